Background: an optimization exercise with open tools, aiming at small area and a short achievable clock period. Do not read the settings as production practice.
RTL that was checked went through simulation tests only; none was proved equivalent to the original.
The runs stand in the order in which they began. Some may have run side by side, so a run need not build on the results above it, and the first need not be the original design.
Not every run is shown, and edits may drop behaviour that the tests do not exercise.
For runs 2 and 3, only the layout was checked, not whether the RTL still works.
Power is estimated from default activity; no workload was simulated.

$ cat flow/constraint.sdc
create_clock -name core_clock -period 16.0 [get_ports {mem_debug_clk_gate}]
set_input_delay 3.2000 -clock core_clock [delete_from_list [all_inputs] [get_ports {mem_debug_clk_gate}]]
set_output_delay 3.2000 -clock core_clock [all_outputs]
set_load 0.01 [all_outputs]
$ cat flow/run.sh
#!/bin/bash
# synth_recipe.tcl (not shown) runs the flow's synth.tcl, then flattens the netlist and writes it again
# the make line also repeats each setting of config.mk as NAME=value (left out here)
make -C /OpenROAD-flow-scripts/flow DESIGN_CONFIG=/design/flow/config.mk WORK_HOME=/design/flow/orfs CLKGATE_MAP_FILE= SYNTH_SCRIPT=/design/flow/synth_recipe.tcl finish
$ cat flow/design.v
package mpa_core_pkg;
    localparam int data_width = 32;
    localparam int im_depth = 32;
    localparam int dm_depth = 32;
    localparam logic [data_width-1:0] reset_pc = '0;
    typedef logic [data_width-1:0] word_t;
    typedef enum logic [1:0] {
        dbg_none = 2'd0,   
        dbg_im   = 2'd1,   
        dbg_dm   = 2'd2,   
        dbg_mr   = 2'd3    
    } debug_func_e;
    typedef struct packed {
        logic        mem_debug;   
        debug_func_e func;        
        logic        we;          
        word_t       addr;        
        word_t       din;         
    } dbg_req_t;
endpackage
package mips_isa_pkg;
    localparam int opcode_w  = 6;
    localparam int reg_idx_w = 5;
    localparam int imm_w     = 16;
    localparam int num_regs = 2 ** reg_idx_w;   
    typedef enum logic [opcode_w-1:0] {
        op_special = 6'b00_0000,   
        op_lui     = 6'b00_1111,
        op_lb      = 6'b10_0000,
        op_lh      = 6'b10_0001,
        op_lw      = 6'b10_0011,
        op_lbu     = 6'b10_0100,
        op_lhu     = 6'b10_0101
    } opcode_e;
    typedef enum logic [2:0] {
        ld_none,        
        ld_upper_imm,   
        ld_byte,        
        ld_byte_u,      
        ld_half,        
        ld_half_u,      
        ld_word         
    } load_kind_e;
    typedef struct packed {
        opcode_e              opcode;
        logic [reg_idx_w-1:0] rs;    
        logic [reg_idx_w-1:0] rt;    
        logic [imm_w-1:0]     imm;   
    } mips_instr_t;
    typedef struct packed {
        logic       reg_we;      
        load_kind_e load_kind;
    } ctrl_t;
endpackage
module mpa_fetch (
    input  logic                      mem_debug_clk_gate,
    input  logic                      HW_RSTn,
    input  mpa_core_pkg::dbg_req_t    dbg,
    output mips_isa_pkg::mips_instr_t instr,
    output mpa_core_pkg::word_t       im_rdata
);
    localparam int im_aw = $clog2(mpa_core_pkg::im_depth);   
    mpa_core_pkg::word_t            pc;
    mpa_core_pkg::word_t            pc_next;
    mpa_core_pkg::word_t            im_mem [0:mpa_core_pkg::im_depth-1];   
    logic [im_aw-1:0] im_idx;
    logic             im_we;
    assign im_idx = dbg.mem_debug ? dbg.addr[im_aw+1:2] : pc[im_aw+1:2];
    assign im_we  = dbg.mem_debug && dbg.we && (dbg.func == mpa_core_pkg::dbg_im);
    assign im_rdata = im_mem[im_idx];
    assign instr    = im_rdata;   
    assign pc_next = {{(mpa_core_pkg::data_width-im_aw-2){1'b0}}, pc[im_aw+1:2] + 1'b1, 2'b00};
    always_ff @(posedge mem_debug_clk_gate or negedge HW_RSTn) begin
        if (!HW_RSTn) begin
            pc <= mpa_core_pkg::reset_pc;
        end else if (dbg.mem_debug) begin
            pc <= mpa_core_pkg::reset_pc;   
        end else begin
            pc <= pc_next;
        end
    end
    always_ff @(posedge mem_debug_clk_gate) begin
        if (im_we) begin
            im_mem[im_idx] <= dbg.din;
        end
    end
endmodule
module mpa_decoder (
    input  mips_isa_pkg::mips_instr_t instr,
    output mips_isa_pkg::ctrl_t       ctrl
);
    always_comb begin
        case (instr.opcode)
            mips_isa_pkg::op_lui: begin
                ctrl.reg_we    = 1'b1;
                ctrl.load_kind = mips_isa_pkg::ld_upper_imm;
            end
            mips_isa_pkg::op_lb: begin
                ctrl.reg_we    = 1'b1;
                ctrl.load_kind = mips_isa_pkg::ld_byte;
            end
            mips_isa_pkg::op_lbu: begin
                ctrl.reg_we    = 1'b1;
                ctrl.load_kind = mips_isa_pkg::ld_byte_u;
            end
            mips_isa_pkg::op_lh: begin
                ctrl.reg_we    = 1'b1;
                ctrl.load_kind = mips_isa_pkg::ld_half;
            end
            mips_isa_pkg::op_lhu: begin
                ctrl.reg_we    = 1'b1;
                ctrl.load_kind = mips_isa_pkg::ld_half_u;
            end
            mips_isa_pkg::op_lw: begin
                ctrl.reg_we    = 1'b1;
                ctrl.load_kind = mips_isa_pkg::ld_word;
            end
            default: begin
                ctrl.reg_we    = 1'b0;
                ctrl.load_kind = mips_isa_pkg::ld_none;
            end
        endcase
    end
endmodule
module mpa_regfile (
    input  logic                      mem_debug_clk_gate,
    input  logic                      HW_RSTn,
    input  mpa_core_pkg::dbg_req_t    dbg,
    input  mips_isa_pkg::mips_instr_t instr,
    input  mips_isa_pkg::ctrl_t       ctrl,
    input  mpa_core_pkg::word_t       wb_data,
    output mpa_core_pkg::word_t       rs_data,
    output mpa_core_pkg::word_t       dbg_rdata
);
    mpa_core_pkg::word_t                regs [0:mips_isa_pkg::num_regs-1];
    logic [mips_isa_pkg::reg_idx_w-1:0] dbg_idx;
    logic [mips_isa_pkg::reg_idx_w-1:0] wr_idx;
    mpa_core_pkg::word_t                wr_data;
    logic                 wr_en;
    assign dbg_idx = dbg.addr[mips_isa_pkg::reg_idx_w-1:0];   
    always_comb begin
        if (dbg.mem_debug) begin
            wr_en   = dbg.we && (dbg.func == mpa_core_pkg::dbg_mr);
            wr_idx  = dbg_idx;
            wr_data = dbg.din;
        end else begin
            wr_en   = ctrl.reg_we;
            wr_idx  = instr.rt;   
            wr_data = wb_data;
        end
    end
    always_ff @(posedge mem_debug_clk_gate or negedge HW_RSTn) begin
        if (!HW_RSTn) begin
            for (int i = 0; i < mips_isa_pkg::num_regs; i++) begin
                regs[i] <= '0;
            end
        end else if (wr_en && (wr_idx != '0)) begin   
            regs[wr_idx] <= wr_data;
        end
    end
    assign rs_data   = regs[instr.rs];   
    assign dbg_rdata = regs[dbg_idx];
endmodule
module mpa_load_unit (
    input  logic                      mem_debug_clk_gate,
    input  mpa_core_pkg::dbg_req_t    dbg,
    input  mips_isa_pkg::mips_instr_t instr,
    input  mips_isa_pkg::ctrl_t       ctrl,
    input  mpa_core_pkg::word_t       rs_data,
    output mpa_core_pkg::word_t       wb_data,
    output mpa_core_pkg::word_t       dm_rdata
);
    localparam int dm_aw = $clog2(mpa_core_pkg::dm_depth);   
    mpa_core_pkg::word_t            dm_mem [0:mpa_core_pkg::dm_depth-1];   
    mpa_core_pkg::word_t            imm_sext;
    mpa_core_pkg::word_t            eff_addr;
    logic [dm_aw-1:0] dm_idx;
    logic             dm_we;
    assign imm_sext = {{(mpa_core_pkg::data_width-mips_isa_pkg::imm_w){instr.imm[mips_isa_pkg::imm_w-1]}}, instr.imm};
    assign eff_addr = rs_data + imm_sext;
    assign dm_idx = dbg.mem_debug ? dbg.addr[dm_aw+1:2] : eff_addr[dm_aw+1:2];
    assign dm_we  = dbg.mem_debug && dbg.we && (dbg.func == mpa_core_pkg::dbg_dm);
    assign dm_rdata = dm_mem[dm_idx];   
    always_ff @(posedge mem_debug_clk_gate) begin
        if (dm_we) begin
            dm_mem[dm_idx] <= dbg.din;
        end
    end
    always_comb begin
        case (ctrl.load_kind)
            mips_isa_pkg::ld_upper_imm: wb_data = {instr.imm, {(mpa_core_pkg::data_width-mips_isa_pkg::imm_w){1'b0}}};
            mips_isa_pkg::ld_byte: begin
                wb_data = {{(mpa_core_pkg::data_width-8){dm_rdata[7]}}, dm_rdata[7:0]};
            end
            mips_isa_pkg::ld_byte_u: begin
                wb_data = {{(mpa_core_pkg::data_width-8){1'b0}}, dm_rdata[7:0]};
            end
            mips_isa_pkg::ld_half: begin
                wb_data = {{(mpa_core_pkg::data_width-16){dm_rdata[15]}}, dm_rdata[15:0]};
            end
            mips_isa_pkg::ld_half_u: begin
                wb_data = {{(mpa_core_pkg::data_width-16){1'b0}}, dm_rdata[15:0]};
            end
            mips_isa_pkg::ld_word:   wb_data = dm_rdata;
            default:   wb_data = '0;   
        endcase
    end
endmodule
module mpa_mips_top (
    input  logic                   mem_debug_clk_gate,
    input  logic                   HW_RSTn,
    input  logic                   dbg_mem_debug,   
    input  logic [1:0]             dbg_func,        
    input  logic                   dbg_we,          
    input  logic [31:0]            dbg_addr,        
    input  logic [31:0]            dbg_din,         
    output logic [31:0]            dout
);
    mpa_core_pkg::dbg_req_t    dbg;         
    assign dbg.mem_debug = dbg_mem_debug;
    assign dbg.func      = mpa_core_pkg::debug_func_e'(dbg_func);
    assign dbg.we        = dbg_we;
    assign dbg.addr      = dbg_addr;
    assign dbg.din       = dbg_din;
    mips_isa_pkg::mips_instr_t instr;       
    mips_isa_pkg::ctrl_t       ctrl;
    mpa_core_pkg::word_t       im_rdata;    
    mpa_core_pkg::word_t       dm_rdata;    
    mpa_core_pkg::word_t       mr_rdata;    
    mpa_core_pkg::word_t       rs_data;
    mpa_core_pkg::word_t       wb_data;
    mpa_fetch u_fetch (
        .mem_debug_clk_gate (mem_debug_clk_gate),
        .HW_RSTn            (HW_RSTn),
        .dbg                (dbg),
        .instr              (instr),
        .im_rdata           (im_rdata)
    );
    mpa_decoder u_decoder (
        .instr (instr),
        .ctrl  (ctrl)
    );
    mpa_regfile u_regfile (
        .mem_debug_clk_gate (mem_debug_clk_gate),
        .HW_RSTn            (HW_RSTn),
        .dbg                (dbg),
        .instr              (instr),
        .ctrl               (ctrl),
        .wb_data            (wb_data),
        .rs_data            (rs_data),
        .dbg_rdata          (mr_rdata)
    );
    mpa_load_unit u_load_unit (
        .mem_debug_clk_gate (mem_debug_clk_gate),
        .dbg                (dbg),
        .instr              (instr),
        .ctrl               (ctrl),
        .rs_data            (rs_data),
        .wb_data            (wb_data),
        .dm_rdata           (dm_rdata)
    );
    always_comb begin
        case (dbg.func)
            mpa_core_pkg::dbg_im:  dout = im_rdata;
            mpa_core_pkg::dbg_dm:  dout = dm_rdata;
            mpa_core_pkg::dbg_mr:  dout = mr_rdata;
            default: dout = '0;   
        endcase
    end
endmodule
$ cat flow/config.mk
export PLATFORM = sky130hd
export DESIGN_NAME = mpa_mips_top
export DESIGN_NICKNAME = mpa_mips_top
export VERILOG_FILES = /design/flow/design.v
export SDC_FILE = /design/flow/constraint.sdc
export NUM_CORES = 4
export LEC_CHECK = 0
export CAP_MARGIN = 20
export CORE_MARGIN = 2
export CORE_UTILIZATION = 40
export SETUP_SLACK_MARGIN = 0.3
export SLEW_MARGIN = 20
==> summary.txt, run 1 <==
CP dominant cell by count buf_4; Cells after Synth 9264; Port Buffers 76; largest net degree at the start of global routing 180; routed wl met3 51490 um; Worst VDD drop ~0.11 mV; CTS tree built; Total GRT Usage 0.2805; Max FO, Critical Path 25; Avg Inst Size Synth 13.56 sq um; Switch Pwr just over 5000 uW; die width 564.4 um; Max-Cap Viols 0; measured slew at the worst slew-check pin 1281 ps; root buf cell clkbuf_16; minimum clock period 15670 ps; die height ~560 um; Final setup viols 0; period utilization 0.9793; combinational share of power 0.135; Area after DPL ~130000 sq um; Starting Density 0.4024; Startpoint Class input port; clk sink count just over 3000; CP arrival 12470 ps; vias around 87000; die area 318500 sq um; RSZ-0062 raised after global routing false; final hold vios 0; Crit-path slowest cell nor2_1; Cell Rows approximately 200; # fillers 27218; initial antenna violation count 16; final wirelength about 460000 um; DRT antenna net count 0; Slew Viols, Final 0; cell internal pwr between 10000 and 15000 uW; GRT overflow 0; cts bufs inserted between 300 and 400; status timing/DRC/antenna clean; Worst Path Buf+Inv 7; Static Leak about 0.051 uW; uppermost layer routed met5; vias in the first global route 83237; final hold slack 370.2 ps; WL met2 202100 um; Pre-antenna DRT Iters 10; CP top delay family simple AND/OR/NAND/NOR gates; Post-synth EDFFs 2048; CP Class input port to primary output; wl on met1 175400 um; ys flop type edfxtp_1; CTS Buffer Depth 4; fin area 143700 sq um; Hold Crit Class register to register; #FFs+latches synth 3077; Worst Setup End Kind primary output; WL/cell 33.07 um; Post-CTS Hold Buffers 0; clock-pin slew on the worst setup and hold paths 60 ps; post-synth cell types between 90 and 100; Iteration-0 DRC Markers 12910; net count after synthesis 9340; Final Skew 95.00 ps; Power Dens Cells 131.2 nW/um^2; Synth Cell Area roughly 130000 sq um; Slew headroom 0.1394; Flop pwr share 0.469; Total Power 18850 uW; first-pass GRT wire length 635100 um; fraction of layout cells with a size suffix above 1 0.1594; DRC violations left 0; Fmax 63.82 MHz; Vias/cell 6.295; sw frac 0.2708; Area growth, synth to finish 14.41%; gpl congestion 0.9441; FFs w/ async S/R, synth 0.3344; I/O pin cnt 102; Ys Warns 6; Clock Power Share 0.396; Layout Nets 9437; detailed placement HPWL 261000 um; Clk Latency, worst-skew pair between 900 and 1000 ps; sequential share of the synthesized area 0.6947; H-tree levels 5; total core area roughly 310000 sq um; delay of the slowest critical-path stage 940 ps; CP Data Required Time between 10000 and 15000 ps
==> synthesized netlist by cell type (28+ instances only) <==
cell / instances / share of area
edfxtp_1: 2048 / 0.49
nand2_1: 1499 / 0.045
dfrtp_1: 1029 / 0.21
o21ai_0: 1006 / 0.040
clkbuf_1: 521 / 0.016
a22oi_1: 359 / 0.021
nand3_1: 280 / 0.011
mux4_2: 245 / 0.044
o21ai_1: 243 / 0.0097
nor2_1: 235 / 0.0070
mux2i_1: 173 / 0.014
a221oi_1: 164 / 0.011
a22o_1: 158 / 0.011
nand4_1: 128 / 0.0064
buf_2: 121 / 0.0048
a21oi_1: 94 / 0.0037
mux2_2: 79 / 0.0071
and3_1: 67 / 0.0033
nor3_1: 61 / 0.0024
a211oi_1: 47 / 0.0028
buf_4: 41 / 0.0025
buf_1: 39 / 0.0012
nor4_1: 31 / 0.0015
o22ai_1: 31 / 0.0015
a31oi_1: 30 / 0.0015
o211ai_1: 30 / 0.0018
and4_1: 28 / 0.0020
==> kinds of logic (layout without fill, tap and decap cells) <==
family	Yosys count	after routing	share of synthesized area
adder cells (fa/ha/maj)	6	6	0.0005977
other	0	12	0
AND/OR/NAND/NOR	2511	2511	0.08933
XOR/XNOR	4	4	0.0002790
multiplexers	498	498	0.06491
flip-flops	3077	3077	0.6947
buffers and inverters	779	1127	0.02744
AO/OA/AOI/OAI	2389	2389	0.1228
==> layout make-up <==
cell class / count / area [sq um] / area share
Clock inverter: 164 / 1679 / 0.01168
Antenna cell: 12 / 30.03 / 0.0002090
Multi-Input combinational cell: 5408 / 36220 / 0.2521
Tap cell: 4140 / 5180 / 0.03605
Sequential cell: 3077 / 87250 / 0.6072
Clock buffer: 411 / 8707 / 0.06059
Timing Repair Buffer: 539 / 4582 / 0.03189
Inverter: 13 / 48.80 / 0.0003396
==> power by group through the flow <==
stage / sequential [uW] / clock [uW] / combinational, uW
6_report: 8830 / 7460 / 2550
2_1_floorplan: 8940 / 0 / 1280
4_1_cts: 8820 / 7520 / 2480
5_1_grt: 8840 / 7840 / 2660
3_5_place_dp: 8980 / 0 / 2460
3_3_place_gp: 8970 / 0 / 2430
==> metrics by stage <==
step / std cells / utilization / TNS (ps) / setup WS (ps)
final: 13764 / 0.4603 / 0 / 331.8
after global routing: 13756 / 0.4603 / 0 / 297.9
after CTS: 13744 / 0.4594 / 0 / 370.8
after detailed placement: 13164 / 0.4258 / -92.65 / -65.36
after global placement: 13157 / 0.4256 / -119.1 / -64.94
after floorplan: 9264 / - / 0 / 2098
==> worst paths after layout <==
path / from / endpoint / slack, ps / cells after the start
worst max-delay path: dbg_addr[6] / dout[18] / 330 / 31
worst min-delay path: u_regfile.regs[0][28] / u_regfile.regs[0][28] / 370 / 0
worst max register to register: u_fetch.pc[2] / u_regfile.regs[30][29] / 6200 / 32
worst min register to register: u_regfile.regs[0][28] / u_regfile.regs[0][28] / 370 / 0
max in group asynchronous: HW_RSTn / u_regfile.regs[30][26] / 11270 / 3
min in group asynchronous: HW_RSTn / u_regfile.regs[30][18] / 2340 / 1
==> flip-flops by register name, summed over array words and instances (netlist names) <==
| signal | cells |
|---|---|
| u_regfile.regs | 1024 |
| u_load_unit.dm_mem | 1024 |
| u_fetch.im_mem | 1024 |
| u_fetch.pc | 5 |
==> timing repair <==
action | 4_1_cts | 5_1_grt
endpoints found under the setup margin | 23 | 28
resized for setup | 9 | 23
pin swaps | 2 | 3
setup buffers | 5 | 3
==> layer usage <==
| layer | vias to the layer above | track usage |
|---|---|---|
| li1 | 35479 | - |
| met1 | 44113 | 0.3776 |
| met2 | 5802 | 0.4254 |
| met3 | 1241 | 0.06604 |
| met4 | 4 | 0.1422 |
| met5 | - | 0 |
==> cells in the final DEF (no fill, tap or decap), types with 22 or more instances in the layout <==
cell type	Yosys	final
mux4_2	245	245
nor2_1	235	144
nand2_1	1499	1482
and2_1	22	23
edfxtp_1	2048	2048
bufinv_16	0	23
nand4_1	128	128
nor3_1	61	56
clkinv_2	0	58
nor2_4	0	87
buf_12	0	34
clkbuf_8	0	23
a22o_1	158	157
clkdlybuf4s50_1	0	37
dfrtp_1	1029	1029
a21oi_1	94	93
clkinv_1	1	50
mux2_2	79	79
buf_4	41	419
and3_1	67	61
a31oi_1	30	30
o21ai_0	1006	1004
o221ai_1	22	22
clkbuf_16	0	326
a221oi_1	164	164
mux2i_1	173	172
and4_1	28	28
clkbuf_1	521	62
nand3_1	280	272
o22ai_1	31	28
a22oi_1	359	354
a211oi_1	47	43
o21ai_1	243	245
buf_2	121	34
o211ai_1	30	30
==> run 2, diff against run 1 <==
==> flow/design.v (replaced) <==
package mpa_core_pkg;
    localparam int data_width = 32;
    localparam int im_depth = 32;
    localparam int dm_depth = 32;
    localparam logic [data_width-1:0] reset_pc = '0;
    typedef logic [data_width-1:0] word_t;
    typedef enum logic [1:0] {
        dbg_none = 2'd0,   
        dbg_im   = 2'd1,   
        dbg_dm   = 2'd2,   
        dbg_mr   = 2'd3    
    } debug_func_e;
    typedef struct packed {
        logic        mem_debug;   
        debug_func_e func;        
        logic        we;          
        word_t       addr;        
        word_t       din;         
    } dbg_req_t;
endpackage
package mips_isa_pkg;
    localparam int opcode_w  = 6;
    localparam int reg_idx_w = 5;
    localparam int imm_w     = 16;
    localparam int num_regs = 2 ** reg_idx_w;   
    typedef enum logic [opcode_w-1:0] {
        op_special = 6'b00_0000,   
        op_lui     = 6'b00_1111,
        op_lb      = 6'b10_0000,
        op_lh      = 6'b10_0001,
        op_lw      = 6'b10_0011,
        op_lbu     = 6'b10_0100,
        op_lhu     = 6'b10_0101
    } opcode_e;
    typedef enum logic [2:0] {
        ld_none,        
        ld_upper_imm,   
        ld_byte,        
        ld_byte_u,      
        ld_half,        
        ld_half_u,      
        ld_word         
    } load_kind_e;
    typedef struct packed {
        opcode_e              opcode;
        logic [reg_idx_w-1:0] rs;    
        logic [reg_idx_w-1:0] rt;    
        logic [imm_w-1:0]     imm;   
    } mips_instr_t;
    typedef struct packed {
        logic       reg_we;      
        load_kind_e load_kind;
    } ctrl_t;
endpackage
module mpa_mips_top (
    input  logic                   mem_debug_clk_gate,
    input  logic                   HW_RSTn,
    input  logic                   dbg_mem_debug,   
    input  logic [1:0]             dbg_func,        
    input  logic                   dbg_we,          
    input  logic [31:0]            dbg_addr,        
    input  logic [31:0]            dbg_din,         
    output logic [31:0]            dout
);
    function automatic logic [31:0] dec32(input logic [4:0] idx);
        dec32 = 32'h0;
        dec32[idx] = 1'b1;
    endfunction
    logic [31:0][31:0] im_mem;    
    logic [31:0][31:0] dm_mem;    
    logic [31:0][31:0] regs;    
    logic [4:0]  pc_nxt;           
    logic        at_start;         
    logic [31:0] instr_q;          
    logic [6:0]  rs_q;             
    wire       md    = dbg_mem_debug;
    wire [4:0] a_mem = dbg_addr[6:2];
    wire [4:0] a_reg = dbg_addr[4:0];
    wire [31:0] dec_am = dec32(a_mem);
    wire [31:0] dec_ar = dec32(a_reg);
    wire im_we = md & dbg_we & (dbg_func == 2'd1);
    wire dm_we = md & dbg_we & (dbg_func == 2'd2);
    wire [31:0] instr  = at_start ? im_mem[0] : instr_q;
    wire [5:0]  opcode = instr[31:26];
    wire [4:0]  rt     = instr[20:16];
    wire [15:0] imm    = instr[15:0];
    wire [31:0] im_sel = md ? dec_am : dec32(pc_nxt);
    logic [31:0] im_rd;
    wire [6:0]  ea     = rs_q + imm[6:0];
    wire [31:0] dm_sel = md ? dec_am : dec32(ea[6:2]);
    logic [31:0] dm_rd;
    logic [31:0] mr_rd;
    logic [6:0]  rs_rd;
    wire [31:0] im0_nxt   = (im_we && (a_mem == 5'd0)) ? dbg_din : im_mem[0];
    wire [31:0] instr_nxt = md ? im0_nxt : im_rd;
    wire [4:0]  rs_nxt    = instr_nxt[25:21];
    wire [31:0] rs_sel    = dec32(rs_nxt);
    always_comb begin
        im_rd = 32'h0;
        dm_rd = 32'h0;
        mr_rd = 32'h0;
        rs_rd = 7'h0;
        for (int i = 0; i < 32; i++) begin
            im_rd = im_rd | ({32{im_sel[i]}} & im_mem[i]);
            dm_rd = dm_rd | ({32{dm_sel[i]}} & dm_mem[i]);
        end
        for (int i = 1; i < 32; i++) begin
            mr_rd = mr_rd | ({32{dec_ar[i]}} & regs[i]);
            rs_rd = rs_rd | ({7{rs_sel[i]}} & regs[i][6:0]);
        end
    end
    logic        ld_we;
    logic [31:0] wb_data;
    always_comb begin
        ld_we   = 1'b1;
        case (opcode)
            6'h0f:   wb_data = {imm, 16'h0000};
            6'h20:   wb_data = {{24{dm_rd[7]}}, dm_rd[7:0]};
            6'h24:   wb_data = {24'h0, dm_rd[7:0]};
            6'h21:   wb_data = {{16{dm_rd[15]}}, dm_rd[15:0]};
            6'h25:   wb_data = {16'h0, dm_rd[15:0]};
            6'h23:   wb_data = dm_rd;
            default: begin
                wb_data = 32'h0;
                ld_we   = 1'b0;
            end
        endcase
    end
    wire        rf_we   = md ? (dbg_we & (dbg_func == 2'd3)) : ld_we;
    wire [4:0]  rf_widx = md ? a_reg : rt;
    wire [31:0] rf_wd   = md ? dbg_din : wb_data;
    wire [31:0] rf_wsel = rf_we ? dec32(rf_widx) : 32'h0;
    wire [6:0]  rs_val_nxt = (rs_nxt == 5'd0) ? 7'h0 :
                             (rf_we && (rf_widx == rs_nxt)) ? rf_wd[6:0] : rs_rd;
    always_ff @(posedge mem_debug_clk_gate or negedge HW_RSTn) begin
        if (!HW_RSTn) begin
            pc_nxt   <= 5'd1;
            at_start <= 1'b1;
            rs_q     <= 7'h0;
        end else begin
            pc_nxt   <= md ? 5'd1 : pc_nxt + 5'd1;
            at_start <= 1'b0;
            rs_q     <= rs_val_nxt;
        end
    end
    always_ff @(posedge mem_debug_clk_gate) begin
        instr_q <= instr_nxt;
    end
    always_ff @(posedge mem_debug_clk_gate or negedge HW_RSTn) begin
        if (!HW_RSTn) begin
            for (int i = 1; i < 32; i++) regs[i] <= 32'h0;
        end else begin
            for (int i = 1; i < 32; i++)
                regs[i] <= ({32{rf_wsel[i]}} & rf_wd) | ({32{~rf_wsel[i]}} & regs[i]);
        end
    end
    always_ff @(posedge mem_debug_clk_gate) begin
        for (int i = 0; i < 32; i++) begin
            im_mem[i] <= im_mem[i] ^ ({32{im_we & dec_am[i]}} & (im_mem[i] ^ dbg_din));
            dm_mem[i] <= dm_mem[i] ^ ({32{dm_we & dec_am[i]}} & (dm_mem[i] ^ dbg_din));
        end
    end
    always_comb begin
        case (dbg_func)
            2'd1:    dout = md ? im_rd : instr;
            2'd2:    dout = dm_rd;
            2'd3:    dout = mr_rd;
            default: dout = 32'h0;
        endcase
    end
endmodule
==> run 2 against run 1 <==
Net effect: still clean; fmax up 12%; count of clock-buffer cells in the layout up 20; first-iteration DRC count up 27%; via count up 7.0%; sequential cell count up 8; final area down 0.74%; critical endpoint is now dout[30]; highest routed layer unchanged.
==> summary.txt, run 2 <==
post-synth cell types ~110; RSZ-0062 raised after global routing false; DRT antenna net count 0; Post-CTS Hold Buffers 0; area fraction of the dominant cell type after synthesis 0.4952; vias in the first global route 87981; Flop pwr share 0.451; most common cell after layout, fill and taps aside edfxtp_1; Worst VDD drop 0.09736 mV; Cell Rows 204; Avg Inst Size Synth 13.23 sq um; H-tree levels 5; dpl cells approximately 13000; worst hold path cell count 2; Fmax between 70 and 80 MHz; DRC violations left 0; Cells after Synth 9387; Post-Layout Cell Count 13902; GRT overflow 0; cell internal pwr 13930 uW; most frequent cells in the layout 2048 x edfxtp_1, 1342 x nand2_1, 1003 x dfrtp_1; Final Core Density 0.4618; timing startpoint of the critical path dbg_addr[2]; worst r2r src at_start; CTS Buffer Depth 4; R2R cell count 23; Max-Cap Viols 0; Area after DPL 131900 sq um; combinational share of power 0.160; detailed placement HPWL 304400 um; clock-pin slew on the worst setup and hold paths roughly 60 ps; ys flop type edfxtp_1; Vias/cell 6.669; Compound-Gate Fraction of Synth Area 0.1698; commonest cells in the netlist 2048 x edfxtp_1, 1373 x nand2_1, 1003 x dfrtp_1, 994 x o21ai_0, 592 x clkbuf_1; sequential share of the synthesized area 0.7029; vias 92715; Startpoint Class input port; Slew Viols, Final 0; Area growth, synth to finish 14.85%; Pre-antenna DRT Iters 9; initial antenna violation count 29; cell taking the most area after synthesis edfxtp_1; Clk Latency, worst-skew pair 970 ps; largest net degree at the start of global routing 180; xor and xnor area share after synthesis 0.002317; fin area 142600 sq um; sw frac 0.2901; Max FO, Critical Path 23; Total GRT Usage 0.3144; adder-cell share of the synthesized area 0.002620; CP Data Required Time 12800 ps; Layout Nets roughly 9600; first-pass GRT wire length between 600000 and 700000 um; Post-CTS Repair Setup Buffers 0; Final Worst Setup Slack 1959 ps; Slew headroom 0.1341; Port Buffers between 70 and 80; Iteration-0 DRC Markers 16409; Hold Crit Class register to register; final wirelength 508000 um; # fillers 27211; final hold vios 0; minimum clock period 14040 ps; root buf cell clkbuf_16; total core area about 300000 sq um; cts bufs inserted 329; die area roughly 310000 sq um; Worst R2R Setup Slack 6660 ps; area share of and/or/nand/nor cells after synthesis 0.08640; WL/cell roughly 37 um; Clock Power Share 0.388; period utilization 0.8776; Post-synth EDFFs about 2000; Power Dens Cells about 140 nW/um^2; CTS tree built; Synth Cell Area about 120000 sq um; combinational family with the most area after synthesis compound AO/OA/AOI/OAI gates; net count after synthesis 9483; Final setup viols 0; Starting Density 0.4021; gpl congestion roughly 0.98; Worst Setup End Kind primary output; Final Skew 110.4 ps; die height between 500 and 600 um; fraction of layout cells with a size suffix above 1 0.1345; most numerous cell in the Yosys netlist edfxtp_1; measured slew at the worst slew-check pin 1285 ps; Static Leak 0.05048 uW; Ys Warns 1; die width 561.2 um; Area contributors post-synth edfxtp_1 50%, dfrtp_1 20%, nand2_1 4.2%, o21ai_0 4.0%, a22oi_1 2.7%; CP Class input port to primary output; Switch Pwr between 5000 and 6000 uW; clk sink count ~3100; Place WS between 2000 and 2500 ps; FFs w/ async S/R, synth 0.3258; Post-CTS Resized 0; #FFs+latches synth 3085; CP arrival around 11000 ps; I/O pin cnt 102; setup tns final 0 ps; mux contribution to synthesized area 0.01168; status timing/DRC/antenna clean
==> run 2: changes by cell type after synthesis, moves of 54 or more <==
cell	change
a221oi_1	+205
a222oi_1	+213
a22o_1	+193
a22oi_1	+90
buf_2	-54
clkbuf_1	+71
mux2i_1	-130
mux4_2	-244
nand2_1	-126
nand3_1	-84
nand4_1	+94
nor2_1	+64
o21ai_1	-197
==> run 2: cells by family (layout without fill, tap and decap cells) <==
group,after synthesis,after routing
compound gates,2949,2949
xor+xnor,32,32
fa+ha+maj,26,26
buf+inv,766,1149
flops,3085,3085
mux,132,132
other cells,1,13
simple gates,2396,2396
==> run 2: power groups by stage <==
stage	logic, uW	registers, uW	clock network (uW)
finish	3150	8850	7620
global route	3210	8870	7960
CTS	3000	8850	7650
detailed placement	2990	9010	0
global placement	2960	9000	0
floorplan	1380	8960	0
==> run 2: worst max path at each step <==
stage | endpoint | slack [ps]
CTS | dout[7] | 2210
floorplan | dout[31] | 5790
detailed placement | dout[30] | 2200
global route | dout[2] | 1860
global placement | dout[7] | 2180
finish | dout[30] | 1960
==> run 2: stage by stage <==
stage	hold WS, ps	power [uW]
3_3_place_gp	460.5	11950
6_report	479.0	19620
3_5_place_dp	470.0	12000
4_1_cts	482.9	19490
5_1_grt	499.1	20040
2_1_floorplan	448.8	10340
==> run 2: final cells by class <==
class / count / area (sq um) / area share
Antenna cell: 12 / 30.03 / 0.0002105
Clock buffer: 431 / 8941 / 0.06269
Inverter: 35 / 131.4 / 0.0009211
Multi-Input combinational cell: 5536 / 35360 / 0.2479
Timing Repair Buffer: 523 / 4085 / 0.02864
Sequential cell: 3085 / 87290 / 0.6120
Clock inverter: 160 / 1639 / 0.01149
Tap cell: 4120 / 5155 / 0.03614
==> run 2: critical path: stages <==
cell             delay (ps)
clkdlybuf4s50_1         460
buf_4                   310
inv_1                   220
ha_1                    510
nor2b_1                 270
nor2b_1                 160
ha_1                    510
inv_2                   290
a21o_1                  580
buf_4                   400
o22ai_4                 210
buf_4                   410
nand2_1                 150
nand4_1                 100
a211oi_1                890
nand4_1                 590
nor2_1                  240
a21oi_1                 140
o221ai_1                270
nand2_1                 290
clkdlybuf4s50_1         580
==> run 2: routing by layer <==
metal / track usage / vias to the layer above / wire length, um / part of all wire
met2: 0.4726 / 7104 / 222100 / 0.44
met4: 0.1753 / 20 / 32900 / 0.065
met5: 0 / - / 174 / 0.00034
li1: - / 36988 / - / -
met3: 0.08323 / 1437 / 66580 / 0.13
met1: 0.4139 / 47166 / 186300 / 0.37
==> run 3, diff against run 2 <==
--- a/flow/design.v
+++ b/flow/design.v
@@ -68,7 +68,8 @@
     endfunction
     logic [31:0][31:0] im_mem;    
     logic [31:0][31:0] dm_mem;    
-    logic [31:0][31:0] regs;    
+    logic [31:0][31:0] regs;       
+    logic [31:0]       rf_vld;     
     logic [4:0]  pc_nxt;           
     logic        at_start;         
     logic [31:0] instr_q;          
@@ -105,8 +106,8 @@
             dm_rd = dm_rd | ({32{dm_sel[i]}} & dm_mem[i]);
         end
         for (int i = 1; i < 32; i++) begin
-            mr_rd = mr_rd | ({32{dec_ar[i]}} & regs[i]);
-            rs_rd = rs_rd | ({7{rs_sel[i]}} & regs[i][6:0]);
+            mr_rd = mr_rd | ({32{dec_ar[i] & rf_vld[i]}} & regs[i]);
+            rs_rd = rs_rd | ({7{rs_sel[i] & rf_vld[i]}} & regs[i][6:0]);
         end
     end
     logic        ld_we;
@@ -129,7 +130,7 @@
     wire        rf_we   = md ? (dbg_we & (dbg_func == 2'd3)) : ld_we;
     wire [4:0]  rf_widx = md ? a_reg : rt;
     wire [31:0] rf_wd   = md ? dbg_din : wb_data;
-    wire [31:0] rf_wsel = rf_we ? dec32(rf_widx) : 32'h0;
+    wire [31:0] rf_wsel = (rf_we ? dec32(rf_widx) : 32'h0) & 32'hffff_fffe;
     wire [6:0]  rs_val_nxt = (rs_nxt == 5'd0) ? 7'h0 :
                              (rf_we && (rf_widx == rs_nxt)) ? rf_wd[6:0] : rs_rd;
     always_ff @(posedge mem_debug_clk_gate or negedge HW_RSTn) begin
@@ -148,11 +149,14 @@
     end
     always_ff @(posedge mem_debug_clk_gate or negedge HW_RSTn) begin
         if (!HW_RSTn) begin
-            for (int i = 1; i < 32; i++) regs[i] <= 32'h0;
+            rf_vld <= 32'h0;
         end else begin
-            for (int i = 1; i < 32; i++)
-                regs[i] <= ({32{rf_wsel[i]}} & rf_wd) | ({32{~rf_wsel[i]}} & regs[i]);
+            rf_vld <= rf_vld | rf_wsel;
         end
+    end
+    always_ff @(posedge mem_debug_clk_gate) begin
+        for (int i = 1; i < 32; i++)
+            if (rf_wsel[i]) regs[i] <= rf_wd;
     end
     always_ff @(posedge mem_debug_clk_gate) begin
         for (int i = 0; i < 32; i++) begin
--- a/flow/config.mk
+++ b/flow/config.mk
@@ -8,5 +8,6 @@
 export CAP_MARGIN = 20
 export CORE_MARGIN = 2
 export CORE_UTILIZATION = 40
-export SETUP_SLACK_MARGIN = 0.3
+export SETUP_SLACK_MARGIN = 5
 export SLEW_MARGIN = 20
+export TNS_END_PERCENT = 100
==> run 3 against run 2 <==
Net effect: still clean; worst hold slack improved by 4.5 ps; combinational power increased by 13%; die area shrank 4.3%; clock skew fell by 2.3 ps; sequential share of layout area grew 4.9 points; area after synthesis fell by 4.3%; global-route usage shrank 0.95 points; non-clock buffer count up 103; core utilization increased by 1.3 points; fmax up 26%; final area down 1.3%; critical path type unchanged; critical endpoint is now dout[21]; largest power group unchanged; highest routed layer unchanged.
==> summary.txt, run 3 <==
WL met2 210700 um; wl on met1 164900 um; CP Data Required Time 12800 ps; die width between 500 and 600 um; Hold Crit Class register to register; root buf cell clkbuf_16; routed wl met3 63250 um; multi-input logic area roughly 27000 sq um; post-synth cell types 108; minimum clock period 11150 ps; Cell Rows 200; net count after synthesis 7197; final hold vios 0; Max-Cap Viols 0; Port Buffers 76; worst r2r src pc_nxt[1]; measured slew at the worst slew-check pin 1259 ps; Final setup viols 0; Slew headroom 0.1552; DRC violations left 0; Final Core Density 0.4753; FFs w/ async S/R, synth 0.01412; commonest cells in the netlist 3040 x edfxtp_1, 796 x a22oi_1, 396 x nand2_1, 339 x clkbuf_1, 271 x nor2_1; die height around 550 um; DRT antenna net count 0; cts bufs inserted 319; sequential share of the synthesized area 0.7830; status timing/DRC/antenna clean; setup tns final 0 ps; gpl congestion 0.9753; largest net degree at the start of global routing 67; WL/cell 40.07 um; final wirelength 473000 um; Power Dens Cells between 100 and 150 nW/um^2; total core area 296300 sq um; R2R Path End rs_q[2]; initial antenna violation count 35; Area growth, synth to finish 18.52%; delay of the slowest critical-path stage around 620 ps; Vias/cell 6.775; ys flop type edfxtp_1; CTS Buffer Depth 4; Final Skew 108.2 ps; RSZ-0062 raised after global routing true; fraction of layout cells with a size suffix above 1 0.1946; Max FO, Critical Path 8; Worst R2R Setup Slack about 7000 ps; Starting Density 0.4010; # fillers 24917; HP Start rf_vld[16]; clk sink count roughly 3100; Ys Warns 1; CP dominant cell by count buf_4; die area 301400 sq um; Worst Setup End Kind primary output; Min-Delay Endpoint rf_vld[16]; vias 79953; fin area 140800 sq um; Area after DPL 126800 sq um; H-tree levels 5; timing startpoint of the critical path dbg_addr[3]; Avg Inst Size Synth 16.73 sq um; Post-synth EDFFs ~3000; Sequential Area approximately 93000 sq um; Startpoint Class input port; CP Class input port to primary output; Slew Viols, Final 0; Pre-antenna DRT Iters 7; Post-CTS Hold Buffers 0; first-pass GRT wire length roughly 630000 um; ordered list of cells on the worst path clkdlybuf4s15_2 > inv_2 > ha_4 > nor3b_4 > ha_4 > nand3b_4 > buf_4 > buf_4 > buf_4 > buf_4 > nor2_2 > a32oi_1 > o2111ai_1 > nor4_1 > a221oi_2 > nor2_1 > nor2_2 > clkdlybuf4s50_1; clock-pin slew on the worst setup and hold paths ~60 ps; #FFs+latches synth 3116; Fmax about 90 MHz; cell taking the most area after synthesis edfxtp_1; most frequent cells in the layout 3040 x edfxtp_1, 795 x a22oi_1, 449 x buf_4; area fraction of the dominant cell type after synthesis 0.7683; GRT overflow 0; Cells after Synth 7100; uppermost layer routed met5; Area contributors post-synth edfxtp_1 77%, a22oi_1 5.0%, a221oi_1 1.8%, a22o_1 1.6%, nand2_1 1.3%; Synth Cell Area 118800 sq um; Worst VDD drop 0.1302 mV; Total Power 20170 uW; period utilization 0.6971; worst hold path cell count 1; detailed placement HPWL between 200000 and 300000 um; I/O pin cnt 102; Layout Nets between 7000 and 8000; Static Leak 0.04493 uW; Clk Latency, worst-skew pair 940 ps; R2R cell count 24; Iteration-0 DRC Markers 14681; most numerous cell in the Yosys netlist edfxtp_1; Total GRT Usage 0.3049; CP arrival 7950 ps; CTS tree built; most common cell after layout, fill and taps aside edfxtp_1; vias in the first global route between 70000 and 80000; Crit-path slowest cell clkdlybuf4s50_1
-- run 3: report_power, final --
| part | internal [uW] | leakage, uW | switching, uW | total (uW) |
|---|---|---|---|---|
| combinational | 1030 | 0.0116 | 2530 | 3560 |
| clock | 4290 | 0.00506 | 3190 | 7480 |
| sequential | 9060 | 0.0283 | 65.3 | 9120 |
| total | 14400 | 0.0449 | 5780 | 20200 |
-- run 3: cell type report --
type	instances	area share
flip-flops and latches	3116	0.6607
multi-input cells	3501	0.1900
clock buffers	380	0.05965
repair buffers	626	0.03968
well taps	3939	0.03500
clock inverters	194	0.01383
inverters	34	0.0009241
diodes	12	0.0002132
-- run 3: worst max path at each step --
| stage | slack (ps) | to | cells past startpoint |
|---|---|---|---|
| 2_1_floorplan | 6210 | dout[12] | 17 |
| 3_3_place_gp | 2300 | dout[2] | 16 |
| 3_5_place_dp | 2340 | dout[8] | 16 |
| 4_1_cts | 4910 | dout[1] | 22 |
| 5_1_grt | 4890 | dout[21] | 21 |
| 6_report | 4850 | dout[21] | 18 |
-- run 3: logic make-up (layout without fill, tap and decap cells) --
family,count (synthesis),after routing,synth area share
buffers and inverters,484,1234,0.01596
multiplexers,63,63,0.005655
XOR/XNOR,36,36,0.003064
other,1,13,0.00003156
AO/OA/AOI/OAI,1881,1882,0.1263
adder cells (fa/ha/maj),27,27,0.002843
AND/OR/NAND/NOR,1492,1492,0.06311
flip-flops,3116,3116,0.7830
-- run 3: layer usage --
metal / track usage / vias up
li1: - / 30767
met1: 0.3895 / 40952
met2: 0.4687 / 6738
met3: 0.07869 / 1462
met4: 0.1828 / 34
met5: 0 / -
-- run 3: critical path: cells and delay by family --
kind	cells	cell delay [ps]
adders and majority gates	2	530
buffers and inverters	7	1850
AOI/OAI and AO/OA	3	940
and+or+nand+nor	6	1420
-- run 3: what timing repair did --
action,in CTS,in global routing
setup buffers,169,26
hold endpoints to repair,0,0
pin swaps,98,49
resized for setup,339,96
cloned,5,4
setup endpoints to repair,39,32
-- run 3: stage by stage --
stage	hold WS [ps]	std cells	worst slack [ps]
detailed placement	466.8	11012	2340
global route	507.9	11793	4893
floorplan	445.4	7100	6212
finish	483.5	11802	4846
CTS	480.9	11760	4913
global placement	462.8	11012	2296
==> run 4, diff against run 3 <==
--- a/flow/design.v
+++ b/flow/design.v
@@ -63,11 +63,14 @@
     output logic [31:0]            dout
 );
     function automatic logic [31:0] dec32(input logic [4:0] idx);
-        dec32 = 32'h0;
-        dec32[idx] = 1'b1;
+        for (int i = 0; i < 32; i++) dec32[i] = (idx == i[4:0]);
     endfunction
-    logic [31:0][31:0] im_mem;    
-    logic [31:0][31:0] dm_mem;    
+    function automatic logic [31:0] rd32(input logic [31:0][31:0] mem, input logic [31:0] sel);
+        rd32 = 32'h0;
+        for (int i = 0; i < 32; i++) rd32 = rd32 | ({32{sel[i]}} & mem[i]);
+    endfunction
+    logic [31:0][31:0] im_mem;     
+    logic [31:0][31:0] dm_mem;     
     logic [31:0][31:0] regs;       
     logic [31:0]       rf_vld;     
     logic [4:0]  pc_nxt;           
@@ -77,39 +80,26 @@
     wire       md    = dbg_mem_debug;
     wire [4:0] a_mem = dbg_addr[6:2];
     wire [4:0] a_reg = dbg_addr[4:0];
+    wire       f_im  = (dbg_func == 2'd1);
+    wire       f_dm  = (dbg_func == 2'd2);
+    wire       f_mr  = (dbg_func == 2'd3);
     wire [31:0] dec_am = dec32(a_mem);
     wire [31:0] dec_ar = dec32(a_reg);
-    wire im_we = md & dbg_we & (dbg_func == 2'd1);
-    wire dm_we = md & dbg_we & (dbg_func == 2'd2);
+    wire im_we = md & dbg_we & f_im;
+    wire dm_we = md & dbg_we & f_dm;
     wire [31:0] instr  = at_start ? im_mem[0] : instr_q;
     wire [5:0]  opcode = instr[31:26];
     wire [4:0]  rt     = instr[20:16];
     wire [15:0] imm    = instr[15:0];
-    wire [31:0] im_sel = md ? dec_am : dec32(pc_nxt);
-    logic [31:0] im_rd;
+    wire [31:0] im_sel = ({32{md}} & dec_am) | ({32{~md}} & dec32(pc_nxt));
+    wire [31:0] im_rd  = rd32(im_mem, im_sel);
     wire [6:0]  ea     = rs_q + imm[6:0];
-    wire [31:0] dm_sel = md ? dec_am : dec32(ea[6:2]);
-    logic [31:0] dm_rd;
-    logic [31:0] mr_rd;
-    logic [6:0]  rs_rd;
-    wire [31:0] im0_nxt   = (im_we && (a_mem == 5'd0)) ? dbg_din : im_mem[0];
-    wire [31:0] instr_nxt = md ? im0_nxt : im_rd;
-    wire [4:0]  rs_nxt    = instr_nxt[25:21];
-    wire [31:0] rs_sel    = dec32(rs_nxt);
-    always_comb begin
-        im_rd = 32'h0;
-        dm_rd = 32'h0;
-        mr_rd = 32'h0;
-        rs_rd = 7'h0;
-        for (int i = 0; i < 32; i++) begin
-            im_rd = im_rd | ({32{im_sel[i]}} & im_mem[i]);
-            dm_rd = dm_rd | ({32{dm_sel[i]}} & dm_mem[i]);
-        end
-        for (int i = 1; i < 32; i++) begin
-            mr_rd = mr_rd | ({32{dec_ar[i] & rf_vld[i]}} & regs[i]);
-            rs_rd = rs_rd | ({7{rs_sel[i] & rf_vld[i]}} & regs[i][6:0]);
-        end
-    end
+    wire [31:0] dm_sel = ({32{md}} & dec_am) | ({32{~md}} & dec32(ea[6:2]));
+    wire [31:0] dm_rd  = rd32(dm_mem, dm_sel);
+    wire [31:0] mr_rd  = rd32(regs, dec_ar & rf_vld & 32'hffff_fffe);
+    wire [4:0]  im0_rs_nxt = (im_we && (a_mem == 5'd0)) ? dbg_din[25:21] : im_mem[0][25:21];
+    wire [4:0]  rs_nxt     = md ? im0_rs_nxt : im_rd[25:21];
+    wire [31:0] rs_rd      = rd32(regs, dec32(rs_nxt) & rf_vld & 32'hffff_fffe);
     logic        ld_we;
     logic [31:0] wb_data;
     always_comb begin
@@ -127,49 +117,34 @@
             end
         endcase
     end
-    wire        rf_we   = md ? (dbg_we & (dbg_func == 2'd3)) : ld_we;
+    wire        rf_we   = md ? (dbg_we & f_mr) : ld_we;
     wire [4:0]  rf_widx = md ? a_reg : rt;
     wire [31:0] rf_wd   = md ? dbg_din : wb_data;
-    wire [31:0] rf_wsel = (rf_we ? dec32(rf_widx) : 32'h0) & 32'hffff_fffe;
-    wire [6:0]  rs_val_nxt = (rs_nxt == 5'd0) ? 7'h0 :
-                             (rf_we && (rf_widx == rs_nxt)) ? rf_wd[6:0] : rs_rd;
+    wire [31:0] rf_wsel = {32{rf_we}} & dec32(rf_widx) & 32'hffff_fffe;
+    wire [6:0]  rs_val_nxt = (rf_we && (rf_widx == rs_nxt) && (rs_nxt != 5'd0)) ? rf_wd[6:0] : rs_rd[6:0];
     always_ff @(posedge mem_debug_clk_gate or negedge HW_RSTn) begin
         if (!HW_RSTn) begin
             pc_nxt   <= 5'd1;
             at_start <= 1'b1;
             rs_q     <= 7'h0;
+            rf_vld   <= 32'h0;
         end else begin
             pc_nxt   <= md ? 5'd1 : pc_nxt + 5'd1;
-            at_start <= 1'b0;
+            at_start <= md;
             rs_q     <= rs_val_nxt;
+            rf_vld   <= rf_vld | rf_wsel;
         end
     end
     always_ff @(posedge mem_debug_clk_gate) begin
-        instr_q <= instr_nxt;
-    end
-    always_ff @(posedge mem_debug_clk_gate or negedge HW_RSTn) begin
-        if (!HW_RSTn) begin
-            rf_vld <= 32'h0;
-        end else begin
-            rf_vld <= rf_vld | rf_wsel;
+        instr_q <= im_rd;
+        for (int i = 1; i < 32; i++)
+            if (rf_wsel[i]) regs[i] <= rf_wd;
+        for (int i = 0; i < 32; i++) begin
+            if (im_we && dec_am[i]) im_mem[i] <= dbg_din;
+            if (dm_we && dec_am[i]) dm_mem[i] <= dbg_din;
         end
     end
-    always_ff @(posedge mem_debug_clk_gate) begin
-        for (int i = 1; i < 32; i++)
-            if (rf_wsel[i]) regs[i] <= rf_wd;
-    end
-    always_ff @(posedge mem_debug_clk_gate) begin
-        for (int i = 0; i < 32; i++) begin
-            im_mem[i] <= im_mem[i] ^ ({32{im_we & dec_am[i]}} & (im_mem[i] ^ dbg_din));
-            dm_mem[i] <= dm_mem[i] ^ ({32{dm_we & dec_am[i]}} & (dm_mem[i] ^ dbg_din));
-        end
-    end
-    always_comb begin
-        case (dbg_func)
-            2'd1:    dout = md ? im_rd : instr;
-            2'd2:    dout = dm_rd;
-            2'd3:    dout = mr_rd;
-            default: dout = 32'h0;
-        endcase
-    end
+    assign dout = ({32{f_im}} & (md ? im_rd : instr)) |
+                  ({32{f_dm}} & dm_rd) |
+                  ({32{f_mr}} & mr_rd);
 endmodule
--- a/flow/config.mk
+++ b/flow/config.mk
@@ -7,7 +7,10 @@
 export LEC_CHECK = 0
 export CAP_MARGIN = 20
 export CORE_MARGIN = 2
-export CORE_UTILIZATION = 40
+export CORE_UTILIZATION = 60
+export CTS_BUF_LIST = sky130_fd_sc_hd__clkbuf_16
+export CTS_CLUSTER_DIAMETER = 60
+export CTS_CLUSTER_SIZE = 24
 export SETUP_SLACK_MARGIN = 5
 export SLEW_MARGIN = 20
 export TNS_END_PERCENT = 100
==> run 4 against run 3 <==
Net effect: largest power group unchanged; still clean on timing, DRC and antenna; via count decreased by 2.4%; worst hold slack gained 13 ps; critical path depth shrank 3; wire length down 2.5%; clock power shrank 28%.
==> summary.txt, run 4 <==
Hold Crit Class register to register; Top Usage Layer GRT met2; Worst VDD drop 0.1631 mV; timing startpoint of the critical path dbg_addr[3]; #FFs+latches synth 3116; R2R cell count 15; DRT antenna net count 0; clock-pin slew on the worst setup and hold paths ~90 ps; fraction of layout cells with a size suffix above 1 0.1553; CP top delay family buffers and inverters; setup tns final 0 ps; H-tree levels 4; Post-CTS Hold Buffers 0; Area growth, synth to finish 11.43%; cell taking the most area after synthesis edfxtp_1; CTS tree built; most numerous cell in the Yosys netlist edfxtp_1; die height 448.2 um; WL/cell between 40 and 50 um; status timing/DRC/antenna clean; RSZ-0062 raised after global routing true; GR Layer Usage met3 0.1489; Clk Latency, worst-skew pair 910 ps; Slew headroom 0.1619; Vias/cell 7.909; met1 layer usage reported by global route 0.6140; total core area 196800 sq um; Final setup viols 0; Slew Viols, Final 0; clk sink count 3116; CTS Buffer Depth 3; Pre-antenna DRT Iters 10; Final Skew between 30 and 40 ps; CP arrival roughly 8000 ps; worst hold path cell count 1; Max-Cap Viols 0; vias in the first global route 72097; worst r2r src at_start; largest net degree at the start of global routing 67; Cells after Synth 6867; minimum clock period 11140 ps; most frequent cells in the layout 3040 x edfxtp_1, 607 x a22oi_1, 369 x a22o_1; post-synth cell types 113; Startpoint Class input port; FFs w/ async S/R, synth 0.01412; Layout Nets 7145; Total GRT Usage 0.4574; Static Leak roughly 0.042 uW; final wirelength 461000 um; Cell Rows approximately 160; root buf cell clkbuf_16; Area contributors post-synth edfxtp_1 77%, a22oi_1 3.8%, a22o_1 2.8%, a221oi_1 2.7%, nand4_1 1.6%; CP dominant cell by count clkdlybuf4s50_1; commonest cells in the netlist 3040 x edfxtp_1, 607 x a22oi_1, 376 x a22o_1, 364 x a221oi_1, 313 x clkbuf_1; cts bufs inserted between 150 and 200; HP Start rf_vld[28]; final hold vios 0; GRT overflow 0; first-pass GRT wire length around 620000 um; die width roughly 450 um; initial antenna violation count 24; detailed placement HPWL 262100 um; R2R Path End regs[177]; Max FO, Critical Path 28; net count after synthesis approximately 6900; ordered list of cells on the worst path clkdlybuf4s50_1 > buf_8 > and2_1 > buf_4 > a22o_2 > buf_6 > a22o_1 > a221oi_1 > nand4_1 > or3_1 > nor2_4 > nor2_1 > o211ai_1 > o21ai_0 > clkdlybuf4s50_1; met2 Usage GRT 0.6648; Post-synth EDFFs 3040; vias a little under 80000; CP Data Required Time 12800 ps; Avg Inst Size Synth 17.24 sq um; ys flop type edfxtp_1; period utilization 0.6962; Synth Cell Area 118400 sq um; die area 200900 sq um; Fmax 89.77 MHz; I/O pin cnt 102; Worst Setup End Kind primary output; Final Core Density 0.6703; most common cell after layout, fill and taps aside edfxtp_1; final hold slack 497.0 ps; gpl congestion 1.013; Min-Delay Endpoint rf_vld[28]; measured slew at the worst slew-check pin between 1000 and 1500 ps; DRC violations left 0; delay of the slowest critical-path stage 590 ps; Starting Density 0.6015; Ys Warns 1; Power Dens Cells 123.3 nW/um^2; Crit-path slowest cell clkdlybuf4s50_1; Port Buffers 76; sequential share of the synthesized area 0.7858; Worst R2R Setup Slack 8170 ps; CP Class input port to primary output; area fraction of the dominant cell type after synthesis 0.7711; Worst Path Buf+Inv 5; Iteration-0 DRC Markers 16048; top flop regs dm_mem x1024, im_mem x1024, regs x992
==> run 4: cell count changes after synthesis, sizes merged, moves of 16 or more <==
cell	delta
a221oi	+118
a22o	+158
a22oi	-188
a31oi	-43
and3	+30
buf	+33
clkbuf	-24
ha	-16
mux2i	-16
nand2	-189
nand3	-62
nand4	+57
nor2	-53
o32ai	-19
==> run 4: final cells by class <==
type	instances	area [sq um]
antenna	14	35.03
inverter	40	152.6
multi-input combinational	3254	25190
clock inverter	139	1483
fill	13311	64890
tap	2640	3303
timing repair buffer	466	3837
sequential	3116	93030
clock buffer	195	4880
==> run 4: cell families after synthesis <==
| family | count (synthesis) | synth area share |
|---|---|---|
| adders and majority gates | 11 | 0.001163 |
| AOI/OAI and AO/OA | 1862 | 0.1291 |
| xor gates and xnor gates | 15 | 0.001416 |
| buffers and inverters | 499 | 0.01723 |
| muxes | 57 | 0.005253 |
| and+or+nand+nor | 1307 | 0.06002 |
| DFF | 3116 | 0.7858 |
==> run 4: worst max-delay path by stage <==
stage | to | depth (start not counted)
floorplan | dout[21] | 13
global placement | dout[10] | 13
detailed placement | dout[10] | 13
CTS | dout[30] | 12
global route | dout[26] | 14
finish | dout[3] | 15
==> run 4: power breakdown <==
part | internal (uW) | leakage [uW] | switching (uW)
Clock | 2470 | 0.00314 | 2890
Combinational | 439 | 0.0102 | 1330
Sequential | 9030 | 0.0283 | 94.9
Total | 11900 | 0.0417 | 4320
==> run 4: per-stage QoR <==
stage          area, sq um  std cells  power (uW)  worst slack (ps)
6_report            131900       9864       16260              4860
5_1_grt             131900       9854       16510              4895
4_1_cts             131500       9827       16110              4940
3_5_place_dp        124500       9464       10900              3434
3_3_place_gp        124500       9462       10890              3428
2_1_floorplan       118400       6867        9915              6916
==> run 4: per-layer routing <==
layer / up-vias / wire (um)
li1: 29551 / -
met1: 39425 / 156000
met2: 7433 / 198800
met3: 1586 / 73840
met4: 16 / 32290
met5: - / 104
==> run 4: repair_timing <==
| item | in CTS | in global routing |
|---|---|---|
| pin swaps | 13 | 10 |
| setup endpoints to repair | 32 | 25 |
| gates cloned | 3 | 0 |
| resized for setup | 98 | 44 |
| setup buffers | 26 | 22 |
==> run 5, diff against run 4 <==
--- a/flow/design.v
+++ b/flow/design.v
@@ -96,7 +96,7 @@
     wire [6:0]  ea     = rs_q + imm[6:0];
     wire [31:0] dm_sel = ({32{md}} & dec_am) | ({32{~md}} & dec32(ea[6:2]));
     wire [31:0] dm_rd  = rd32(dm_mem, dm_sel);
-    wire [31:0] mr_rd  = rd32(regs, dec_ar & rf_vld & 32'hffff_fffe);
+    wire [31:0] mr_rd  = rd32(regs, dec_ar & rf_vld & {{31{f_mr}}, 1'b0});
     wire [4:0]  im0_rs_nxt = (im_we && (a_mem == 5'd0)) ? dbg_din[25:21] : im_mem[0][25:21];
     wire [4:0]  rs_nxt     = md ? im0_rs_nxt : im_rd[25:21];
     wire [31:0] rs_rd      = rd32(regs, dec32(rs_nxt) & rf_vld & 32'hffff_fffe);
@@ -146,5 +146,5 @@
     end
     assign dout = ({32{f_im}} & (md ? im_rd : instr)) |
                   ({32{f_dm}} & dm_rd) |
-                  ({32{f_mr}} & mr_rd);
+                  mr_rd;
 endmodule
==> flow/flow/run.sh (new file) <==
#!/bin/bash
set -euo pipefail
bash standard.sh SETUP_SLACK_MARGIN=10 "BUFFER_PORTS_ARGS=-buffer_cell sky130_fd_sc_hd__buf_4" finish > standard_flow.log 2>&1
==> flow/standard.sh (new file) <==
#!/bin/bash
# synth_recipe.tcl (not shown) runs the flow's synth.tcl, then flattens the netlist and writes it again
# the make line also repeats each setting of config.mk as NAME=value (left out here)
make -C /OpenROAD-flow-scripts/flow DESIGN_CONFIG=/design/flow/config.mk WORK_HOME=/design/flow/orfs CLKGATE_MAP_FILE= SYNTH_SCRIPT=/design/flow/synth_recipe.tcl "${@:-finish}"
--- a/flow/config.mk
+++ b/flow/config.mk
@@ -11,6 +11,5 @@
 export CTS_BUF_LIST = sky130_fd_sc_hd__clkbuf_16
 export CTS_CLUSTER_DIAMETER = 60
 export CTS_CLUSTER_SIZE = 24
-export SETUP_SLACK_MARGIN = 5
 export SLEW_MARGIN = 20
 export TNS_END_PERCENT = 100
removed: flow/run.sh
==> run 5 against run 4 <==
Net effect: die area fell by 1.6%; sequential cell count unchanged; final cell count down 0.23%; synthesized cell count fell by 3.7%; area after synthesis decreased by 1.6%; core utilization up 4.8 points; final area rose by 5.0%; critical path depth fell by 1; register-to-register slack gained 1500 ps; worst hold slack got worse by 7.0 ps; highest routed layer unchanged.
==> summary.txt, run 5 <==
most numerous cell in the Yosys netlist edfxtp_1; Starting Density 0.6042; CTS Buffer Depth 3; measured slew at the worst slew-check pin roughly 1400 ps; #FFs+latches synth 3116; clk sink count between 3000 and 4000; Cells after Synth 6613; top flop regs dm_mem x1024, im_mem x1024, regs x992; commonest cells in the netlist 3040 x edfxtp_1, 723 x a22oi_1, 364 x clkbuf_1, 299 x a22o_1, 288 x a221oi_1; status timing/DRC/antenna clean; Power Dens Cells 117.5 nW/um^2; Slew headroom 0.07055; die area 197700 sq um; fraction of layout cells with a size suffix above 1 0.2470; setup tns final 0 ps; Final Skew 29.26 ps; initial antenna violation count 23; minimum clock period 9838 ps; Final Core Density 0.7187; CP Class input port to primary output; Layout Nets 7252; Area growth, synth to finish 18.95%; first-pass GRT wire length 625300 um; final wirelength 477700 um; most frequent cells in the layout 3040 x edfxtp_1, 692 x a22oi_1, 467 x buf_4; most common cell after layout, fill and taps aside edfxtp_1; Hold Crit Class register to register; ys flop type edfxtp_1; Port Buffers 76; Avg Inst Size Synth approximately 18 sq um; Clk Latency, worst-skew pair around 890 ps; I/O pin cnt 102; CP Data Required Time approximately 13000 ps; period utilization 0.6149; total core area 192800 sq um; Fmax 101.6 MHz; Total Power 16270 uW; DRC violations left 0; FFs w/ async S/R, synth 0.01412; Post-synth EDFFs 3040; die height approximately 440 um; post-synth cell types 79; DRT antenna net count 0; Cell Rows 161; Post-CTS Hold Buffers 0; timing startpoint of the critical path dbg_mem_debug; dpl cells ~9000; Final setup viols 0; clock-pin slew on the worst setup and hold paths 70 ps; Worst VDD drop between 0.1 and 0.15 mV; largest net degree at the start of global routing 68; WL/cell 48.54 um; Vias/cell 8.020; Synth Cell Area 116500 sq um; HP Start pc_nxt[0]; Slew Viols, Final 0; Max FO, Critical Path 5; detailed placement HPWL 230700 um; worst r2r src pc_nxt[3]; CTS tree built; Pre-antenna DRT Iters 10; final hold vios 0; root buf cell clkbuf_16; net count after synthesis 6694; die width 444.6 um; Max-Cap Viols 0; GRT overflow 0; Total GRT Usage 0.4731; Area contributors post-synth edfxtp_1 78%, a22oi_1 4.7%, a22o_1 2.2%, a221oi_1 2.2%, nand4_1 1.3%; RSZ-0062 raised after global routing true; Worst Setup End Kind primary output; Ys Warns 33; sequential share of the synthesized area 0.7987; gpl congestion 0.9887; cts bufs inserted around 180; CP arrival 6640 ps; # fillers ~12000; vias about 79000; Iteration-0 DRC Markers 15976; Post-Layout Cell Count around 9800; area fraction of the dominant cell type after synthesis 0.7838; cell taking the most area after synthesis edfxtp_1; vias in the first global route 72448; Startpoint Class input port; H-tree levels 4; Static Leak between 0.04 and 0.05 uW
-- run 5: area by class of cell --
class | instances | area (sq um) | area share
Antenna cell | 16 | 40.04 | 0.0002890
Timing Repair Buffer | 785 | 9438 | 0.06812
Clock buffer | 190 | 4755 | 0.03432
Clock inverter | 123 | 1341 | 0.009681
Timing Repair inverter | 1 | 16.27 | 0.0001174
Multi-Input combinational cell | 3065 | 26660 | 0.1924
Sequential cell | 3116 | 93030 | 0.6715
Tap cell | 2526 | 3161 | 0.02281
Inverter | 19 | 105.1 | 0.0007586
-- run 5: worst paths after layout --
path / to / slack (ps) / cells after the start
worst max-delay path: dout[19] / 6160 / 14
worst min-delay path: pc_nxt[0] / 490 / 1
worst max register to register: rs_q[2] / 9690 / 14
worst min register to register: pc_nxt[0] / 490 / 1
max in group asynchronous: rf_vld[1] / 13130 / 1
min in group asynchronous: rf_vld[13] / 2360 / 1
-- run 5: repair_timing --
item | 4_1_cts | 5_1_grt
setup buffers | 271 | 127
cloned | 57 | 20
resized for setup | 705 | 250
pin swaps | 223 | 198
endpoints found under the setup margin | 2044 | 898
-- run 5: kinds of logic (layout without fill, tap and decap cells) --
family	count (synthesis)	count (layout)	share of synthesized area
other	0	16	0
xor gates and xnor gates	11	11	0.0008272
buffers and inverters	458	1118	0.01539
DFF	3116	3116	0.7987
and+or+nand+nor	1197	1199	0.05660
adders and majority gates	11	11	0.001182
AOI/OAI and AO/OA	1758	1782	0.1216
muxes	62	62	0.005597
-- run 5: layer usage --
layer  routed length (um)  GRT usage
met5                  356   0.002442
met4                37580     0.2843
met3                81790     0.1704
met2               203700     0.6863
met1               154300     0.6170
-- run 5: metrics by stage --
stage               area (sq um)  setup WS [ps]  hold slack [ps]
floorplan                 118400           7395            445.5
global placement          122600           4770            463.5
detailed placement        122700           4744            462.6
CTS                       135800           6357            479.5
global route              138500           6321            515.1
finish                    138500           6162            490.0
-- run 5: critical path: stages --
cell	delay, ps
buf_16	140
buf_16	140
nor4bb_4	150
buf_4	160
a22o_4	290
buf_12	160
buf_16	150
a22o_1	200
a221oi_2	200
nand4_1	160
or3_4	400
o211ai_1	680
nand3_2	360
buf_6	230
-- run 5: report_power, final --
group	switching, uW	total (uW)	internal, uW
registers	62.3	9070	9010
logic	1310	1960	647
clock network	2780	5240	2460
==> run 6, diff against run 5 <==
==> flow/flow/run.sh (replaced) <==
#!/bin/bash
set -euo pipefail
bash standard.sh SETUP_SLACK_MARGIN=7 "BUFFER_PORTS_ARGS=-buffer_cell sky130_fd_sc_hd__buf_4" finish > standard_flow.log 2>&1
==> run 6 against run 5 <==
Net effect: worst setup slack worse by 460 ps; sequential share of layout area up 0.97 points; combinational power down 5%; first-iteration DRC count up 3.6%; worst hold slack about the same; largest cell class unchanged; still clean.
==> summary.txt, run 6 <==
CP Data Required Time approximately 13000 ps; Total GRT Usage 0.4708; die width 444.6 um; sequential share of the synthesized area 0.7987; CP Class input port to primary output; vias in the first global route 70986; Ys Warns 33; CTS tree built; root buf cell clkbuf_16; Final setup viols 0; GRT overflow 0; post-synth cell types 79; net count after synthesis 6694; initial antenna violation count 23; Max-Cap Viols 0; largest net degree at the start of global routing 68; Max FO, Critical Path 14; setup tns final 0 ps; Final Core Density 0.7084; Worst VDD drop between 0.1 and 0.15 mV; Cells after Synth 6613; die height around 440 um; vias 78074; detailed placement HPWL about 230000 um; cts bufs inserted between 150 and 200; period utilization 0.6435; Hold Crit Class register to register; most frequent cells in the layout 3040 x edfxtp_1, 708 x a22oi_1, 418 x buf_4; cell taking the most area after synthesis edfxtp_1; status timing/DRC/antenna clean; measured slew at the worst slew-check pin 1282 ps; Starting Density 0.6042; total core area 192800 sq um; CTS Buffer Depth 3; commonest cells in the netlist 3040 x edfxtp_1, 723 x a22oi_1, 364 x clkbuf_1, 299 x a22o_1, 288 x a221oi_1; Post-CTS Hold Buffers 0; CP arrival 7100 ps; Port Buffers 76; Static Leak 0.04404 uW; Pre-antenna DRT Iters 14; clk sink count just over 3000; WL/cell 48.55 um; top flop regs dm_mem x1024, im_mem x1024, regs x992; Power Dens Cells 119.3 nW/um^2; I/O pin cnt 102; fraction of layout cells with a size suffix above 1 0.2180; most common cell after layout, fill and taps aside edfxtp_1; Area contributors post-synth edfxtp_1 78%, a22oi_1 4.7%, a22o_1 2.2%, a221oi_1 2.2%, nand4_1 1.3%; Cell Rows 161; Slew headroom 0.1416; final wirelength 473800 um; minimum clock period 10300 ps; #FFs+latches synth about 3100; Worst Setup End Kind primary output; Synth Cell Area 116500 sq um; Area growth, synth to finish 17.26%; Layout Nets 7152; Iteration-0 DRC Markers 16559; H-tree levels 4; Slew Viols, Final 0; Fmax between 90 and 100 MHz; gpl congestion 0.9918; FFs w/ async S/R, synth 0.01412; ys flop type edfxtp_1; # fillers 12006; DRT antenna net count 0; Post-synth EDFFs 3040; area fraction of the dominant cell type after synthesis 0.7838; Final Skew around 76 ps; Total Power between 15000 and 20000 uW; die area 197700 sq um; Startpoint Class input port; DRC violations left 0; Vias/cell 8.000; Avg Inst Size Synth 17.61 sq um; most numerous cell in the Yosys netlist edfxtp_1; final hold vios 0; clock-pin slew on the worst setup and hold paths 80 ps; RSZ-0062 raised after global routing true; Clk Latency, worst-skew pair between 900 and 1000 ps; first-pass GRT wire length ~620000 um
run 6: cell counts after synthesis:
Identical to the previous run, type by type.
run 6: stage by stage:
stage | setup WS [ps] | hold slack (ps) | area [sq um] | cells
2_1_floorplan | 7017 | 445.5 | 116500 | 6613
3_3_place_gp | 4465 | 462.6 | 122200 | 9049
3_5_place_dp | 4477 | 465.8 | 122200 | 9050
4_1_cts | 6321 | 489.5 | 134900 | 9650
5_1_grt | 5923 | 507.7 | 136500 | 9745
6_report | 5704 | 489.7 | 136600 | 9759
run 6: cell type report:
class / instances / area, sq um / share of cell area
Antenna cell: 16 / 40.04 / 0.0002932
Timing Repair Buffer: 709 / 8552 / 0.06262
Sequential cell: 3116 / 93040 / 0.6812
Clock buffer: 194 / 4855 / 0.03555
Tap cell: 2526 / 3161 / 0.02314
Clock inverter: 140 / 1483 / 0.01086
Inverter: 19 / 77.57 / 0.0005680
Multi-Input combinational cell: 3039 / 25370 / 0.1858
run 6: critical path: stages:
cell and delay (ps):
buf_16 140, buf_16 160, nor4bb_4 150, buf_6 140, buf_4 140, nand2_4 130, nand2_4 140, buf_12 200
a22oi_1 210, nand3_1 110, or4_4 650, o211ai_1 1000, nand3_2 390, buf_6 240
run 6: layer usage:
| metal | vias to the layer above | track usage | part of all wire |
|---|---|---|---|
| li1 | 29035 | - | - |
| met1 | 39190 | 0.6089 | 0.32 |
| met2 | 7937 | 0.6848 | 0.43 |
| met3 | 1892 | 0.1652 | 0.16 |
| met4 | 20 | 0.2987 | 0.082 |
| met5 | - | 0 | 0.00032 |
run 6: where the power goes:
part / internal (uW) / switching, uW / leakage, uW
Combinational: 600 / 1260 / 0.0122
Sequential: 9010 / 55.9 / 0.0287
Clock: 2500 / 2870 / 0.00312
run 6: what timing repair did:
item,in CTS,in global routing
gates cloned,39,10
setup buffers,227,83
pin swaps,189,118
endpoints found under the setup margin,38,32
resized for setup,652,139
run 6: worst paths after layout:
check | start | endpoint | slack [ps] | cells past startpoint
worst min register to register | rf_vld[27] | rf_vld[27] | 490 | 1
worst min-delay path | rf_vld[27] | rf_vld[27] | 490 | 1
worst max-delay path | dbg_mem_debug | dout[20] | 5700 | 14
min in group asynchronous | HW_RSTn | rf_vld[7] | 2320 | 1
max in group asynchronous | HW_RSTn | pc_nxt[1] | 13150 | 1
worst max register to register | pc_nxt[2] | rs_q[5] | 9020 | 16
run 6: logic make-up after synthesis:
| family | Yosys count | synth area share |
|---|---|---|
| buffers and inverters | 458 | 0.01539 |
| xor gates and xnor gates | 11 | 0.0008272 |
| AOI/OAI and AO/OA | 1758 | 0.1216 |
| and+or+nand+nor | 1197 | 0.05660 |
| DFF | 3116 | 0.7987 |
| adders and majority gates | 11 | 0.001182 |
| muxes | 62 | 0.005597 |
==> run 7, diff against run 6 <==
==> flow/flow/run.sh (replaced) <==
#!/bin/bash
set -euo pipefail
bash standard.sh SETUP_SLACK_MARGIN=10 "BUFFER_PORTS_ARGS=-buffer_cell sky130_fd_sc_hd__buf_4" finish > standard_flow.log 2>&1
--- a/flow/config.mk
+++ b/flow/config.mk
@@ -8,8 +8,9 @@
 export CAP_MARGIN = 20
 export CORE_MARGIN = 2
 export CORE_UTILIZATION = 60
-export CTS_BUF_LIST = sky130_fd_sc_hd__clkbuf_16
+export CTS_BUF_LIST = sky130_fd_sc_hd__clkbuf_8
 export CTS_CLUSTER_DIAMETER = 60
-export CTS_CLUSTER_SIZE = 24
+export CTS_CLUSTER_SIZE = 16
+export GPL_ROUTABILITY_DRIVEN = 0
 export SLEW_MARGIN = 20
 export TNS_END_PERCENT = 100
==> run 7 against run 6 <==
Net effect: largest cell class unchanged; wire length grew 0.17%; final cell count rose by 0.93%; global-route usage increased by 0.15 points; area after synthesis stayed put; die area unchanged; register-to-register slack improved by 1100 ps; still clean on timing, DRC and antenna; non-clock buffer count rose by 79; sequential share of layout area increased by 0.47 points; first-iteration DRC count down 0.76%.
==> summary.txt, run 7 <==
Place WS 4477 ps; Vias/cell 8.083; final hold slack 502.2 ps; Static Leak 0.04357 uW; mux contribution to synthesized area 0.005597; Clk Latency, worst-skew pair 1080 ps; GRT overflow 0; setup tns final 0 ps; I/O pin cnt 102; Port Buffers 76; Hold Crit Class register to register; Worst R2R Setup Slack 10070 ps; area share of and/or/nand/nor cells after synthesis 0.05660; measured slew at the worst slew-check pin 1297 ps; CP Data Required Time 12800 ps; root buf cell clkbuf_8; Compound-Gate Fraction of Synth Area 0.1216; adder-cell share of the synthesized area 0.001182; DRC violations left 0; detailed placement HPWL 230800 um; minimum clock period 9975 ps; DRT antenna net count 0; most common cell after layout, fill and taps aside edfxtp_1; Final Worst Setup Slack 6025 ps; Slew Viols, Final 0; ordered list of cells on the worst path buf_16 > buf_6 > buf_16 > nand3b_1 > buf_6 > buf_6 > o22ai_4 > buf_12 > buf_12 > buf_12 > a22oi_2 > nand4_1 > or4_4 > o211ai_1 > nand3_4 > buf_6; period utilization 0.6234; Total Power 14950 uW; initial antenna violation count 27; Area growth, synth to finish 16.45%; die height 444.6 um; worst r2r src pc_nxt[3]; Avg Inst Size Synth 17.61 sq um; R2R Path End rs_q[4]; clk sink count 3116; status timing/DRC/antenna clean; #FFs+latches synth 3116; Worst VDD drop between 0.1 and 0.15 mV; Post-CTS Hold Buffers 0; Ys Warns 33; vias 79620; HP Start pc_nxt[0]; Area contributors post-synth edfxtp_1 78%, a22oi_1 4.7%, a22o_1 2.2%, a221oi_1 2.2%, nand4_1 1.3%; commonest cells in the netlist 3040 x edfxtp_1, 723 x a22oi_1, 364 x clkbuf_1, 299 x a22o_1, 288 x a221oi_1; post-synth cell types 79; Layout Nets 7289; Worst Setup End Kind primary output; # fillers about 12000; combinational family with the most area after synthesis compound AO/OA/AOI/OAI gates; CTS tree built; final wirelength 474600 um; clock-pin slew on the worst setup and hold paths 100 ps; FFs w/ async S/R, synth 0.01412; cts bufs inserted 222; WL/cell 48.18 um; largest net degree at the start of global routing 68; H-tree levels 4; Synth Cell Area 116500 sq um; Slew headroom 0.1315; most numerous cell in the Yosys netlist edfxtp_1; net count after synthesis 6694; Post-synth EDFFs slightly above 3000; Pre-antenna DRT Iters 22; fraction of layout cells with a size suffix above 1 0.2391; Cells after Synth between 6000 and 7000; Fmax around 100 MHz; Startpoint Class input port; area fraction of the dominant cell type after synthesis 0.7838; CTS Buffer Depth 3; top flop regs dm_mem x1024, im_mem x1024, regs x992; cell taking the most area after synthesis edfxtp_1; Total GRT Usage 0.4723; Final setup viols 0; timing startpoint of the critical path dbg_mem_debug; first-pass GRT wire length 623400 um; Final Skew between 40 and 50 ps; CP Class input port to primary output; Worst Setup EP dout[20]; ys flop type edfxtp_1; Max-Cap Viols 0; delay of the slowest critical-path stage 680 ps; total core area 192800 sq um; R2R cell count 15; Power Dens Cells around 110 nW/um^2; CP dominant cell by count buf_6; Cell Rows approximately 160; Max FO, Critical Path 5; Starting Density 0.6042; die width between 400 and 500 um; sequential share of the synthesized area 0.7987; Crit-path slowest cell o211ai_1; final hold vios 0; xor and xnor area share after synthesis 0.0008272; CP arrival just under 7000 ps; most frequent cells in the layout 3040 x edfxtp_1, 695 x a22oi_1, 490 x buf_4; Iteration-0 DRC Markers ~16000; vias in the first global route a little over 70000; die area 197700 sq um; RSZ-0062 raised after global routing true
## run 7: cell counts after synthesis
No cell type changed its count.
## run 7: power breakdown
group / total (uW) / internal (uW) / switching (uW)
Combinational: 1960 / 650 / 1310
Clock: 3920 / 1370 / 2550
Sequential: 9070 / 9010 / 55.6
Total: 14900 / 11000 / 3910
## run 7: timing repair
item | 4_1_cts | 5_1_grt
endpoints found under the setup margin | 2053 | 854
pin swaps | 240 | 164
setup buffers | 309 | 100
gates resized for setup | 733 | 141
cloned | 63 | 6
## run 7: worst min path at each step
stage | slack (ps) | end | depth (start not counted)
after floorplan | 450 | rf_vld[19] | 1
after global placement | 460 | rf_vld[31] | 1
after detailed placement | 460 | rf_vld[31] | 1
after CTS | 500 | pc_nxt[0] | 1
after global routing | 530 | pc_nxt[0] | 1
final | 500 | pc_nxt[0] | 1
## run 7: cells by family after synthesis
family,Yosys count
DFF,3116
AOI/OAI and AO/OA,1758
and+or+nand+nor,1197
buffers and inverters,458
muxes,62
xor gates and xnor gates,11
adders and majority gates,11
## run 7: critical path, delay by kind of cell
| family | cells | cell delay (ps) |
|---|---|---|
| buf+inv | 9 | 1420 |
| simple gates | 4 | 1200 |
| compound gates | 3 | 930 |
## run 7: cell type report
type | instances | area (sq um) | share of cell area
Clock inverter | 93 | 581.8 | 0.004290
Inverter | 19 | 105.1 | 0.0007749
Tap cell | 2526 | 3161 | 0.02330
Timing Repair Buffer | 788 | 9170 | 0.06761
Multi-Input combinational cell | 3061 | 26390 | 0.1945
Clock buffer | 229 | 3152 | 0.02324
Antenna cell | 18 | 45.04 | 0.0003321
Sequential cell | 3116 | 93030 | 0.6859
## run 7: per-layer routing
metal | vias up | wire (um) | part of all wire | global-route usage
li1 | 29232 | - | - | -
met1 | 39918 | 152900 | 0.32 | 0.6115
met5 | - | 380 | 0.00080 | 0.0007326
met2 | 8328 | 202300 | 0.43 | 0.6832
met3 | 2114 | 80940 | 0.17 | 0.1815
met4 | 28 | 38060 | 0.080 | 0.2796
## run 7: per-stage QoR
stage / instance area (sq um) / instances / utilization
floorplan: 118400 / 6613 / -
global placement: 122600 / 9031 / 0.6360
detailed placement: 122600 / 9032 / 0.6361
CTS: 134000 / 9726 / 0.6952
global route: 135600 / 9835 / 0.7034
finish: 135600 / 9850 / 0.7036
==> run 8, diff against run 7 <==
--- a/flow/config.mk
+++ b/flow/config.mk
@@ -11,6 +11,5 @@
 export CTS_BUF_LIST = sky130_fd_sc_hd__clkbuf_8
 export CTS_CLUSTER_DIAMETER = 60
 export CTS_CLUSTER_SIZE = 16
-export GPL_ROUTABILITY_DRIVEN = 0
 export SLEW_MARGIN = 20
 export TNS_END_PERCENT = 100
==> run 8 against run 7 <==
Net effect: sequential power about the same; register-to-register slack got worse by 690 ps; die area unchanged; critical endpoint is now dout[19].
==> summary.txt, run 8 <==
area fraction of the dominant cell type after synthesis 0.7838; Layout Nets 7271; Hold Crit Class register to register; minimum clock period 9942 ps; Worst VDD drop a little over 0.09 mV; DRT antenna net count 0; die area 197700 sq um; Worst Setup End Kind primary output; CP Class input port to primary output; gpl congestion slightly below 1; Startpoint Class input port; CP Data Required Time 12800 ps; cell taking the most area after synthesis edfxtp_1; Synth Cell Area 116500 sq um; Area growth, synth to finish 16.67%; final wirelength 479400 um; largest net degree at the start of global routing 68; Slew Viols, Final 0; Worst R2R Setup Slack between 9000 and 10000 ps; initial antenna violation count 32; sw frac 0.2614; setup tns final 0 ps; ys flop type edfxtp_1; Starting Density 0.6042; Flop pwr share 0.606; Clk Latency, worst-skew pair 1100 ps; commonest cells in the netlist 3040 x edfxtp_1, 723 x a22oi_1, 364 x clkbuf_1, 299 x a22o_1, 288 x a221oi_1; post-synth cell types 79; WL/cell 48.79 um; Slew headroom 0.1938; vias around 79000; most frequent cells in the layout 3040 x edfxtp_1, 694 x a22oi_1, 463 x buf_4; Post-Layout Cell Count just under 10000; R2R cell count 15; detailed placement HPWL 230700 um; final hold slack 494.8 ps; Avg Inst Size Synth 17.61 sq um; Sequential Area 93030 sq um; Static Leak 0.04355 uW; Post-CTS Hold Buffers 0; I/O pin cnt 102; Ys Warns 33; most common cell after layout, fill and taps aside edfxtp_1; HP Start pc_nxt[0]; Final Skew 114.0 ps; clock-pin slew on the worst setup and hold paths roughly 90 ps; CP arrival about 6700 ps; Iteration-0 DRC Markers between 15000 and 20000; worst r2r src pc_nxt[3]; top flop regs dm_mem x1024, im_mem x1024, regs x992; period utilization 0.6214; Post-synth EDFFs 3040; CTS Buffer Depth 3; combinational share of power 0.130; Total GRT Usage 0.4772; Cell Rows 161; Max-Cap Viols 0; final hold vios 0; die height 444.6 um; dpl cells between 9000 and 10000; Pre-antenna DRT Iters 22; Clock Power Share 0.265; Final setup viols 0; fraction of layout cells with a size suffix above 1 0.2383; measured slew at the worst slew-check pin between 1000 and 1500 ps; Area contributors post-synth edfxtp_1 78%, a22oi_1 4.7%, a22o_1 2.2%, a221oi_1 2.2%, nand4_1 1.3%; Power Dens Cells 110.2 nW/um^2; status timing/DRC/antenna clean; CTS tree built; Port Buffers 76; multi-input logic area 26590 sq um; H-tree levels 4; RSZ-0062 raised after global routing true; root buf cell clkbuf_8; vias in the first global route slightly above 70000; Fmax 100.6 MHz; Cells after Synth 6613; sequential share of the synthesized area 0.7987; worst hold path cell count 1; Min-Delay Endpoint pc_nxt[0]; Vias/cell 8.051; R2R Path End rs_q[2]; net count after synthesis 6694; first-pass GRT wire length between 600000 and 700000 um; clk sink count around 3100; # fillers 12054; #FFs+latches synth a little over 3000; FFs w/ async S/R, synth 0.01412; Final Core Density 0.7049; Switch Pwr 3916 uW; Max FO, Critical Path 27; most numerous cell in the Yosys netlist edfxtp_1; DRC violations left 0; cts bufs inserted 221; cell internal pwr 11060 uW; die width 444.6 um; total core area 192800 sq um; GRT overflow 0
==> run 8: cell counts after synthesis <==
No cell type changed its count.
==> run 8: routing by layer <==
layer / routed length [um] / vias to the layer above / share of wire / track usage
met5: 467 / - / 0.00097 / 0
met3: 83560 / 2028 / 0.17 / 0.1853
li1: - / 29190 / - / -
met1: 154400 / 39578 / 0.32 / 0.6169
met2: 202700 / 8290 / 0.42 / 0.6887
met4: 38290 / 26 / 0.080 / 0.2856
==> run 8: worst max path at each step <==
stage / depth (start not counted) / from / slack, ps / endpoint
CTS: 14 / dbg_mem_debug / 6350 / dout[19]
detailed placement: 12 / dbg_mem_debug / 4740 / dout[10]
global route: 13 / dbg_mem_debug / 6200 / dout[21]
global placement: 12 / dbg_mem_debug / 4770 / dout[10]
floorplan: 12 / dbg_mem_debug / 7400 / dout[31]
finish: 14 / dbg_mem_debug / 6060 / dout[19]
==> run 8: layout make-up <==
cell class,count,share of cell area
inverters,19,0.0007734
well taps,2526,0.02326
clock inverters,85,0.004981
multi-input cells,3061,0.1957
clock buffers,225,0.02279
repair buffers,770,0.06738
flip-flops and latches,3116,0.6846
diodes,23,0.0004235
repair inverters,1,0.0001197
==> run 8: cells by family (layout without fill, tap and decap cells) <==
kind of cell,Yosys count,in the layout,synth area share
xor gates and xnor gates,11,11,0.0008272
other,0,23,0
buffers and inverters,458,1100,0.01539
and+or+nand+nor,1197,1199,0.05660
adders and majority gates,11,11,0.001182
DFF,3116,3116,0.7987
muxes,62,62,0.005597
AOI/OAI and AO/OA,1758,1778,0.1216
==> run 8: power by group through the flow <==
stage / logic [uW] / clock network, uW / registers (uW)
final: 1940 / 3960 / 9070
after global routing: 1940 / 4200 / 9070
after CTS: 1730 / 3930 / 9060
after detailed placement: 1400 / 0 / 9250
after global placement: 1390 / 0 / 9250
after floorplan: 655 / 0 / 9220
==> run 8: critical path, cell delays in order <==
cell and delay, ps:
buf_16 140, buf_16 140, nor4bb_4 150, buf_4 140
buf_4 180, nand2_2 180, nand2_1 140, buf_12 210
a221oi_1 300, nand4_1 140, or3_4 430, o211ai_1 660
nand3_2 420, buf_6 250
==> run 8: timing repair <==
item                                     CTS  global route
gates resized for setup                  692           197
hold endpoints to repair                   0             0
setup buffers                            265           112
cloned                                    63            14
endpoints found under the setup margin  2015           618
pin swaps                                247           171
==> run 8: stage by stage <==
stage	setup WS, ps	cell area, sq um	total power, uW
finish	6058	135900	14980
global route	6204	135900	15210
CTS	6349	133700	14730
detailed placement	4744	122700	10650
global placement	4770	122600	10640
floorplan	7395	118400	9874
==> run 9, diff against run 8 <==
--- a/flow/config.mk
+++ b/flow/config.mk
@@ -7,7 +7,7 @@
 export LEC_CHECK = 0
 export CAP_MARGIN = 20
 export CORE_MARGIN = 2
-export CORE_UTILIZATION = 60
+export CORE_UTILIZATION = 55
 export CTS_BUF_LIST = sky130_fd_sc_hd__clkbuf_8
 export CTS_CLUSTER_DIAMETER = 60
 export CTS_CLUSTER_SIZE = 16
==> run 9 against run 8 <==
Net effect: still clean; sequential share of layout area shrank 1.1 points; critical path depth shrank 1; register-to-register slack gained 520 ps; area after synthesis is the same; final area grew 1.6%; total power grew 1.0%; sequential cell count is the same; die area grew 9.0%; fmax grew 1.8%; worst setup slack gained 180 ps; largest cell class unchanged.
==> summary.txt, run 9 <==
status timing/DRC/antenna clean; final hold slack 501.4 ps; most common cell after layout, fill and taps aside edfxtp_1; CP Data Required Time 12800 ps; Clk Latency, worst-skew pair around 1100 ps; first-pass GRT wire length 656300 um; ys flop type edfxtp_1; CTS Buffer Depth 3; commonest cells in the netlist 3040 x edfxtp_1, 723 x a22oi_1, 364 x clkbuf_1, 299 x a22o_1, 288 x a221oi_1; Power Dens Cells 109.6 nW/um^2; Synth Cell Area 116500 sq um; CP arrival 6570 ps; die height 464.2 um; cts bufs inserted 222; most frequent cells in the layout 3040 x edfxtp_1, 695 x a22oi_1, 553 x buf_4; net count after synthesis 6694; Vias/cell 7.815; DRC violations left 0; final hold vios 0; Slew Viols, Final 0; setup tns final 0 ps; total core area 210000 sq um; GRT overflow 0; gpl congestion 1.022; Pre-antenna DRT Iters 13; clock-pin slew on the worst setup and hold paths roughly 100 ps; Max-Cap Viols 0; DRT antenna net count 0; Total Power 15130 uW; WL/cell 48.92 um; initial antenna violation count 29; Static Leak 0.04449 uW; Avg Inst Size Synth ~18 sq um; Worst VDD drop 0.1126 mV; Port Buffers 76; area fraction of the dominant cell type after synthesis 0.7838; Max FO, Critical Path 29; die width 464.2 um; minimum clock period 9767 ps; largest net degree at the start of global routing about 70; Cells after Synth between 6000 and 7000; FFs w/ async S/R, synth 0.01412; root buf cell clkbuf_8; Slew headroom 0.2131; top flop regs dm_mem x1024, im_mem x1024, regs x992; Cell Rows 168; Iteration-0 DRC Markers approximately 17000; detailed placement HPWL 241800 um; final wirelength 501600 um; sequential share of the synthesized area 0.7987; most numerous cell in the Yosys netlist edfxtp_1; Final setup viols 0; #FFs+latches synth 3116; Area contributors post-synth edfxtp_1 78%, a22oi_1 4.7%, a22o_1 2.2%, a221oi_1 2.2%, nand4_1 1.3%; post-synth cell types 79; clk sink count 3116; period utilization 0.6104; Area growth, synth to finish 18.49%; CTS tree built; I/O pin cnt 102; Startpoint Class input port; Ys Warns 33; die area 215500 sq um; vias in the first global route 72960; vias roughly 80000; # fillers about 14000; fraction of layout cells with a size suffix above 1 0.2532; Post-synth EDFFs ~3000; RSZ-0062 raised after global routing true; Layout Nets 7409; Hold Crit Class register to register; Final Skew just over 100 ps; Post-CTS Hold Buffers 0; Total GRT Usage 0.4565; Worst Setup End Kind primary output; Starting Density 0.5546; cell taking the most area after synthesis edfxtp_1; measured slew at the worst slew-check pin 1180 ps; Fmax between 100 and 150 MHz; CP Class input port to primary output; H-tree levels 4
[run 9: cell count changes in the layout (fill, tap and decap cells not counted), moves of 10 or more]
cell / previous run / this run
buf_16: 33 / 44
and3_4: 32 / 51
and3_2: 34 / 15
buf_4: 463 / 553
inv_1: 60 / 70
buf_12: 112 / 152
buf_6: 98 / 88
[run 9: stage by stage]
stage                     worst slack (ps)    util  instance area (sq um)  cells
after floorplan                       7395       -                 118400   6613
after global placement                3980  0.5864                 123100   9334
after detailed placement              3944  0.5866                 123200   9335
after CTS                             6420  0.6490                 136300  10130
after global routing                  6393  0.6570                 138000  10238
final                                 6233  0.6572                 138000  10254
[run 9: timing repair]
action | CTS | global route
gates resized for setup | 803 | 143
hold endpoints to repair | 0 | 0
pin swaps | 281 | 136
setup buffers | 396 | 90
endpoints found under the setup margin | 2034 | 691
gates cloned | 77 | 11
[run 9: final timing paths]
check | startpoint | endpoint | slack [ps] | cells past startpoint
max | dbg_mem_debug | dout[19] | 6230 | 13
min reg2reg | pc_nxt[0] | pc_nxt[0] | 500 | 1
min | pc_nxt[0] | pc_nxt[0] | 500 | 1
max reg2reg | pc_nxt[0] | rs_q[2] | 9900 | 14
min in group asynchronous | HW_RSTn | rf_vld[6] | 2130 | 1
max in group asynchronous | HW_RSTn | rs_q[1] | 13230 | 1
[run 9: cell families after synthesis]
kind of cell             count (synthesis)  synth area share
AO/OA/AOI/OAI                         1758            0.1216
adder cells (fa/ha/maj)                 11          0.001182
XOR/XNOR                                11         0.0008272
AND/OR/NAND/NOR                       1197           0.05660
multiplexers                            62          0.005597
flip-flops                            3116            0.7987
buffers and inverters                  458           0.01539
[run 9: routing by layer]
| metal | part of all wire | global-route usage | up-vias |
|---|---|---|---|
| li1 | - | - | 29504 |
| met1 | 0.33 | 0.5948 | 40566 |
| met2 | 0.42 | 0.6559 | 8116 |
| met3 | 0.16 | 0.1692 | 1928 |
| met4 | 0.081 | 0.2730 | 22 |
| met5 | 0.00060 | 0.006239 | - |
[run 9: area by class of cell]
class / count / area, sq um / share of cell area
Timing Repair Buffer: 901 / 10920 / 0.07910
Tap cell: 2805 / 3510 / 0.02543
Inverter: 19 / 101.3 / 0.0007343
Antenna cell: 23 / 57.56 / 0.0004170
Clock buffer: 230 / 3166 / 0.02294
Sequential cell: 3116 / 93030 / 0.6741
Multi-Input combinational cell: 3067 / 26580 / 0.1926
Clock inverter: 92 / 635.6 / 0.004606
Timing Repair inverter: 1 / 16.27 / 0.0001179
[run 9: critical path: stages]
cell	delay, ps
buf_16	140
buf_16	130
nand4b_1	140
buf_6	160
o22ai_4	90
buf_12	200
a22o_1	290
a221oi_2	170
nand4_1	120
or3_4	390
o211ai_1	860
nand3_4	300
buf_6	220
[run 9: report_power, final]
group	internal (uW)	switching, uW
sequential	9010	60.5
clock	1420	2580
combinational	702	1360
total	11100	3990

==> separate check: timing with driven ports <==
The flow's constraints put no driver on any port. The routed layouts listed below were extracted and timed again, unchanged, in two steps.
Step 1, drivers: a clkbuf_16 drives mem_debug_clk_gate and a buf_2 each remaining input, both assumed.
Step 2, shift: input delay + t, output delay - t, t = (earliest + latest rising clock arrival at the registers) / 2. This alone moves slack from input paths to output paths.
Slacks: ideal ports / drivers / drivers and shift; pairs: ideal ports / drivers.
| run | shift t [ns] | setup WS [ns] | worst setup path after step 2 | pins driven straight from the clock port |
|---|---|---|---|---|
| run 1 | 1.022 | 0.332 / 0.307 / 0.307 | input to output | 1 |
| run 2 | 1.025 | 1.959 / 1.929 / 1.929 | input to output | 1 |
| run 3 | 0.998 | 4.846 / 4.655 / 4.125 | input to register | 1 |
| run 4 | 0.982 | 4.860 / 4.688 / 4.688 | input to output | 1 |
| run 5 | 0.966 | 6.162 / 5.798 / 5.798 | input to output | 1 |
| run 6 | 0.992 | 5.704 / 5.319 / 5.319 | input to output | 1 |
| run 7 | 1.163 | 6.025 / 5.644 / 5.644 | input to output | 1 |
| run 8 | 1.140 | 6.058 / 5.840 / 5.840 | input to output | 1 |
| run 9 | 1.139 | 6.233 / 5.745 / 5.745 | input to output | 1 |
After both steps setup and hold are still met in every run listed. The setup slack of run 3, which loses most, moves by -0.191 ns with the drivers and by -0.721 ns with both steps.
